This design comes from an exercise in tuning for small area on the open sky130 flow, not from production work. Where RTL was checked, it was by simulation tests only, not by an equivalence proof against the original. The runs stand in the order in which they began. Some may have run side by side, so a run need not build on the results above it, and the first need not be the original design. Some runs may be left out. An edit can pass the tests and still lose a function that they never use. For runs 1 and 2, only the layout was checked, not whether the RTL still works. Power figures rest on the tool's default switching activity, not on a simulated workload.

==> flow/design.v <==
`timescale 1ns/1ns
`default_nettype none
package tlp_core_pkg;
    localparam int CORE_DATA_W = 64;
    localparam int CORE_DW_PER_BEAT = 2;
    typedef enum logic [7:0] {
        KEEP_LOW_DW  = 8'h0f,
        KEEP_BOTH_DW = 8'hff
    } core_keep_e;
    typedef struct packed {
        logic [CORE_DATA_W-1:0] data;
        core_keep_e             keep;
        logic                   last;
    } core_beat_t;
endpackage
`default_nettype wire
`timescale 1ns/1ns
`default_nettype none
package tlp_fabric_pkg;
    localparam int FAB_DATA_W = 128;
    localparam int FAB_DW_PER_BEAT = 4;
    typedef struct packed {
        logic [FAB_DATA_W-1:0]      data;
        logic [FAB_DW_PER_BEAT-1:0] keep_dw;
        logic                       first;
        logic                       last;
    } fab_beat_t;
    typedef enum logic {
        UNPACK_LOW  = 1'b0,
        UNPACK_HIGH = 1'b1
    } unpack_state_e;
endpackage
`default_nettype wire
`timescale 1ns/1ns
`default_nettype none
module tlp_loopback_top #(
    parameter int FIFO_DEPTH = 8
) (
    input  wire         clk_pcie,
    input  wire         rst,
    input  wire  [63:0] rx_data,
    input  wire  [7:0]  rx_keep,
    input  wire         rx_last,
    input  wire         rx_valid,
    output logic        rx_ready,
    output logic [63:0] tx_data,
    output logic [7:0]  tx_keep,
    output logic        tx_last,
    output logic        tx_valid,
    input  wire         tx_ready
);
    localparam int AW = $clog2(FIFO_DEPTH);
    localparam int CW = AW + 1;
    logic [63:0] mem_lo [0:FIFO_DEPTH-1];
    logic [63:0] mem_hi [0:FIFO_DEPTH-1];
    logic [FIFO_DEPTH-1:0] two_m;
    logic [FIFO_DEPTH-1:0] keep_m;
    logic [FIFO_DEPTH-1:0] last_m;
    logic [AW-1:0] wr_ptr;
    logic          wr_half;
    logic          pend;
    logic [AW-1:0] rd_ptr;
    logic          rd_half;
    logic [CW-1:0] count;
    logic rx_fire;
    logic done;
    logic tx_fire;
    logic pop;
    logic head_two;
    assign rx_ready = (count <= CW'(FIFO_DEPTH - 2));
    assign tx_valid = (count != '0);
    assign rx_fire  = rx_valid && rx_ready;
    assign done     = wr_half || rx_last;
    assign tx_fire  = tx_valid && tx_ready;
    assign head_two = two_m[rd_ptr];
    assign pop      = tx_fire && (rd_half || !head_two);
    always_ff @(posedge clk_pcie) begin
        if (rst) begin
            wr_ptr  <= '0;
            wr_half <= 1'b0;
            pend    <= 1'b0;
            rd_ptr  <= '0;
            rd_half <= 1'b0;
            count   <= '0;
        end else begin
            pend <= rx_fire && done;
            if (rx_fire) begin
                wr_half <= !done;
                if (done) begin
                    wr_ptr <= wr_ptr + AW'(1);
                end
            end
            if (tx_fire) begin
                rd_half <= !rd_half && head_two;
            end
            if (pop) begin
                rd_ptr <= rd_ptr + AW'(1);
            end
            case ({pend, pop})
                2'b10:   count <= count + CW'(1);
                2'b01:   count <= count - CW'(1);
                default: count <= count;
            endcase
        end
    end
    always_ff @(posedge clk_pcie) begin
        for (int i = 0; i < FIFO_DEPTH; i++) begin
            if (rx_fire && wr_ptr == AW'(i)) begin
                if (wr_half) begin
                    mem_hi[i] <= rx_data;
                end else begin
                    mem_lo[i] <= rx_data;
                end
                if (done) begin
                    two_m[i]  <= wr_half;
                    keep_m[i] <= rx_keep[4];
                    last_m[i] <= rx_last;
                end
            end
        end
    end
    always_comb begin
        tx_data = rd_half ? mem_hi[rd_ptr] : mem_lo[rd_ptr];
        if (rd_half) begin
            tx_keep = {{4{keep_m[rd_ptr]}}, 4'hf};
            tx_last = last_m[rd_ptr];
        end else begin
            tx_keep = {{4{keep_m[rd_ptr] || two_m[rd_ptr]}}, 4'hf};
            tx_last = last_m[rd_ptr] && !two_m[rd_ptr];
        end
    end
endmodule
`default_nettype wire
==> flow/run.sh <==
#!/bin/bash
# synth_recipe.tcl (not shown) runs the flow's synth.tcl, then flattens the netlist and writes it again
# the make line also repeats each setting of config.mk as NAME=value (left out here)
make -C /OpenROAD-flow-scripts/flow DESIGN_CONFIG=/design/flow/config.mk WORK_HOME=/design/flow/orfs CLKGATE_MAP_FILE= SYNTH_SCRIPT=/design/flow/synth_recipe.tcl finish
==> flow/config.mk <==
export PLATFORM = sky130hd
export DESIGN_NAME = tlp_loopback_top
export DESIGN_NICKNAME = tlp_loopback_top
export VERILOG_FILES = /design/flow/design.v
export SDC_FILE = /design/flow/constraint.sdc
export NUM_CORES = 4
export LEC_CHECK = 0
export CAP_MARGIN = 20
export CORE_MARGIN = 2
export CORE_UTILIZATION = 40
export SLEW_MARGIN = 20
==> flow/constraint.sdc <==
create_clock -name core_clock -period 5.0 [get_ports {clk_pcie}]
set_input_delay 1.0000 -clock core_clock [delete_from_list [all_inputs] [get_ports {clk_pcie}]]
set_output_delay 1.0000 -clock core_clock [all_outputs]
set_load 0.01 [all_outputs]
==> summary.md, run 1 <==
| Metric | Value |
|---|---|
| # Post-CTS Setup Buffers | `0` |
| Vias in the first global route | `22599` |
| Max Freq | `roughly 210 MHz` |
| Synthesis-stage register bit count | `1061` |
| Die Ht | `320.2 um` |
| Die X | `between 300 and 400 um` |
| Global-route wire length before repair | `~150000 um` |
| Commonest non-fill, non-tap cell in the layout | `edfxtp_1` |
| Initial Util | `0.4052` |
| Worst path bufs/invs | `2` |
| R2R cell count | `11` |
| Critical Path Max Stage Delay | `0.76 ns` |
| Initial antenna violation count | `8` |
| Hold_buf cts | `0` |
| Share of layout cells above drive strength 1 | `0.1521` |
| RSZ-0062 raised after global routing | `no` |
| Max Cap Viol | `0` |
| Status | `finished clean` |
| PwrDens | `447.9 mW/mm2` |
| HP Start | `wr_ptr[1]` |
| Hold Path Sink | `wr_ptr[1]` |
| Leakage | `14.58 nW` |
| Num ports | `152` |
| Top post-synthesis cells by area | `edfxtp_1 79%, a222oi_1 3.3%, mux2_2 2.2%` |
| Final period utilization | `0.9592` |
| Cell total after placement | `3500` |
| HPWL Detailed | `around 52000 um` |
| IO Port Bufs | `140` |
| Die area | `0.1025 mm2` |
| WS Path Type | `reg2out` |
| Reg-to-reg startpoint | `rd_ptr[2]` |
| Largest fanout on the critical path | `5` |
| Final ANT Viol Nets | `0` |
| Post-synth top area share | `0.7868` |
| Final Critical Period | `between 4 and 5 ns` |
| Post-Layout Cell Count | `3694` |
| Tightest Pin Transition | `about 1.1 ns` |
| Sink Count | `1061` |
| Later-pin clock latency in the skew report | `0.69 ns` |
| Final hold viol count | `0` |
| Setup crit start kind | `flop` |
| Worst Setup End Kind | `primary output` |
| Final wirelength | `103400 um` |
| Mapped Area | `between 0.03 and 0.04 mm2` |
| DRC violations left | `0` |
| Routability congestion estimate from global placement | `around 0.74` |
| Htree depth | `3` |
| Post-Route Setup TNS | `0 ns` |
| Vias | `22094` |
| Core Area | `0.09871 mm2` |
| Clock skew | `approximately 0.047 ns` |
| Clk buf depth | `3` |
| Clock transition at path regs | `0.06 ns` |
| Grt total ovfl | `0` |
| Area growth, synth to finish | `16.82%` |
| Worst R2R Setup Slack | `1.48 ns` |
| Main synth FF type | `edfxtp_1` |
| Final setup violation count | `0` |
| Root buffer cell | `clkbuf_16` |
| Rel. slew slack | `0.2885` |
| Syn. warnings | `3` |
| Drt wl/cell | `27.99 um` |
| Number of cell rows | `115` |
| Post-synthesis sequential area ratio | `0.7933` |
| WP data required | `~4 ns` |
| TritonCTS clock tree | `built` |
| Fin nets | `approximately 2400` |
| Crit Reg-Reg Endpoint | `count[3]` |
| Slew Limit Fails | `0` |
| Total CTS buffers | `between 100 and 150` |
| Placed cell areas | `0.04337 mm2` |
| Max VDD drop | `297.0 uV` |
| Slowest-stage cell, CP | `or4_2` |
| Post-synthesis cell count | `2169` |
| Synth unique cells | `55` |
| Mean post-synth cell area | `between 15 and 20 um2` |
| CP top delay family | `simple AND/OR/NAND/NOR gates` |
| Cells along the critical path | `ha_1 -> ha_4 -> or4_2 -> nor2_1 -> buf_4 -> a211oi_1 -> mux2i_1 -> clkdlybuf4s50_1` |
| Arrival time at the worst endpoint | `3.80 ns` |
| Vias per inst | `5.981` |
| Highest-count cells in the layout ignoring fill and taps | `1048 x edfxtp_1, 140 x clkdlybuf4s50_1, 130 x a222oi_1` |
| Min-Delay Path Class | `reg2reg` |
| Post-synth EDFFs | `1048` |
| Total power | `0.02093 W` |
| Pre-CTS setup slack | `0.8653 ns` |
| Asr flop ratio synth | `0` |
| DR iter-0 viols | `2442` |
| Worst setup margin | `0.2041 ns` |
| Post-route cell area | `0.04673 mm2` |
| Post-cts gate resize count | `0` |
| Drt first pass iters | `12` |
| Largest net degree at the start of global routing | `73` |
| Hold depth | `2` |
| Gr usage total | `0.1993` |
| Cell taking the most area after synthesis | `edfxtp_1` |
cells by family after synthesis:
| family | after synthesis | share of synthesized area |
|---|---|---|
| compound gates | 532 | 0.1125 |
| xor+xnor | 3 | 0.0006570 |
| fa+ha+maj | 16 | 0.005193 |
| buf+inv | 185 | 0.01996 |
| flops | 1061 | 0.7933 |
| mux | 109 | 0.03725 |
| other cells | 1 | 0.00009375 |
| simple gates | 262 | 0.03109 |
worst max path at each step:
stage | from | end | slack (ns) | cells after the start
2_1_floorplan | rx_valid | mem_lo[3][0] | -1.40 | 2
3_3_place_gp | rd_ptr[0] | tx_data[21] | 0.90 | 9
3_5_place_dp | rd_ptr[0] | tx_data[27] | 0.87 | 9
4_1_cts | rd_ptr[0] | tx_data[27] | 0.15 | 9
5_1_grt | rd_ptr[0] | tx_data[58] | 0.05 | 8
6_report | rd_ptr[0] | tx_data[19] | 0.20 | 8
layout make-up:
class	count	area (um2)
Antenna cell	1	2.502
Tap cell	1287	1610
Clock buffer	132	2750
Clock inverter	61	604.3
Fill cell	8147	51980
Sequential cell	1061	31740
Multi-Input combinational cell	926	7696
Inverter	12	45.04
Timing Repair Buffer	214	2282
Yosys cell counts, types with 6 or more instances:
| library cell | instances |
|---|---|
| edfxtp_1 | 1048 |
| a222oi_1 | 130 |
| nand2_1 | 111 |
| clkbuf_1 | 98 |
| a221oi_1 | 86 |
| mux2_2 | 79 |
| a22o_1 | 71 |
| nor2_1 | 40 |
| buf_2 | 38 |
| nand3_1 | 36 |
| a22oi_1 | 31 |
| a21oi_1 | 29 |
| o31ai_1 | 27 |
| buf_1 | 24 |
| mux4_2 | 24 |
| nor3_1 | 24 |
| o2111ai_1 | 23 |
| and3_1 | 22 |
| o21ai_0 | 21 |
| o211ai_1 | 20 |
| a21o_1 | 19 |
| a41oi_1 | 15 |
| ha_1 | 15 |
| a311oi_1 | 14 |
| dfxtp_1 | 13 |
| o211a_1 | 13 |
| inv_1 | 12 |
| buf_4 | 11 |
| nor3_2 | 10 |
| o21ai_1 | 10 |
| a221o_1 | 9 |
| mux2i_1 | 6 |
worst reg2reg max path, stage by stage (launching register included):
cell and delay [ns]:
dfxtp_4 0.42, buf_4 0.66, nor2_1 0.18, a21o_1 0.23, a21oi_1 0.35, nor2_1 0.10, ha_1 0.27, ha_1 0.29
a21o_1 0.18, a21oi_1 0.17, mux2i_1 0.22, mux2_2 0.35
metrics by stage:
stage                     hold WS [ns]  utilization
after floorplan                 0.5136            -
after global placement          0.5354       0.4394
after detailed placement        0.5778       0.4394
after CTS                       0.5878       0.4734
after global routing            0.6100       0.4734
final                           0.5793       0.4734
where the power goes:
part / internal (W) / total, W / switching [W]
sequential: 0.00994 / 0.0100 / 0.0000721
combinational: 0.00138 / 0.00327 / 0.00189
clock: 0.00437 / 0.00765 / 0.00328
registers in the layout (all words and copies together) (netlist names):
register and count:
mem_hi 512, two_m 8, wr_ptr 3, mem_lo 512
count 4, pend 1, last_m 8, wr_half 1
rd_ptr 3, rd_half 1, keep_m 8
layer usage:
metal	part of all wire	GRT usage
met1	0.40	0.2588
met2	0.50	0.3438
met3	0.074	0.03467
met4	0.023	0.05749
met5	0.00078	0
==> inputs of run 2 (changes only) <==
--- a/flow/design.v
+++ b/flow/design.v
@@ -32,2 +32,28 @@
 endpackage
+`default_nettype wire
+`timescale 1ns/1ns
+`default_nettype none
+module tlp_aoi222 (
+    input  wire [2:0] d,
+    input  wire [2:0] s,
+    output logic      yn
+);
+    assign yn = !((d[0] && s[0]) || (d[1] && s[1]) || (d[2] && s[2]));
+endmodule
+module tlp_rd_mux16 (
+    input  wire [15:0] d,
+    input  wire [15:0] sel,
+    output logic       y
+);
+    logic [5:0] grp_n;
+    for (genvar g = 0; g < 5; g++) begin : g_grp
+        tlp_aoi222 u_aoi (
+            .d  (d[3*g +: 3]),
+            .s  (sel[3*g +: 3]),
+            .yn (grp_n[g])
+        );
+    end
+    assign grp_n[5] = !(d[15] && sel[15]);
+    assign y = !(&grp_n);
+endmodule
 `default_nettype wire
@@ -121,4 +147,22 @@
     end
+    logic [2*FIFO_DEPTH-1:0] rd_sel;
+    logic [FIFO_DEPTH-1:0]   rd_word;
+    for (genvar b = 0; b < 64; b++) begin : g_rd
+        logic [2*FIFO_DEPTH-1:0] col;
+        for (genvar i = 0; i < FIFO_DEPTH; i++) begin : g_col
+            assign col[2*i]     = mem_lo[i][b];
+            assign col[2*i + 1] = mem_hi[i][b];
+        end
+        tlp_rd_mux16 u_mux (
+            .d   (col),
+            .sel (rd_sel),
+            .y   (tx_data[b])
+        );
+    end
     always_comb begin
-        tx_data = rd_half ? mem_hi[rd_ptr] : mem_lo[rd_ptr];
+        for (int i = 0; i < FIFO_DEPTH; i++) begin
+            rd_word[i]      = (rd_ptr == AW'(i));
+            rd_sel[2*i]     = rd_word[i] && !rd_half;
+            rd_sel[2*i + 1] = rd_word[i] && rd_half;
+        end
         if (rd_half) begin
--- a/flow/config.mk
+++ b/flow/config.mk
@@ -11 +11,3 @@
 export SLEW_MARGIN = 20
+export SYNTH_HIERARCHICAL = 1
+export SYNTH_MINIMUM_KEEP_SIZE = 0
==> run 2 against run 1 <==
Against the previous run:
- final cell count fell by 8.4%
- sequential power barely moved
- sequential share of layout area rose by 3.2 points
- power fell by 5.2%
- non-clock buffer count rose by 3
- clock-buffer cell count fell by 4
- clock skew fell by 0.020 ns
- clock power barely moved
==> summary.md, run 2 <==
| Metric | Value |
|---|---|
| Status | `finished clean` |
| Final setup violation count | `0 (unchanged)` |
| Later-pin clock latency in the skew report | `0.68 ns (about the same)` |
| Core Util, Final | `0.4858 (+0.01241)` |
| Clock skew | `0.02734 ns (-0.01962 ns)` |
| Min-Delay Path Class | `reg2reg` |
| Highest-count cells in the layout ignoring fill and taps | `1048 x edfxtp_1, 320 x a222oi_1, 140 x clkdlybuf4s50_1` |
| Seq pwr share | `0.504 (+0.025)` |
| Final Critical Period | `4.856 ns (+0.05969 ns)` |
| Slew Limit Fails | `0 (unchanged)` |
| Cell total after placement | `3187 (-8.9%)` |
| Grt total ovfl | `0 (unchanged)` |
| Post-synth top area share | `0.8471 (+0.06036)` |
| Largest net degree at the start of global routing | `65 (-11%)` |
| Area growth, synth to finish | `20.05%` |
| Max Cap Viol | `0 (unchanged)` |
| Gr usage total | `0.1995 (about the same)` |
| # Post-CTS Setup Buffers | `0 (unchanged)` |
| Final hold viol count | `0 (unchanged)` |
| RSZ-0062 raised after global routing | `no` |
| Max Freq | `205.9 MHz (-1.2%)` |
| Critical Path Start | `rd_ptr[2]` |
| Tightest Pin Transition | `1.022 ns (-0.04506 ns)` |
| Critical path destination | `tx_data[29]` |
| Hold_buf cts | `0 (unchanged)` |
| Max VDD drop | `278.5 uV (-6.2%)` |
| Pre-CTS setup slack | `0.5714 ns (-0.2939 ns)` |
| Routability congestion estimate from global placement | `0.7398 (+0.48%)` |
| Final period utilization | `0.9711 (+0.01194)` |
| Drt first pass iters | `10 (-2)` |
| HPWL Detailed | `50800 um (-2.0%)` |
| Initial Util | `0.4047 (-0.0005657)` |
| Die area | `0.09533 mm2 (-7.0%)` |
| Final wirelength | `96160 um (-7.0%)` |
| Post-Layout Cell Count | `3384 (-8.4%)` |
| Mapped Area | `0.03715 mm2 (-7.1%)` |
| Commonest non-fill, non-tap cell in the layout | `edfxtp_1` |
| Fin nets | `2144 (-11%)` |
| Largest fanout on the critical path | `31 (+26)` |
| R2R cell count | `5 (-6)` |
| Drt wl/cell | `28.42 um (+1.5%)` |
| Total CTS buffers | `105 (unchanged)` |
| Mean post-synth cell area | `21.33 um2 (+16%)` |
| DR iter-0 viols | `3545 (+45%)` |
| Post-synthesis sequential area ratio | `0.8541 (+0.06086)` |
| Die Ht | `308.8 um (-3.6%)` |
| Most numerous cell in the Yosys netlist | `edfxtp_1` |
| PwrDens | `444.7 mW/mm2 (-0.71%)` |
| Leakage | `13.77 nW (-5.5%)` |
| Post-cts gate resize count | `2 (+2)` |
| Cell taking the most area after synthesis | `edfxtp_1` |
| Root buffer cell | `clkbuf_16` |
| Num ports | `152 (unchanged)` |
| WS Path Type | `reg2out` |
| Total power | `0.01983 W (-5.2%)` |
| Post-Route Setup TNS | `0 ns (unchanged)` |
| Crit Reg-Reg Endpoint | `mem_hi[2][48]` |
| Worst Setup End Kind | `primary output` |
| Worst setup margin | `0.1444 ns (-0.05969 ns)` |
| Comb pwr share | `0.110 (-0.046)` |
| Post-synth EDFFs | `1048 (unchanged)` |
| WP data required | `4.00 ns (about the same)` |
| Synth unique cells | `45 (-18%)` |
| Initial antenna violation count | `10 (+2)` |
| Global-route wire length before repair | `137500 um (-8.7%)` |
| Main synth FF type | `edfxtp_1` |
| Final ANT Viol Nets | `0 (unchanged)` |
| Clock transition at path regs | `0.06 ns (about the same)` |
| Top post-synthesis cells by area | `edfxtp_1 85%, a222oi_1 8.6%, and3_1 1.3%` |
| IO Port Bufs | `140 (unchanged)` |
| Vias | `20278 (-8.2%)` |
| Post-synth top cells | `1048 x edfxtp_1, 320 x a222oi_1, 76 x nand2_1, 75 x and3_1, 64 x nand4_1` |
| Largest regs | `mem_hi x512, mem_lo x512` |
| Worst R2R Setup Slack | `2.02 ns (+0.54 ns)` |
| Reg-to-reg startpoint | `count[1]` |
| Vias per inst | `5.992 (+0.19%)` |
| Number of cell rows | `111 (-3.5%)` |
| TritonCTS clock tree | `built` |
| Vias in the first global route | `20194 (-11%)` |
| Core Area | `0.09180 mm2 (-7.0%)` |
| DRC violations left | `0 (unchanged)` |
| Die X | `308.8 um (-3.6%)` |
| Synthesis-stage register bit count | `1061 (unchanged)` |
| Rel. slew slack | `0.3164 (+0.02783)` |
| Syn. warnings | `9 (+6)` |
| Sink Count | `1061 (unchanged)` |
| Arrival time at the worst endpoint | `3.86 ns (+0.06 ns)` |
| Clk buf depth | `3 (unchanged)` |
| Htree depth | `3 (unchanged)` |
| Switching share of power | `0.2270 (-0.02321)` |
| Pint | `0.01533 W (-2.3%)` |
| Clock power share | `0.386 (+0.021)` |
| Share of layout cells above drive strength 1 | `0.1250 (-0.02712)` |
| Switching pwr | `0.004503 W (-14%)` |
| Post-synthesis cell count | `1742 (-20%)` |
| Asr flop ratio synth | `0 (unchanged)` |
| Setup crit start kind | `flop` |
run 2: cells by family (layout without fill, tap and decap cells):
group,count (synthesis),in the layout,share of synthesized area
AOI/OAI and AO/OA,341,341,0.09063
xor gates and xnor gates,3,3,0.0007074
adders and majority gates,16,16,0.005591
buffers and inverters,30,421,0.004008
DFF,1061,1061,0.8541
muxes,11,11,0.005086
other,1,9,0.0001009
and+or+nand+nor,279,279,0.03974
run 2: power by group through the flow:
stage	Sequential, W	Clock, W	Combinational, W
2_1_floorplan	0.0102	0	0.000933
3_3_place_gp	0.0102	0	0.00219
3_5_place_dp	0.0102	0	0.00220
4_1_cts	0.0100	0.00777	0.00222
5_1_grt	0.0100	0.00810	0.00232
6_report	0.0100	0.00765	0.00218
run 2: metal layers:
metal,vias to the layer above,part of all wire,track usage,wire length [um]
met5,-,0.00078,0,75
met2,1087,0.48,0.3257,46630
met1,10452,0.39,0.2727,37630
met4,10,0.021,0.05944,2026
li1,8587,-,-,-
met3,142,0.10,0.03823,9800
run 2: worst min path at each step:
stage                     cells past startpoint   endpoint      start
after floorplan                               2  wr_ptr[1]  wr_ptr[1]
after global placement                        2  wr_ptr[1]  wr_ptr[1]
after detailed placement                      2  wr_ptr[0]  wr_ptr[0]
after CTS                                     2  wr_ptr[0]  wr_ptr[0]
after global routing                          2  wr_ptr[0]  wr_ptr[0]
final                                         2  wr_ptr[0]  wr_ptr[0]
run 2: area by class of cell:
cell class / instances / area (um2)
diodes: 5 / 12.51
clock buffers: 128 / 2744
clock inverters: 64 / 619.3
fillers: 7386 / 47200
inverters: 12 / 45.04
multi-input cells: 654 / 5449
flip-flops and latches: 1061 / 31730
well taps: 1243 / 1555
repair buffers: 217 / 2442
run 2: per-module statistics from Yosys (local to each module, per instance):
module,times used,cells inside,area (um2),flops+latches
tlp_aoi222,320,1,10.01,0
tlp_rd_mux16,64,3,16.27,0
tlp_loopback_top,1,1230,32910,1061
run 2: worst max-delay path, cell delays in order, from the launching register on:
cell	delay (ns)
dfxtp_1	0.65
inv_1	0.28
nor2_1	0.25
and2_4	0.60
buf_4	0.34
a222oi_1	0.13
and3_1	0.20
nand4_1	0.15
clkdlybuf4s50_1	0.57
run 2: metrics by stage:
| stage | hold slack, ns | instance area (um2) |
|---|---|---|
| 5_1_grt | 0.6082 | 44590 |
| 4_1_cts | 0.5823 | 44580 |
| 3_5_place_dp | 0.5622 | 41210 |
| 3_3_place_gp | 0.5310 | 41210 |
| 2_1_floorplan | 0.5136 | 37180 |
| 6_report | 0.5754 | 44600 |
==> inputs of run 3 (changes only) <==
==> flow/design.v (replaced) <==
`timescale 1ns/1ns
`default_nettype none
package tlp_core_pkg;
    localparam int CORE_DATA_W = 64;
    localparam int CORE_DW_PER_BEAT = 2;
    typedef enum logic [7:0] {
        KEEP_LOW_DW  = 8'h0f,
        KEEP_BOTH_DW = 8'hff
    } core_keep_e;
    typedef struct packed {
        logic [CORE_DATA_W-1:0] data;
        core_keep_e             keep;
        logic                   last;
    } core_beat_t;
endpackage
`default_nettype wire
`timescale 1ns/1ns
`default_nettype none
package tlp_fabric_pkg;
    localparam int FAB_DATA_W = 128;
    localparam int FAB_DW_PER_BEAT = 4;
    typedef struct packed {
        logic [FAB_DATA_W-1:0]      data;
        logic [FAB_DW_PER_BEAT-1:0] keep_dw;
        logic                       first;
        logic                       last;
    } fab_beat_t;
    typedef enum logic {
        UNPACK_LOW  = 1'b0,
        UNPACK_HIGH = 1'b1
    } unpack_state_e;
endpackage
`default_nettype wire
`timescale 1ns/1ns
`default_nettype none
module tlp_aoi222 (
    input  wire [2:0] d,
    input  wire [2:0] s,
    output logic      yn
);
    assign yn = !((d[0] && s[0]) || (d[1] && s[1]) || (d[2] && s[2]));
endmodule
module tlp_rd_mux15 (
    input  wire [14:0] d,
    input  wire [14:0] sel,
    output logic       y
);
    logic [4:0] grp_n;
    for (genvar g = 0; g < 5; g++) begin : g_grp
        tlp_aoi222 u_aoi (
            .d  (d[3*g +: 3]),
            .s  (sel[3*g +: 3]),
            .yn (grp_n[g])
        );
    end
    assign y = !(&grp_n);
endmodule
`default_nettype wire
`timescale 1ns/1ns
`default_nettype none
module tlp_loopback_top #(
    parameter int FIFO_DEPTH = 8
) (
    input  wire         clk_pcie,
    input  wire         rst,
    input  wire  [63:0] rx_data,
    input  wire  [7:0]  rx_keep,
    input  wire         rx_last,
    input  wire         rx_valid,
    output logic        rx_ready,
    output logic [63:0] tx_data,
    output logic [7:0]  tx_keep,
    output logic        tx_last,
    output logic        tx_valid,
    input  wire         tx_ready
);
    localparam int CW    = $clog2(FIFO_DEPTH) + 1;
    localparam int SLOTS = 15;
    logic [63:0] mem    [1:SLOTS];
    logic [SLOTS:1] keep_m;
    logic [SLOTS:1] last_m;
    logic [3:0]    wr_ptr;
    logic [3:0]    rd_ptr;
    logic          wr_half;
    logic          rd_half;
    logic          pend;
    logic [CW-1:0] count;
    logic rx_fire;
    logic tx_fire;
    logic pop;
    logic head_last;
    assign rx_ready = (count <= CW'(FIFO_DEPTH - 2));
    assign tx_valid = (count != '0);
    assign rx_fire  = rx_valid && rx_ready;
    assign tx_fire  = tx_valid && tx_ready;
    assign pop      = tx_fire && (rd_half || head_last);
    logic [3:0] wr_next;
    logic [3:0] rd_next;
    assign wr_next = {wr_ptr[2:0], wr_ptr[3] ^ wr_ptr[2]};
    assign rd_next = {rd_ptr[2:0], rd_ptr[3] ^ rd_ptr[2]};
    always_ff @(posedge clk_pcie) begin
        if (rst) begin
            wr_ptr  <= 4'd1;
            rd_ptr  <= 4'd1;
            wr_half <= 1'b0;
            rd_half <= 1'b0;
            pend    <= 1'b0;
            count   <= '0;
        end else begin
            pend <= rx_fire && (wr_half || rx_last);
            if (rx_fire) begin
                wr_ptr  <= wr_next;
                wr_half <= !wr_half && !rx_last;
            end
            if (tx_fire) begin
                rd_ptr  <= rd_next;
                rd_half <= !rd_half && !head_last;
            end
            case ({pend, pop})
                2'b10:   count <= count + CW'(1);
                2'b01:   count <= count - CW'(1);
                default: count <= count;
            endcase
        end
    end
    always_ff @(posedge clk_pcie) begin
        for (int i = 1; i <= SLOTS; i++) begin
            if (rx_fire && wr_ptr == 4'(i)) begin
                mem[i]    <= rx_data;
                keep_m[i] <= rx_keep[4];
                last_m[i] <= rx_last;
            end
        end
    end
    logic [SLOTS-1:0] rd_sel;
    logic [65:0]      rd_beat;
    always_comb begin
        for (int i = 1; i <= SLOTS; i++) begin
            rd_sel[i-1] = (rd_ptr == 4'(i));
        end
    end
    for (genvar b = 0; b < 66; b++) begin : g_rd
        logic [SLOTS-1:0] col;
        for (genvar i = 1; i <= SLOTS; i++) begin : g_col
            if (b < 64) begin : g_data
                assign col[i-1] = mem[i][b];
            end else if (b == 64) begin : g_keep
                assign col[i-1] = keep_m[i];
            end else begin : g_last
                assign col[i-1] = last_m[i];
            end
        end
        tlp_rd_mux15 u_mux (
            .d   (col),
            .sel (rd_sel),
            .y   (rd_beat[b])
        );
    end
    assign tx_data   = rd_beat[63:0];
    assign tx_keep   = {{4{rd_beat[64]}}, 4'hf};
    assign tx_last   = rd_beat[65];
    assign head_last = rd_beat[65];
endmodule
`default_nettype wire
--- a/flow/config.mk
+++ b/flow/config.mk
@@ -10,2 +10,5 @@
 export CORE_UTILIZATION = 40
+export CTS_BUF_LIST = sky130_fd_sc_hd__clkbuf_8
+export CTS_CLUSTER_DIAMETER = 50
+export CTS_CLUSTER_SIZE = 20
 export SLEW_MARGIN = 20
==> run 3 against run 2 <==
Against the previous run:
- die area shrank 6.1%
- power fell by 22%
- area after synthesis decreased by 6.2%
- clock skew up 0.0056 ns
- sequential power is 6% lower
- critical path depth fell by 1
- largest cell class unchanged
- synthesized cell count decreased by 8.7%
- clock power down 35%
- flip-flop and latch count decreased by 56
==> summary.md, run 3 <==
| Metric | Value |
|---|---|
| Status | `finished clean` |
| Tightest Pin Transition | `1.076 ns (+0.05370 ns)` |
| WS Path Type | `reg2out` |
| Highest-count cells in the layout ignoring fill and taps | `990 x edfxtp_1, 330 x a222oi_1, 140 x clkdlybuf4s50_1` |
| Post-synth EDFFs | `990 (-5.5%)` |
| TritonCTS clock tree | `built` |
| Max VDD drop | `187.6 uV (-33%)` |
| Post-Route Setup TNS | `0 ns (unchanged)` |
| Largest net degree at the start of global routing | `67 (+3.1%)` |
| Num ports | `152 (unchanged)` |
| Setup crit start kind | `flop` |
| PwrDens | `382.8 mW/mm2 (-14%)` |
| Pint | `0.01175 W (-23%)` |
| WP data required | `4.00 ns (about the same)` |
| Total CTS buffers | `86 (-18%)` |
| Commonest non-fill, non-tap cell in the layout | `edfxtp_1` |
| Number of cell rows | `108 (-2.7%)` |
| HP Start | `wr_half` |
| Initial Util | `0.4025 (-0.002159)` |
| R2R cell count | `13 (+8)` |
| Synthesis-stage register bit count | `1005 (-5.3%)` |
| Seq pwr share | `0.607 (+0.103)` |
| Final Critical Period | `4.799 ns (-0.05652 ns)` |
| Initial antenna violation count | `7 (-3)` |
| Htree depth | `3 (unchanged)` |
| Final period utilization | `0.9598 (-0.01130)` |
| Die area | `0.08954 mm2 (-6.1%)` |
| Die X | `299.2 um (-3.1%)` |
| Final ANT Viol Nets | `0 (unchanged)` |
| Die Ht | `299.2 um (-3.1%)` |
| Largest fanout on the critical path | `31 (unchanged)` |
| Hold Path Sink | `wr_half` |
| Max Cap Viol | `0 (unchanged)` |
| Placed cell areas | `0.03840 mm2 (-6.8%)` |
| Mapped Area | `0.03486 mm2 (-6.2%)` |
| Critical Path Max Stage Delay | `0.90 ns (+0.25 ns)` |
| Drt wl/cell | `28.85 um (+1.5%)` |
| Drt first pass iters | `9 (-1)` |
| Hold depth | `2 (unchanged)` |
| Post-synth top area share | `0.8527 (+0.005557)` |
| Vias per inst | `6.058 (+1.1%)` |
| Hold_buf cts | `0 (unchanged)` |
| Top post-synthesis cells by area | `edfxtp_1 85%, a222oi_1 9.5%, and3_1 1.3%` |
| Vias | `18676 (-7.9%)` |
| Post-synthesis cell count | `1590 (-8.7%)` |
| Syn. warnings | `8 (-1)` |
| Leakage | `12.20 nW (-11%)` |
| Grt total ovfl | `0 (unchanged)` |
| Area growth, synth to finish | `15.61%` |
| Clock transition at path regs | `0.10 ns (+0.04 ns)` |
| Max Freq | `208.4 MHz (+1.2%)` |
| # Post-CTS Setup Buffers | `0 (unchanged)` |
| Final setup violation count | `0 (unchanged)` |
| Reg-to-reg startpoint | `rd_ptr[0]` |
| Share of layout cells above drive strength 1 | `0.1189 (-0.006101)` |
| Main synth FF type | `edfxtp_1` |
| Max FFs per register | `960` |
| Slew Limit Fails | `0 (unchanged)` |
| HPWL Detailed | `45010 um (-11%)` |
| Worst R2R Setup Slack | `0.91 ns (-1.11 ns)` |
| Total power | `0.01543 W (-22%)` |
| Switching pwr | `0.003680 W (-18%)` |
| Mean post-synth cell area | `21.93 um2 (+2.8%)` |
| Post-cts gate resize count | `0 (-2)` |
| Root buffer cell | `clkbuf_8` |
| Post-synthesis sequential area ratio | `0.8613 (+0.007165)` |
| Post-route cell area | `0.04031 mm2 (-9.6%)` |
| Vias in the first global route | `19058 (-5.6%)` |
| Min-Delay Path Class | `reg2reg` |
| Clock skew | `0.03292 ns (+0.005584 ns)` |
| Final wirelength | `88940 um (-7.5%)` |
| Global-route wire length before repair | `127900 um (-6.9%)` |
| Fin nets | `1948 (-9.1%)` |
| Comb pwr share | `0.071 (-0.039)` |
| Core Area | `0.08662 mm2 (-5.6%)` |
| Core Util, Final | `0.4653 (-0.02047)` |
| Switching share of power | `0.2385 (+0.01146)` |
| Clk buf depth | `3 (unchanged)` |
| RSZ-0062 raised after global routing | `no` |
| Later-pin clock latency in the skew report | `0.73 ns (+0.05 ns)` |
| IO Port Bufs | `140 (unchanged)` |
| Critical Path Start | `rd_ptr[0]` |
| Most numerous cell in the Yosys netlist | `edfxtp_1` |
| Crit Reg-Reg Endpoint | `count[3]` |
| Routability congestion estimate from global placement | `0.7082 (-4.3%)` |
| Asr flop ratio synth | `0 (unchanged)` |
| Cell taking the most area after synthesis | `edfxtp_1` |
| Slowest-stage cell, CP | `and2_2` |
| Clock power share | `0.322 (-0.064)` |
| Final hold viol count | `0 (unchanged)` |
| Largest register by flop count | `mem` |
| Gr usage total | `0.1954 (-0.004042)` |
| DRC violations left | `0 (unchanged)` |
| Largest regs | `mem x960, keep_m x15, last_m x15` |
| Cells along the critical path | `nor2b_1 -> and2_2 -> buf_4 -> a222oi_1 -> and3_1 -> nand3_1 -> clkdlybuf4s50_1` |
| DR iter-0 viols | `3143 (-11%)` |
| Arrival time at the worst endpoint | `3.80 ns (-0.06 ns)` |
| Post-synth top cells | `990 x edfxtp_1, 330 x a222oi_1, 75 x and3_1, 72 x nand3_1, 19 x and2_1` |
| Worst Setup End Kind | `primary output` |
| Sink Count | `1005 (-5.3%)` |
| Rel. slew slack | `0.2828 (-0.03359)` |
| Synth unique cells | `28 (-38%)` |
[run 3: worst max-delay path, delay by kind of cell (launching register included)]
kind	cells	cell delay, ns
compound gates	1	0.11
buf+inv	2	0.92
flops	1	0.48
simple gates	4	1.55
[run 3: layout make-up]
| cell class | count | area [um2] |
|---|---|---|
| Timing Repair Buffer | 190 | 2090 |
| Inverter | 8 | 30.03 |
| Tap cell | 1155 | 1445 |
| Multi-Input combinational cell | 568 | 4805 |
| Fill cell | 7039 | 46310 |
| Clock buffer | 88 | 1211 |
| Sequential cell | 1005 | 30030 |
| Antenna cell | 2 | 5.005 |
| Clock inverter | 67 | 693.2 |
[run 3: routing by layer]
metal	part of all wire	wire length (um)	track usage
met1	0.40	35730	0.2664
met2	0.48	42840	0.3230
met3	0.099	8774	0.03885
met4	0.017	1541	0.05095
met5	0.00057	51	0
[run 3: through the flow]
stage | instances | hold WS (ns) | setup slack (ns)
final | 3083 | 0.4706 | 0.2009
after global routing | 3082 | 0.4999 | 0.04530
after CTS | 3081 | 0.4709 | 0.1776
after detailed placement | 2926 | 0.4571 | 0.9921
after global placement | 2926 | 0.4533 | 1.050
after floorplan | 1593 | 0.4307 | 1.141
[run 3: worst max path at each step]
stage / to / slack [ns] / cells after the start
3_3_place_gp: tx_data[25] / 1.05 / 7
4_1_cts: tx_data[44] / 0.18 / 7
2_1_floorplan: count[3] / 1.14 / 13
6_report: tx_data[59] / 0.20 / 7
5_1_grt: tx_data[25] / 0.05 / 7
3_5_place_dp: tx_data[44] / 0.99 / 7
[run 3: power groups by stage]
stage                     Combinational, W  Sequential [W]  Clock [W]
after floorplan                   0.000451         0.00956          0
after global placement             0.00109         0.00956          0
after detailed placement           0.00110         0.00956          0
after CTS                          0.00111         0.00937    0.00506
after global routing               0.00118         0.00938    0.00537
final                              0.00110         0.00937    0.00496
[run 3: kinds of logic after synthesis]
family	count (synthesis)	synth area share
adders and majority gates	12	0.004522
muxes	1	0.0002871
buffers and inverters	20	0.003122
and+or+nand+nor	205	0.03320
other	1	0.0001076
DFF	1005	0.8613
AOI/OAI and AO/OA	344	0.09697
xor gates and xnor gates	2	0.0005025
[run 3: per-module statistics from Yosys, one instance, submodules excluded]
module	copies in the design	flip-flops and latches	cells inside
tlp_aoi222	330	0	1
tlp_loopback_top	1	1005	1128
tlp_rd_mux15	66	0	2
==> inputs of run 4 (changes only) <==
--- a/flow/config.mk
+++ b/flow/config.mk
@@ -10,5 +10,5 @@
 export CORE_UTILIZATION = 40
-export CTS_BUF_LIST = sky130_fd_sc_hd__clkbuf_8
-export CTS_CLUSTER_DIAMETER = 50
-export CTS_CLUSTER_SIZE = 20
+export CTS_BUF_LIST = sky130_fd_sc_hd__clkbuf_4
+export CTS_CLUSTER_DIAMETER = 40
+export CTS_CLUSTER_SIZE = 10
 export SLEW_MARGIN = 20
==> run 4 against run 3 <==
Against the previous run:
- still clean
- core utilization is 0.51 points lower
- non-clock buffer count stayed put
- clock-buffer cell count is 59 higher
- first-iteration DRC count is 1.4% higher
- hold slack better by 0.00097 ns
- synthesized cell count stayed put
- clock skew is 0.022 ns higher
- sequential share of layout area is 0.82 points higher
==> summary.md, run 4 <==
| Metric | Value |
|---|---|
| Highest-count cells in the layout ignoring fill and taps | `990 x edfxtp_1, 330 x a222oi_1, 147 x clkbuf_4` |
| Vias in the first global route | `19408 (+1.8%)` |
| Final ANT Viol Nets | `0 (unchanged)` |
| Final period utilization | `0.9640 (+0.004192)` |
| TritonCTS clock tree | `built` |
| Slowest-stage cell, CP | `and2_4` |
| Max VDD drop | `175.7 uV (-6.3%)` |
| Cell total after placement | `2926 (unchanged)` |
| Leakage | `12.10 nW (-0.76%)` |
| CP top delay family | `simple AND/OR/NAND/NOR gates` |
| Slew Limit Fails | `0 (unchanged)` |
| Largest register by flop count | `mem` |
| Core Area | `0.08662 mm2 (unchanged)` |
| Initial Util | `0.4025 (unchanged)` |
| Setup crit start kind | `flop` |
| Tightest Pin Transition | `0.7698 ns (-0.3060 ns)` |
| IO Port Bufs | `140 (unchanged)` |
| Post-synth top area share | `0.8527 (unchanged)` |
| Layout fillers | `7126 (+1.2%)` |
| Arrival time at the worst endpoint | `3.82 ns (+0.02 ns)` |
| XOR/XNOR share of the synthesized area | `0.0005024 (unchanged)` |
| Routability congestion estimate from global placement | `0.7082 (unchanged)` |
| Die area | `0.08954 mm2 (unchanged)` |
| Area growth, synth to finish | `14.35%` |
| Number of cell rows | `108 (unchanged)` |
| Initial antenna violation count | `6 (-1)` |
| Synthesis-stage register bit count | `1005 (unchanged)` |
| Clk buf depth | `3 (unchanged)` |
| Post-Layout Cell Count | `3109 (+0.84%)` |
| Largest fanout on the critical path | `31 (unchanged)` |
| Clock skew | `0.05535 ns (+0.02243 ns)` |
| Post-synthesis simple-gate area fraction | `0.03320 (unchanged)` |
| Largest regs | `mem x960, keep_m x15, last_m x15` |
| Later-pin clock latency in the skew report | `0.96 ns (+0.23 ns)` |
| Post-synth top cells | `990 x edfxtp_1, 330 x a222oi_1, 75 x and3_1, 72 x nand3_1, 19 x and2_1` |
| WP data required | `4.00 ns (about the same)` |
| WS Path Type | `reg2out` |
| Cells along the critical path | `nor2b_1 -> and2_4 -> buf_4 -> a222oi_1 -> and3_1 -> nand3_1 -> clkdlybuf4s50_1` |
| Global-route wire length before repair | `129200 um (+1.0%)` |
| Gr usage total | `0.1976 (+0.002148)` |
| Hold_buf cts | `0 (unchanged)` |
| Compound-Gate Fraction of Synth Area | `0.09697 (unchanged)` |
| DRC violations left | `0 (unchanged)` |
| Min-Delay Path Class | `reg2reg` |
| DR iter-0 viols | `3187 (+1.4%)` |
| Die Ht | `299.2 um (unchanged)` |
| Cell taking the most area after synthesis | `edfxtp_1` |
| Share of layout cells above drive strength 1 | `0.1285 (+0.009621)` |
| Mean post-synth cell area | `21.93 um2 (unchanged)` |
| Main combinational cell family by area after synthesis | `compound AO/OA/AOI/OAI gates` |
| Adder-Cell Fraction of Synth Area | `0.004522 (unchanged)` |
| RSZ-0062 raised after global routing | `no` |
| Top post-synthesis cells by area | `edfxtp_1 85%, a222oi_1 9.5%, and3_1 1.3%` |
| Total CTS buffers | `121 (+41%)` |
| Sink Count | `1005 (unchanged)` |
| Final hold viol count | `0 (unchanged)` |
| Post-synthesis sequential area ratio | `0.8613 (unchanged)` |
| Drt wl/cell | `28.82 um (about the same)` |
| Num ports | `152 (unchanged)` |
| # Post-CTS Setup Buffers | `0 (unchanged)` |
| Largest net degree at the start of global routing | `67 (unchanged)` |
| Post-synthesis cell count | `1590 (unchanged)` |
| Post-synth EDFFs | `990 (unchanged)` |
| Final setup violation count | `0 (unchanged)` |
| Mux cell area share after synthesis | `0.0002871 (unchanged)` |
| Syn. warnings | `8 (unchanged)` |
| PwrDens | `371.5 mW/mm2 (-2.9%)` |
| Grt total ovfl | `0 (unchanged)` |
| Post-Route Setup TNS | `0 ns (unchanged)` |
| Mapped Area | `0.03486 mm2 (unchanged)` |
| Rel. slew slack | `0.4868 (+0.2040)` |
| Main synth FF type | `edfxtp_1` |
| Critical Path Max Stage Delay | `0.60 ns (-0.30 ns)` |
| Fin nets | `1983 (+1.8%)` |
| Synth unique cells | `28 (unchanged)` |
| Max Cap Viol | `0 (unchanged)` |
| Status | `finished clean` |
| Htree depth | `3 (unchanged)` |
| Asr flop ratio synth | `0 (unchanged)` |
| Final wirelength | `89620 um (+0.76%)` |
| Core Util, Final | `0.4603 (-0.005084)` |
| Max FFs per register | `960 (unchanged)` |
| Clock transition at path regs | `0.10 ns (about the same)` |
| Vias per inst | `6.059 (about the same)` |
| Post-cts gate resize count | `1 (+1)` |
| HPWL Detailed | `45010 um (unchanged)` |
| Die X | `299.2 um (unchanged)` |
| Worst Setup End Kind | `primary output` |
| Max Freq | `207.5 MHz (-0.44%)` |
| Worst path bufs/invs | `2 (unchanged)` |
| Final Critical Period | `4.820 ns (+0.02096 ns)` |
| Worst hold margin | `0.4716 ns (+0.0009660 ns)` |
| Drt first pass iters | `12 (+3)` |
| Commonest non-fill, non-tap cell in the layout | `edfxtp_1` |
| Root buffer cell | `clkbuf_4` |
| Vias | `18836 (+0.86%)` |
| Most numerous cell in the Yosys netlist | `edfxtp_1` |
-- run 4: cell counts after synthesis --
Identical to the previous run, type by type.
-- run 4: path summary, 6_finish.rpt --
check,from,to,slack (ns),cells after the start
setup / recovery,rd_ptr[0],tx_data[32],0.18,7
hold / removal,wr_half,wr_half,0.47,2
setup reg to reg,rd_ptr[2],count[3],1.03,14
hold reg to reg,wr_half,wr_half,0.47,2
-- run 4: kinds of logic after synthesis --
| kind of cell | count (synthesis) |
|---|---|
| flip-flops | 1005 |
| AND/OR/NAND/NOR | 205 |
| XOR/XNOR | 2 |
| AO/OA/AOI/OAI | 344 |
| adder cells (fa/ha/maj) | 12 |
| multiplexers | 1 |
| other | 1 |
| buffers and inverters | 20 |
-- run 4: worst min-delay path: cells and delay by family, from the launching register on --
kind | cells | cell delay [ns]
simple gates | 1 | 0.05
compound gates | 1 | 0.05
flops | 1 | 0.33
-- run 4: power by group --
part           total [W]  leakage [nW]  switching [W]  internal [W]
combinational    0.00110          2.20       0.000615      0.000484
sequential       0.00937          9.06      0.0000314       0.00934
clock            0.00434         0.843        0.00260       0.00174
total             0.0148          12.1        0.00325        0.0116
-- run 4: layer usage --
layer | global-route usage | part of all wire
met1 | 0.2674 | 0.41
met2 | 0.3257 | 0.48
met3 | 0.04139 | 0.095
met4 | 0.05440 | 0.018
met5 | 0 | 0.00049
-- run 4: cell type report --
cell class	instances	area (um2)	share of cell area
diodes	1	2.502	0.00006277
multi-input cells	568	4817	0.1208
repair buffers	190	2090	0.05241
clock inverters	35	350.3	0.008788
well taps	1155	1445	0.03625
inverters	8	30.03	0.0007532
clock buffers	147	1104	0.02768
flip-flops and latches	1005	30030	0.7532
-- run 4: Yosys stat by module, one instance, submodules excluded --
module | area (um2) | times used | flip-flops and latches | cells
tlp_aoi222 | 10.01 | 330 | 0 | 1
tlp_loopback_top | 30820 | 1 | 1005 | 1128
tlp_rd_mux15 | 11.26 | 66 | 0 | 2
-- run 4: stage by stage --
stage / worst slack, ns / total power (W) / instance area [um2]
finish: 0.1799 / 0.01481 / 39870
global route: 0.001170 / 0.01533 / 39870
CTS: 0.001891 / 0.01493 / 39850
detailed placement: 0.9921 / 0.01067 / 38400
global placement: 1.050 / 0.01065 / 38400
floorplan: 1.141 / 0.01001 / 34880
==> inputs of run 5 (changes only) <==
==> flow/flow/run.sh (new file) <==
#!/bin/bash
# The standard layout (standard.sh) with two changes: the port buffers are plain buf_1
# cells (repair may still size them up), and clock tree synthesis adds no dummy loads.
set -euo pipefail
CTS_ARGS="-sink_clustering_enable -repair_clock_nets -sink_clustering_size 10 -sink_clustering_max_diameter 40 -buf_list sky130_fd_sc_hd__clkbuf_4 -dont_use_dummy_load"
bash standard.sh "BUFFER_PORTS_ARGS=-buffer_cell sky130_fd_sc_hd__buf_1" "CTS_ARGS=${CTS_ARGS}" finish > standard_make.log 2>&1
==> flow/standard.sh (new file) <==
#!/bin/bash
# synth_recipe.tcl (not shown) runs the flow's synth.tcl, then flattens the netlist and writes it again
# the make line also repeats each setting of config.mk as NAME=value (left out here)
make -C /OpenROAD-flow-scripts/flow DESIGN_CONFIG=/design/flow/config.mk WORK_HOME=/design/flow/orfs CLKGATE_MAP_FILE= SYNTH_SCRIPT=/design/flow/synth_recipe.tcl "${@:-finish}"
removed: flow/run.sh
==> run 5 against run 4 <==
Against the previous run:
- global-route usage barely moved
- clock skew rose by 0.016 ns
- highest routed layer unchanged
- still clean on timing, DRC and antenna
- synthesized cell count did not move
- power fell by 6.0%
==> summary.md, run 5 <==
| Metric | Value |
|---|---|
| Hold Path Sink | `wr_ptr[1]` |
| Post-synth top cells | `990 x edfxtp_1, 330 x a222oi_1, 75 x and3_1, 72 x nand3_1, 19 x and2_1` |
| PwrDens | `363.6 mW/mm2 (-2.1%)` |
| Post-synthesis sequential area ratio | `0.8613 (unchanged)` |
| Main synth FF type | `edfxtp_1` |
| Post-Layout Cell Count | `3066 (-1.4%)` |
| Total CTS buffers | `130 (+7.4%)` |
| Asr flop ratio synth | `0 (unchanged)` |
| Reg-to-reg startpoint | `rd_ptr[3]` |
| Hold depth | `3 (+1)` |
| Pre-CTS setup slack | `1.088 ns (+0.09631 ns)` |
| Global-route wire length before repair | `128600 um (-0.50%)` |
| Sink Count | `1005 (unchanged)` |
| Vias per inst | `6.199 (+2.3%)` |
| Die X | `299.2 um (unchanged)` |
| Largest net degree at the start of global routing | `67 (unchanged)` |
| Highest-count cells in the layout ignoring fill and taps | `990 x edfxtp_1, 330 x a222oi_1, 140 x buf_1` |
| Final Critical Period | `4.772 ns (-0.04844 ns)` |
| Initial antenna violation count | `11 (+5)` |
| Final ANT Viol Nets | `0 (unchanged)` |
| Rel. slew slack | `0.3170 (-0.1698)` |
| Later-pin clock latency in the skew report | `0.99 ns (+0.03 ns)` |
| TritonCTS clock tree | `built` |
| Hold_buf cts | `0 (unchanged)` |
| Fin nets | `1995 (+0.61%)` |
| Commonest non-fill, non-tap cell in the layout | `edfxtp_1` |
| DRC violations left | `0 (unchanged)` |
| Cell total after placement | `2929 (+0.10%)` |
| Max FFs per register | `960 (unchanged)` |
| Post-synth top area share | `0.8527 (unchanged)` |
| Mapped Area | `0.03486 mm2 (unchanged)` |
| Root buffer cell | `clkbuf_4` |
| Clock skew | `0.07174 ns (+0.01639 ns)` |
| Max Freq | `209.6 MHz (+1.0%)` |
| Synth unique cells | `28 (unchanged)` |
| Gr usage total | `0.1972 (-0.0003749)` |
| Min-Delay Path Class | `in2reg` |
| Worst R2R Setup Slack | `1.01 ns (-0.02 ns)` |
| Worst setup margin | `0.2284 ns (+0.04844 ns)` |
| Post-synth EDFFs | `990 (unchanged)` |
| Synthesis-stage register bit count | `1005 (unchanged)` |
| Clk buf depth | `3 (unchanged)` |
| Slew Limit Fails | `0 (unchanged)` |
| Post-synthesis cell count | `1590 (unchanged)` |
| Die area | `0.08954 mm2 (unchanged)` |
| Leakage | `11.44 nW (-5.5%)` |
| Initial Util | `0.4025 (unchanged)` |
| Final setup violation count | `0 (unchanged)` |
| Final hold viol count | `0 (unchanged)` |
| Post-cts gate resize count | `0 (-1)` |
| WP data required | `4.00 ns (about the same)` |
| Vias | `19007 (+0.91%)` |
| Tightest Pin Transition | `1.024 ns (+0.2546 ns)` |
| Most numerous cell in the Yosys netlist | `edfxtp_1` |
| # Post-CTS Setup Buffers | `0 (unchanged)` |
| Layout fillers | `7387 (+3.7%)` |
| Mean post-synth cell area | `21.93 um2 (unchanged)` |
| WS Path Type | `reg2out` |
| Final period utilization | `0.9543 (-0.009689)` |
| Largest regs | `mem x960, keep_m x15, last_m x15` |
| Worst Setup End Kind | `primary output` |
| IO Port Bufs | `140 (unchanged)` |
| Area growth, synth to finish | `9.794%` |
| Setup crit start kind | `flop` |
| Post-Route Setup TNS | `0 ns (unchanged)` |
| Clock transition at path regs | `0.08 ns (-0.02 ns)` |
| RSZ-0062 raised after global routing | `no` |
| Number of cell rows | `108 (unchanged)` |
| Max Cap Viol | `0 (unchanged)` |
| Final wirelength | `89390 um (-0.25%)` |
| Num ports | `152 (unchanged)` |
| HP Start | `rx_valid` |
| Top post-synthesis cells by area | `edfxtp_1 85%, a222oi_1 9.5%, and3_1 1.3%` |
| DR iter-0 viols | `3031 (-4.9%)` |
| Core Area | `0.08662 mm2 (unchanged)` |
| Routability congestion estimate from global placement | `0.7272 (+2.7%)` |
| Vias in the first global route | `19296 (-0.58%)` |
| Syn. warnings | `8 (unchanged)` |
| Max VDD drop | `234.2 uV (+33%)` |
| Drt wl/cell | `29.16 um (+1.1%)` |
| HPWL Detailed | `45600 um (+1.3%)` |
| R2R cell count | `15 (+1)` |
| Grt total ovfl | `0 (unchanged)` |
| Drt first pass iters | `10 (-2)` |
| Post-route cell area | `0.03828 mm2 (-4.0%)` |
| Crit Reg-Reg Endpoint | `count[3]` |
| Largest register by flop count | `mem` |
| Die Ht | `299.2 um (unchanged)` |
| Largest fanout on the critical path | `28 (-9.7%)` |
| Status | `finished clean` |
| Arrival time at the worst endpoint | `3.77 ns (-0.05 ns)` |
| Cell taking the most area after synthesis | `edfxtp_1` |
| Htree depth | `4 (+1)` |
| Share of layout cells above drive strength 1 | `0.1134 (-0.01507)` |
| Placed cell areas | `0.03729 mm2 (-2.9%)` |
[run 5: cell counts after synthesis]
No cell type changed its count.
[run 5: logic make-up (layout without fill, tap and decap cells)]
kind of cell,Yosys count,after routing,synth area share
adders and majority gates,12,12,0.004522
muxes,1,1,0.0002871
xor gates and xnor gates,2,2,0.0005025
buffers and inverters,20,331,0.003122
AOI/OAI and AO/OA,344,344,0.09697
DFF,1005,1005,0.8613
other,1,11,0.0001076
and+or+nand+nor,205,205,0.03320
[run 5: per-stage QoR]
stage | hold WS [ns] | total power, W | util
6_report | 0.3471 | 0.01392 | 0.4419
5_1_grt | 0.3398 | 0.01441 | 0.4419
4_1_cts | 0.2540 | 0.01402 | 0.4417
3_5_place_dp | 0.4564 | 0.01047 | 0.4305
3_3_place_gp | 0.4515 | 0.01045 | 0.4305
2_1_floorplan | 0.4307 | 0.01001 | -
[run 5: worst max path at each step]
stage / start / end
2_1_floorplan: rd_ptr[0] / count[3]
3_3_place_gp: rd_ptr[1] / tx_data[16]
3_5_place_dp: rd_ptr[3] / count[3]
4_1_cts: rd_ptr[0] / tx_data[44]
5_1_grt: rd_ptr[0] / tx_keep[5]
6_report: rd_ptr[0] / tx_data[7]
[run 5: Yosys stat by module (local to each module, per instance)]
module	flip-flops and latches	area, um2	cells	times used
tlp_loopback_top	1005	30820	1128	1
tlp_rd_mux15	0	11.26	2	66
tlp_aoi222	0	10.01	1	330
[run 5: critical path: stages, from the launching register on]
cell      delay [ns]
dfxtp_1         0.49
nor2b_1         0.29
and2_2          0.64
buf_4           0.56
a222oi_1        0.21
and3_1          0.22
nand3_1         0.15
buf_1           0.18
[run 5: cell type report]
| cell class | count | area [um2] | share of cell area |
|---|---|---|---|
| Sequential cell | 1005 | 30030 | 0.7845 |
| Timing Repair Buffer | 193 | 973.4 | 0.02543 |
| Inverter | 8 | 30.03 | 0.0007845 |
| Tap cell | 1155 | 1445 | 0.03775 |
| Clock buffer | 130 | 975.9 | 0.02550 |
| Multi-Input combinational cell | 568 | 4808 | 0.1256 |
| Antenna cell | 7 | 17.52 | 0.0004576 |
[run 5: where the power goes]
| part | leakage, nW | internal [W] | switching [W] |
|---|---|---|---|
| clock | 0.598 | 0.00120 | 0.00245 |
| sequential | 9.06 | 0.00934 | 0.0000318 |
| combinational | 1.78 | 0.000280 | 0.000616 |
| total | 11.4 | 0.0108 | 0.00310 |
[run 5: routing by layer]
layer	vias to the layer above	routed length, um	GRT usage
met5	-	57	0
met4	10	1787	0.05500
met3	143	9145	0.04284
met2	1075	43070	0.3213
met1	9815	35330	0.2690
li1	7964	-	-
==> inputs of run 6 (changes only) <==
--- a/flow/config.mk
+++ b/flow/config.mk
@@ -9,6 +9,3 @@
 export CORE_MARGIN = 2
-export CORE_UTILIZATION = 40
-export CTS_BUF_LIST = sky130_fd_sc_hd__clkbuf_4
-export CTS_CLUSTER_DIAMETER = 40
-export CTS_CLUSTER_SIZE = 10
+export CORE_UTILIZATION = 60
 export SLEW_MARGIN = 20
==> run 6 against run 5 <==
Against the previous run:
- worst setup slack improved by 0.094 ns
- sequential share of layout area is 0.99 points higher
- via count down 0.71%
- sequential power is essentially flat
- combinational power fell by 4.6%
- critical path type unchanged
==> summary.md, run 6 <==
| Metric | Value |
|---|---|
| Slew Limit Fails | `0 (unchanged)` |
| Setup crit start kind | `flop` |
| PwrDens | `366.6 mW/mm2 (+0.82%)` |
| Global-route wire length before repair | `125200 um (-2.6%)` |
| Gr usage total | `0.2962 (+0.09902)` |
| Post-Route Setup TNS | `0 ns (unchanged)` |
| TritonCTS clock tree | `built` |
| Initial Util | `0.6054 (+0.2029)` |
| Final period utilization | `0.9355 (-0.01878)` |
| Commonest non-fill, non-tap cell in the layout | `edfxtp_1` |
| Max VDD drop | `217.2 uV (-7.2%)` |
| WP data required | `4.00 ns (about the same)` |
| Crit Reg-Reg Endpoint | `count[3]` |
| Post-synthesis simple-gate area fraction | `0.03320 (unchanged)` |
| Root buffer cell | `clkbuf_4` |
| R2R cell count | `12 (-3)` |
| Htree depth | `4 (unchanged)` |
| Worst R2R Setup Slack | `1.16 ns (+0.15 ns)` |
| Cell taking the most area after synthesis | `edfxtp_1` |
| Max Cap Viol | `0 (unchanged)` |
| Asr flop ratio synth | `0 (unchanged)` |
| Fin nets | `1992 (-0.15%)` |
| Post-synth top cells | `990 x edfxtp_1, 330 x a222oi_1, 75 x and3_1, 72 x nand3_1, 19 x and2_1` |
| Grt total ovfl | `0 (unchanged)` |
| Post-Layout Cell Count | `2671 (-13%)` |
| Main synth FF type | `edfxtp_1` |
| Reg-to-reg startpoint | `rd_ptr[1]` |
| DRC violations left | `0 (unchanged)` |
| Status | `finished clean` |
| Max FFs per register | `960 (unchanged)` |
| Min-Delay Path Class | `in2reg` |
| Post-synth EDFFs | `990 (unchanged)` |
| Drt first pass iters | `10 (unchanged)` |
| Number of cell rows | `88 (-19%)` |
| Critical Path Max Stage Delay | `0.79 ns (+0.15 ns)` |
| WS Path Type | `reg2out` |
| Clock skew | `0.06039 ns (-0.01135 ns)` |
| Num ports | `152 (unchanged)` |
| Final hold viol count | `0 (unchanged)` |
| Die area | `0.06005 mm2 (-33%)` |
| Post-synth top area share | `0.8527 (unchanged)` |
| Post-cts gate resize count | `0 (unchanged)` |
| Synthesis-stage register bit count | `1005 (unchanged)` |
| Sink Count | `1005 (unchanged)` |
| Largest regs | `mem x960, keep_m x15, last_m x15` |
| Largest fanout on the critical path | `46 (+64%)` |
| Slowest-stage cell, CP | `and3_4` |
| Largest register by flop count | `mem` |
| Die X | `245.1 um (-18%)` |
| HP Start | `rx_valid` |
| Hold_buf cts | `0 (unchanged)` |
| Hold Path Sink | `wr_ptr[1]` |
| Die Ht | `245.1 um (-18%)` |
| Initial antenna violation count | `5 (-6)` |
| Vias per inst | `7.066 (+14%)` |
| Cell total after placement | `2535 (-13%)` |
| Compound-Gate Fraction of Synth Area | `0.09697 (unchanged)` |
| # Post-CTS Setup Buffers | `0 (unchanged)` |
| Clk buf depth | `3 (unchanged)` |
| Later-pin clock latency in the skew report | `0.99 ns (about the same)` |
| IO Port Bufs | `140 (unchanged)` |
| Tightest Pin Transition | `1.058 ns (+0.03393 ns)` |
| Cells along the critical path | `inv_1 -> ha_1 -> and3_4 -> buf_4 -> a222oi_1 -> and3_1 -> nand3_1 -> buf_1` |
| Main combinational cell family by area after synthesis | `compound AO/OA/AOI/OAI gates` |
| Mux cell area share after synthesis | `0.0002871 (unchanged)` |
| Rel. slew slack | `0.2944 (-0.02262)` |
| Vias in the first global route | `18965 (-1.7%)` |
| Final Critical Period | `4.678 ns (-0.09389 ns)` |
| Post-synthesis cell count | `1590 (unchanged)` |
| Synth unique cells | `28 (unchanged)` |
| Syn. warnings | `8 (unchanged)` |
| Worst hold margin | `0.3564 ns (+0.009334 ns)` |
| Leakage | `11.43 nW (-0.12%)` |
| Max Freq | `213.8 MHz (+2.0%)` |
| Post-synthesis sequential area ratio | `0.8613 (unchanged)` |
| Most numerous cell in the Yosys netlist | `edfxtp_1` |
| RSZ-0062 raised after global routing | `no` |
| Share of layout cells above drive strength 1 | `0.1120 (-0.001399)` |
| Highest-count cells in the layout ignoring fill and taps | `990 x edfxtp_1, 330 x a222oi_1, 140 x buf_1` |
| Largest net degree at the start of global routing | `62 (-7.5%)` |
| XOR/XNOR share of the synthesized area | `0.0005024 (unchanged)` |
| Top post-synthesis cells by area | `edfxtp_1 85%, a222oi_1 9.5%, and3_1 1.3%` |
| Routability congestion estimate from global placement | `0.7131 (-1.9%)` |
| Mean post-synth cell area | `21.93 um2 (unchanged)` |
| Drt wl/cell | `32.61 um (+12%)` |
| Clock transition at path regs | `0.09 ns (about the same)` |
| Final ANT Viol Nets | `0 (unchanged)` |
| Final setup violation count | `0 (unchanged)` |
| Total power | `0.01386 W (-0.44%)` |
| Total CTS buffers | `131 (+0.77%)` |
| Mapped Area | `0.03486 mm2 (unchanged)` |
| Core Area | `0.05759 mm2 (-34%)` |
| Worst Setup End Kind | `primary output` |
| Vias | `18872 (-0.71%)` |
| Adder-Cell Fraction of Synth Area | `0.004522 (unchanged)` |
| HPWL Detailed | `43350 um (-4.9%)` |
| Final wirelength | `87110 um (-2.6%)` |
| Area growth, synth to finish | `8.423%` |
| DR iter-0 viols | `3334 (+10%)` |
| Arrival time at the worst endpoint | `3.68 ns (-0.09 ns)` |
| Hold depth | `3 (unchanged)` |
-- run 6: changes by cell type in the layout (fill, tap and decap cells not counted), sizes merged --
| cell | before | now |
|---|---|---|
| clkbuf | 130 | 131 |
| buf | 193 | 189 |
| diode | 7 | 5 |
-- run 6: kinds of logic (layout without fill, tap and decap cells) --
kind of cell    Yosys count  after routing
xor+xnor                  2              2
simple gates            205            205
mux                       1              1
flops                  1005           1005
fa+ha+maj                12             12
other cells               1              9
buf+inv                  20            328
compound gates          344            344
-- run 6: layer usage --
metal | vias up | global-route usage | routed length [um]
met4 | 6 | 0.08967 | 1833
met1 | 9644 | 0.4353 | 34400
met3 | 154 | 0.07271 | 10580
li1 | 7968 | - | -
met5 | - | 0 | 34
met2 | 1100 | 0.4469 | 40260
-- run 6: critical path: cells and delay by family, from the launching register on --
kind / cells / cell delay [ns]
AOI/OAI and AO/OA: 1 / 0.15
adders and majority gates: 1 / 0.18
buffers and inverters: 3 / 0.89
DFF: 1 / 0.36
and+or+nand+nor: 3 / 1.09
-- run 6: stage by stage --
stage,utilization,instance area [um2],setup WS [ns]
2_1_floorplan,-,34880,1.141
3_5_place_dp,0.6391,36810,1.198
3_3_place_gp,0.6391,36810,1.409
6_report,0.6564,37800,0.3223
4_1_cts,0.6562,37790,0.2772
5_1_grt,0.6563,37790,0.1398
-- run 6: power breakdown --
part	switching, W	internal [W]	leakage [nW]	total, W
clock	0.00242	0.00121	0.603	0.00363
combinational	0.000575	0.000281	1.77	0.000855
sequential	0.0000317	0.00934	9.06	0.00937
-- run 6: worst max path at each step --
stage	startpoint	to	slack, ns	cells after the start
after floorplan	rd_ptr[0]	count[3]	1.14	13
after global placement	rd_ptr[2]	tx_data[59]	1.41	8
after detailed placement	rd_ptr[1]	count[3]	1.20	12
after CTS	rd_ptr[2]	tx_data[59]	0.28	8
after global routing	rd_ptr[3]	tx_data[59]	0.14	8
final	rd_ptr[2]	tx_data[59]	0.32	8
-- run 6: cell type report --
cell class / count / area [um2]
antenna: 5 / 12.51
clock buffer: 131 / 983.4
sequential: 1005 / 30030
timing repair buffer: 189 / 955.9
inverter: 8 / 30.03
fill: 3940 / 19780
tap: 765 / 957.2
multi-input combinational: 568 / 4833
-- run 6: Yosys stat by module (local to each module, per instance) --
module            copies in the design  area [um2]  flip-flops and latches  cells inside
tlp_aoi222                         330       10.01                       0             1
tlp_loopback_top                     1       30820                    1005          1128
tlp_rd_mux15                        66       11.26                       0             2
==> inputs of run 7 (changes only) <==
==> flow/flow/run.sh (replaced) <==
#!/bin/bash
# The standard layout (standard.sh) with two changes: the port buffers are plain buf_1
# cells (repair may still size them up), and clock tree synthesis adds no dummy loads.
set -euo pipefail
CTS_ARGS="-sink_clustering_enable -repair_clock_nets -sink_clustering_size 16 -sink_clustering_max_diameter 50 -buf_list sky130_fd_sc_hd__clkbuf_8 -dont_use_dummy_load"
bash standard.sh "BUFFER_PORTS_ARGS=-buffer_cell sky130_fd_sc_hd__buf_1" "CTS_ARGS=${CTS_ARGS}" finish > standard_make.log 2>&1
--- a/flow/config.mk
+++ b/flow/config.mk
@@ -7,6 +7,6 @@
 export LEC_CHECK = 0
-export CAP_MARGIN = 20
+export CAP_MARGIN = 0
 export CORE_MARGIN = 2
-export CORE_UTILIZATION = 60
-export SLEW_MARGIN = 20
+export CORE_UTILIZATION = 40
+export SLEW_MARGIN = 0
 export SYNTH_HIERARCHICAL = 1
==> run 7 against run 6 <==
Against the previous run:
- worst setup slack better by 0.19 ns
- clock power is 11% higher
- combinational power is 4.9% higher
- sequential power hardly changed
- clock skew is 0.014 ns higher
- cell area is 1.9% higher
- core utilization is 21 points lower
- flip-flop and latch count stayed put
==> summary.md, run 7 <==
| Metric | Value |
|---|---|
| Max Cap Viol | `0 (unchanged)` |
| Commonest non-fill, non-tap cell in the layout | `edfxtp_1` |
| Slowest-stage cell, CP | `and2_2` |
| Post-synth EDFFs | `990 (unchanged)` |
| DRC violations left | `0 (unchanged)` |
| Die X | `299.2 um (+22%)` |
| Asr flop ratio synth | `0 (unchanged)` |
| Clk buf depth | `3 (unchanged)` |
| Largest fanout on the critical path | `28 (-39%)` |
| Die area | `0.08954 mm2 (+49%)` |
| Min-Delay Path Class | `reg2reg` |
| Cell taking the most area after synthesis | `edfxtp_1` |
| Final setup violation count | `0 (unchanged)` |
| Worst path bufs/invs | `2 (-1)` |
| Crit Reg-Reg Endpoint | `count[3]` |
| Clock transition at path regs | `0.08 ns (about the same)` |
| Clock skew | `0.07391 ns (+0.01352 ns)` |
| HP Start | `wr_half` |
| Synth unique cells | `28 (unchanged)` |
| Highest-count cells in the layout ignoring fill and taps | `990 x edfxtp_1, 330 x a222oi_1, 140 x buf_1` |
| WP data required | `4.00 ns (about the same)` |
| Main synth FF type | `edfxtp_1` |
| Rel. slew slack | `0.3047 (+0.01027)` |
| Reg-to-reg startpoint | `rd_ptr[3]` |
| Num ports | `152 (unchanged)` |
| Worst R2R Setup Slack | `1.02 ns (-0.14 ns)` |
| # Post-CTS Setup Buffers | `0 (unchanged)` |
| WS Path Type | `reg2out` |
| Vias in the first global route | `18994 (+0.15%)` |
| Status | `finished clean` |
| Global-route wire length before repair | `127700 um (+2.0%)` |
| TritonCTS clock tree | `built` |
| Die Ht | `299.2 um (+22%)` |
| Largest regs | `mem x960, keep_m x15, last_m x15` |
| Most numerous cell in the Yosys netlist | `edfxtp_1` |
| Arrival time at the worst endpoint | `3.49 ns (-0.19 ns)` |
| Final Critical Period | `4.488 ns (-0.1898 ns)` |
| Vias | `18636 (-1.3%)` |
| Max Freq | `222.8 MHz (+4.2%)` |
| Final hold viol count | `0 (unchanged)` |
| Post-synth top cells | `990 x edfxtp_1, 330 x a222oi_1, 75 x and3_1, 72 x nand3_1, 19 x and2_1` |
| Met3 wire length | `8857 um (-16%)` |
| Synthesis-stage register bit count | `1005 (unchanged)` |
| DR iter-0 viols | `3178 (-4.7%)` |
| Final period utilization | `0.8976 (-0.03796)` |
| Critical Path Max Stage Delay | `0.64 ns (-0.15 ns)` |
| Mapped Area | `0.03486 mm2 (unchanged)` |
| IO Port Bufs | `140 (unchanged)` |
| Largest net degree at the start of global routing | `67 (+8.1%)` |
| Fin nets | `1955 (-1.9%)` |
| Max layer used | `met5` |
| Met2 Routed Length | `43010 um (+6.8%)` |
| Total CTS buffers | `90 (-31%)` |
| Grt total ovfl | `0 (unchanged)` |
| Slew Limit Fails | `0 (unchanged)` |
| Htree depth | `3 (-1)` |
| Post-cts gate resize count | `0 (unchanged)` |
| RSZ-0062 raised after global routing | `no` |
| Post-synth top area share | `0.8527 (unchanged)` |
| Hold_buf cts | `0 (unchanged)` |
| Vias per inst | `6.167 (-13%)` |
| Area growth, synth to finish | `10.52%` |
| Post-synthesis sequential area ratio | `0.8613 (unchanged)` |
| Final wirelength | `89100 um (+2.3%)` |
| Sink Count | `1005 (unchanged)` |
| Largest register by flop count | `mem` |
| Top post-synthesis cells by area | `edfxtp_1 85%, a222oi_1 9.5%, and3_1 1.3%` |
| Initial antenna violation count | `10 (+5)` |
| Layout fillers | `7326 (+86%)` |
| Leakage | `11.49 nW (+0.55%)` |
| Gr usage total | `0.1949 (-0.1013)` |
| Cells along the critical path | `nor2b_1 -> and2_2 -> buf_4 -> a222oi_1 -> and3_1 -> nand3_1 -> buf_1` |
| Core Area | `0.08662 mm2 (+50%)` |
| CP top delay family | `simple AND/OR/NAND/NOR gates` |
| Hold depth | `2 (-1)` |
| Max VDD drop | `209.4 uV (-3.6%)` |
| Max FFs per register | `960 (unchanged)` |
| Initial Util | `0.4025 (-0.2029)` |
| Worst hold margin | `0.4665 ns (+0.1101 ns)` |
| PwrDens | `371.3 mW/mm2 (+1.3%)` |
| Routability congestion estimate from global placement | `0.7272 (+2.0%)` |
| Mean post-synth cell area | `21.93 um2 (unchanged)` |
| Tightest Pin Transition | `1.043 ns (-0.01541 ns)` |
| Drt first pass iters | `11 (+1)` |
| Worst Setup End Kind | `primary output` |
| Syn. warnings | `8 (unchanged)` |
| Share of layout cells above drive strength 1 | `0.09442 (-0.01763)` |
| Post-synthesis cell count | `1590 (unchanged)` |
| R2R cell count | `15 (+3)` |
| Number of cell rows | `108 (+23%)` |
| HPWL Detailed | `45600 um (+5.2%)` |
| Final ANT Viol Nets | `0 (unchanged)` |
| Root buffer cell | `clkbuf_8` |
| Drt wl/cell | `29.49 um (-9.6%)` |
| Hold Path Sink | `wr_half` |
| Later-pin clock latency in the skew report | `0.76 ns (-0.23 ns)` |
| DRT met1 WL | `35720 um (+3.8%)` |
| Post-Route Setup TNS | `0 ns (unchanged)` |
| Setup crit start kind | `flop` |
run 7: layout make-up:
class | instances | area [um2] | area share
Timing Repair Buffer | 193 | 973.4 | 0.02526
Inverter | 8 | 30.03 | 0.0007793
Clock buffer | 90 | 1239 | 0.03215
Tap cell | 1155 | 1445 | 0.03750
Antenna cell | 3 | 7.507 | 0.0001948
Multi-Input combinational cell | 568 | 4808 | 0.1248
Sequential cell | 1005 | 30030 | 0.7793
run 7: routing by layer:
metal	track usage	vias up
met5	0	-
met4	0.04619	12
met3	0.03754	115
met2	0.3219	989
met1	0.2686	9693
li1	-	7827
run 7: kinds of logic after synthesis:
group / count (synthesis) / synth area share
flops: 1005 / 0.8613
compound gates: 344 / 0.09697
simple gates: 205 / 0.03320
buf+inv: 20 / 0.003122
fa+ha+maj: 12 / 0.004522
xor+xnor: 2 / 0.0005025
other cells: 1 / 0.0001076
mux: 1 / 0.0002871
run 7: worst min-delay path: cells and delay by family (launching register included):
| kind | cells | cell delay, ns |
|---|---|---|
| compound gates | 1 | 0.05 |
| flops | 1 | 0.32 |
| simple gates | 1 | 0.05 |
run 7: metrics by stage:
step | total power [W] | std cells | setup slack (ns) | util | instance area, um2
global placement | 0.01045 | 2929 | 1.378 | 0.4305 | 37290
detailed placement | 0.01047 | 2929 | 1.088 | 0.4305 | 37290
floorplan | 0.01001 | 1593 | 1.141 | - | 34880
CTS | 0.01441 | 3019 | 0.5024 | 0.4448 | 38520
global route | 0.01477 | 3021 | 0.3866 | 0.4448 | 38530
finish | 0.01431 | 3022 | 0.5121 | 0.4448 | 38530
run 7: per-module statistics from Yosys, one instance, submodules excluded:
module | cells | cell area (um2)
tlp_loopback_top | 1128 | 30820
tlp_rd_mux15 | 2 | 11.26
tlp_aoi222 | 1 | 10.01
run 7: worst max-delay path by stage:
stage                         start  cells past startpoint  slack, ns           to
final                     rd_ptr[0]                      7       0.51   tx_keep[5]
after global routing      rd_ptr[0]                      7       0.39   tx_keep[5]
after CTS                 rd_ptr[0]                      7       0.50  tx_data[44]
after detailed placement  rd_ptr[3]                     15       1.09     count[3]
after global placement    rd_ptr[1]                      6       1.38  tx_data[16]
after floorplan           rd_ptr[0]                     13       1.14     count[3]
run 7: report_power, final:
group | leakage (nW) | total (W) | internal, W | switching [W]
registers | 9.06 | 0.00938 | 0.00934 | 0.0000316
clock network | 0.647 | 0.00403 | 0.00160 | 0.00243
logic | 1.78 | 0.000897 | 0.000280 | 0.000617
total | 11.5 | 0.0143 | 0.0112 | 0.00308
==> inputs of run 8 (changes only) <==
==> flow/flow/run.sh (replaced) <==
#!/bin/bash
# The standard layout (standard.sh) with two changes: the port buffers are plain buf_1
# cells (repair may still size them up), and clock tree synthesis adds no dummy loads.
set -euo pipefail
CTS_ARGS="-sink_clustering_enable -repair_clock_nets -sink_clustering_size 30 -sink_clustering_max_diameter 70 -buf_list sky130_fd_sc_hd__clkbuf_16 -dont_use_dummy_load"
bash standard.sh "BUFFER_PORTS_ARGS=-buffer_cell sky130_fd_sc_hd__buf_1" "CTS_ARGS=${CTS_ARGS}" finish > standard_make.log 2>&1
--- a/flow/config.mk
+++ b/flow/config.mk
@@ -7,6 +7,9 @@
 export LEC_CHECK = 0
-export CAP_MARGIN = 0
+export CAP_MARGIN = 20
 export CORE_MARGIN = 2
 export CORE_UTILIZATION = 40
-export SLEW_MARGIN = 0
+export CTS_BUF_LIST = sky130_fd_sc_hd__clkbuf_4
+export CTS_CLUSTER_DIAMETER = 40
+export CTS_CLUSTER_SIZE = 10
+export SLEW_MARGIN = 20
 export SYNTH_HIERARCHICAL = 1
==> run 8 against run 7 <==
Against the previous run:
- power is 0.46% lower
- clock-buffer cell count is 45 lower
- critical path depth stayed put
- fmax is 3.4% higher
- non-clock buffer count stayed put
- global-route usage is 0.27 points lower
- critical path type unchanged
- largest cell class unchanged
- largest power group unchanged
- highest routed layer unchanged
==> summary.md, run 8 <==
| Metric | Value |
|---|---|
| Max layer used | `met5` |
| Fin nets | `1910 (-2.3%)` |
| Final hold viol count | `0 (unchanged)` |
| Max VDD drop | `223.0 uV (+6.5%)` |
| Vias | `18429 (-1.1%)` |
| Post-synth top area share | `0.8527 (unchanged)` |
| Core Area | `0.08662 mm2 (unchanged)` |
| Share of layout cells above drive strength 1 | `0.07202 (-0.02240)` |
| Pint | `0.01124 W (+0.11%)` |
| Crit Reg-Reg Endpoint | `count[3]` |
| Drt wl/cell | `29.65 um (+0.56%)` |
| Post-synth top cells | `990 x edfxtp_1, 330 x a222oi_1, 75 x and3_1, 72 x nand3_1, 19 x and2_1` |
| Post-cts gate resize count | `0 (unchanged)` |
| Min-Delay Path Class | `reg2reg` |
| Htree depth | `2 (-1)` |
| Post-Route Setup TNS | `0 ns (unchanged)` |
| Post-synthesis sequential area ratio | `0.8613 (unchanged)` |
| HPWL Detailed | `45600 um (unchanged)` |
| Final wirelength | `88270 um (-0.93%)` |
| Status | `finished clean` |
| Leakage | `11.40 nW (-0.81%)` |
| Critical Path Start | `rd_ptr[0]` |
| TritonCTS clock tree | `built` |
| Setup crit start kind | `flop` |
| Cells along the critical path | `nor2b_1 -> and2_2 -> buf_4 -> a222oi_1 -> and3_1 -> nand3_1 -> buf_1` |
| IO Port Bufs | `140 (unchanged)` |
| Clock skew | `0.05937 ns (-0.01454 ns)` |
| Later-pin clock latency in the skew report | `0.62 ns (-0.14 ns)` |
| Critical Path Max Stage Delay | `0.64 ns (about the same)` |
| HP Start | `wr_half` |
| Grt total ovfl | `0 (unchanged)` |
| Die Ht | `299.2 um (unchanged)` |
| Hold Path Sink | `wr_half` |
| Drt first pass iters | `10 (-1)` |
| Mapped Area | `0.03486 mm2 (unchanged)` |
| Largest net degree at the start of global routing | `67 (unchanged)` |
| WP data required | `4.00 ns (about the same)` |
| Initial Util | `0.4025 (unchanged)` |
| PwrDens | `370.6 mW/mm2 (-0.17%)` |
| Switching pwr | `0.003001 W (-2.5%)` |
| RSZ-0062 raised after global routing | `no` |
| Largest fanout on the critical path | `28 (unchanged)` |
| Final ANT Viol Nets | `0 (unchanged)` |
| Post-synth EDFFs | `990 (unchanged)` |
| Routability congestion estimate from global placement | `0.7272 (unchanged)` |
| Reg-to-reg startpoint | `rd_ptr[3]` |
| Slowest-stage cell, CP | `and2_2` |
| Highest-count cells in the layout ignoring fill and taps | `990 x edfxtp_1, 330 x a222oi_1, 140 x buf_1` |
| Worst R2R Setup Slack | `1.04 ns (+0.02 ns)` |
| Worst Setup End Kind | `primary output` |
| Hold_buf cts | `0 (unchanged)` |
| Final period utilization | `0.8679 (-0.02966)` |
| Pre-CTS setup slack | `1.088 ns (unchanged)` |
| Cell taking the most area after synthesis | `edfxtp_1` |
| R2R cell count | `15 (unchanged)` |
| Number of cell rows | `108 (unchanged)` |
| Main synth FF type | `edfxtp_1` |
| Tightest Pin Transition | `1.026 ns (-0.01725 ns)` |
| Max Cap Viol | `0 (unchanged)` |
| Met2 Routed Length | `43000 um (about the same)` |
| Worst setup margin | `0.6603 ns (+0.1483 ns)` |
| Most numerous cell in the Yosys netlist | `edfxtp_1` |
| Clock power share | `0.279 (-0.003)` |
| Max Freq | `230.4 MHz (+3.4%)` |
| CP top delay family | `simple AND/OR/NAND/NOR gates` |
| Synth unique cells | `28 (unchanged)` |
| Top post-synthesis cells by area | `edfxtp_1 85%, a222oi_1 9.5%, and3_1 1.3%` |
| Root buffer cell | `clkbuf_16` |
| Clock transition at path regs | `0.06 ns (-0.02 ns)` |
| Vias per inst | `6.190 (+0.38%)` |
| Commonest non-fill, non-tap cell in the layout | `edfxtp_1` |
| Worst path bufs/invs | `2 (unchanged)` |
| Synthesis-stage register bit count | `1005 (unchanged)` |
| Slew Limit Fails | `0 (unchanged)` |
| Switching share of power | `0.2108 (-0.004509)` |
| Gr usage total | `0.1922 (-0.002696)` |
| Largest regs | `mem x960, keep_m x15, last_m x15` |
| Clk buf depth | `3 (unchanged)` |
| Seq pwr share | `0.658 (+0.003)` |
| WS Path Type | `reg2out` |
| Vias in the first global route | `18568 (-2.2%)` |
| Arrival time at the worst endpoint | `3.34 ns (-0.15 ns)` |
| Post-synthesis cell count | `1590 (unchanged)` |
| DRT met1 WL | `35700 um (about the same)` |
| Hold depth | `2 (unchanged)` |
| DR iter-0 viols | `2984 (-6.1%)` |
| Area growth, synth to finish | `10.20%` |
| Comb pwr share | `0.063 (about the same)` |
| Rel. slew slack | `0.3162 (+0.01150)` |
| Asr flop ratio synth | `0 (unchanged)` |
| Sink Count | `1005 (unchanged)` |
| DRC violations left | `0 (unchanged)` |
| Total CTS buffers | `45 (-50%)` |
| Final setup violation count | `0 (unchanged)` |
| Max FFs per register | `960 (unchanged)` |
| Die area | `0.08954 mm2 (unchanged)` |
| Largest register by flop count | `mem` |
| Syn. warnings | `8 (unchanged)` |
| Met3 wire length | `8202 um (-7.4%)` |
| Num ports | `152 (unchanged)` |
| Mean post-synth cell area | `21.93 um2 (unchanged)` |
| Initial antenna violation count | `9 (-1)` |
| Final Critical Period | `4.340 ns (-0.1483 ns)` |
| Die X | `299.2 um (unchanged)` |
| # Post-CTS Setup Buffers | `0 (unchanged)` |
| Global-route wire length before repair | `126500 um (-0.93%)` |
[run 8: cell counts after synthesis]
Identical to the previous run, type by type.
[run 8: cell type report]
class / instances / area (um2)
inverters: 8 / 30.03
multi-input cells: 568 / 4808
flip-flops and latches: 1005 / 30030
well taps: 1155 / 1445
fillers: 7314 / 48200
clock buffers: 45 / 1126
diodes: 3 / 7.507
repair buffers: 193 / 973.4
[run 8: layer usage]
layer,up-vias,track usage
li1,7747,-
met4,12,0.03476
met2,898,0.3214
met5,-,0
met3,97,0.03269
met1,9675,0.2688
[run 8: kinds of logic (layout without fill, tap and decap cells)]
kind of cell    count (synthesis)  count (layout)  share of synthesized area
flops                        1005            1005                     0.8613
fa+ha+maj                      12              12                   0.004522
xor+xnor                        2               2                  0.0005025
other cells                     1               7                  0.0001076
buf+inv                        20             246                   0.003122
simple gates                  205             205                    0.03320
compound gates                344             344                    0.09697
mux                             1               1                  0.0002871
[run 8: power by group through the flow]
stage               Sequential (W)  Combinational, W  Clock (W)
finish                     0.00937          0.000897    0.00397
floorplan                  0.00956          0.000451          0
detailed placement         0.00956          0.000904          0
global route               0.00938          0.000966    0.00430
CTS                        0.00937          0.000909    0.00402
global placement           0.00956          0.000890          0
[run 8: worst max-delay path by stage]
stage	end	slack, ns	cells after the start
2_1_floorplan	count[3]	1.14	13
3_3_place_gp	tx_data[16]	1.38	6
3_5_place_dp	count[3]	1.09	15
4_1_cts	tx_data[44]	0.65	7
5_1_grt	tx_data[51]	0.51	7
6_report	tx_data[7]	0.66	7
[run 8: per-module statistics from Yosys (local to each module, per instance)]
| module | copies in the design | cells | area (um2) | flops+latches |
|---|---|---|---|---|
| tlp_rd_mux15 | 66 | 2 | 11.26 | 0 |
| tlp_loopback_top | 1 | 1128 | 30820 | 1005 |
| tlp_aoi222 | 330 | 1 | 10.01 | 0 |
[run 8: metrics by stage]
stage | instance area, um2 | total power [W] | instances | utilization | hold slack [ns]
floorplan | 34880 | 0.01001 | 1593 | - | 0.4307
global route | 38410 | 0.01465 | 2975 | 0.4435 | 0.4890
detailed placement | 37290 | 0.01047 | 2929 | 0.4305 | 0.4564
finish | 38420 | 0.01424 | 2977 | 0.4435 | 0.4655
global placement | 37290 | 0.01045 | 2929 | 0.4305 | 0.4515
CTS | 38410 | 0.01430 | 2974 | 0.4435 | 0.4657
[run 8: worst min-delay path, cell delays in order, from the launching register on]
cell	delay [ns]
dfxtp_1	0.31
nand2_1	0.05
a21oi_1	0.05
==> inputs of run 9 (changes only) <==
==> flow/flow/run.sh (replaced) <==
#!/bin/bash
# The standard layout (standard.sh) with two changes: the port buffers are plain buf_1
# cells (repair may still size them up), and clock tree synthesis adds no dummy loads.
set -euo pipefail
CTS_ARGS="-sink_clustering_enable -repair_clock_nets -sink_clustering_size 6 -sink_clustering_max_diameter 30 -buf_list sky130_fd_sc_hd__clkbuf_2 -dont_use_dummy_load"
bash standard.sh "BUFFER_PORTS_ARGS=-buffer_cell sky130_fd_sc_hd__buf_1" "CTS_ARGS=${CTS_ARGS}" finish > standard_make.log 2>&1
==> run 9 against run 8 <==
Against the previous run:
- global-route usage grew 1.6 points
- fmax down 9.8%
- clock power shrank 7.3%
- power decreased by 1.4%
- flip-flop and latch count unchanged
- area after synthesis is the same
- die area unchanged
- clock-buffer cell count increased by 156
- non-clock buffer count up 62
- hold slack worse by 0.30 ns
- sequential power about the same
- largest power group unchanged
==> summary.md, run 9 <==
| Metric | Value |
|---|---|
| Synth unique cells | `28 (unchanged)` |
| Worst R2R Setup Slack | `0.94 ns (-0.10 ns)` |
| Mapped Area | `0.03486 mm2 (unchanged)` |
| Cell count along the critical path | `7 (unchanged)` |
| Gr usage total | `0.2083 (+0.01609)` |
| Post-route cell area | `0.03910 mm2 (+1.8%)` |
| Vias in the first global route | `20378 (+9.7%)` |
| Htree depth | `4 (+2)` |
| Reg-to-reg startpoint | `rd_ptr[3]` |
| Cells along the critical path | `nor2b_4 -> and2_4 -> buf_4 -> a222oi_1 -> and3_1 -> nand3_1 -> buf_1` |
| Asr flop ratio synth | `0 (unchanged)` |
| Drt first pass iters | `10 (unchanged)` |
| Largest net degree at the start of global routing | `67 (unchanged)` |
| R2R cell count | `15 (unchanged)` |
| Rel. slew slack | `0.3145 (-0.001716)` |
| Grt total ovfl | `0 (unchanged)` |
| Sink Count | `1005 (unchanged)` |
| Tightest Pin Transition | `1.028 ns (+0.002575 ns)` |
| Slew Limit Fails | `0 (unchanged)` |
| PwrDens | `359.0 mW/mm2 (-3.1%)` |
| WS Path Type | `reg2out` |
| Final setup violation count | `0 (unchanged)` |
| Commonest non-fill, non-tap cell in the layout | `edfxtp_1` |
| Placed cell areas | `0.03729 mm2 (unchanged)` |
| Initial antenna violation count | `6 (-3)` |
| RSZ-0062 raised after global routing | `no` |
| Total power | `0.01404 W (-1.4%)` |
| Mean post-synth cell area | `21.93 um2 (unchanged)` |
| Syn. warnings | `8 (unchanged)` |
| Die X | `299.2 um (unchanged)` |
| Global-route wire length before repair | `135300 um (+7.0%)` |
| Number of cell rows | `108 (unchanged)` |
| Post-synthesis cell count | `1590 (unchanged)` |
| Clock transition at path regs | `0.11 ns (+0.05 ns)` |
| Clock skew | `0.1557 ns (+0.09633 ns)` |
| Critical Path Max Stage Delay | `0.54 ns (-0.10 ns)` |
| Max Cap Viol | `0 (unchanged)` |
| Largest regs | `mem x960, keep_m x15, last_m x15` |
| Critical path destination | `tx_data[58]` |
| Final ANT Viol Nets | `0 (unchanged)` |
| Post-synth top area share | `0.8527 (unchanged)` |
| Drt wl/cell | `29.56 um (-0.30%)` |
| Num ports | `152 (unchanged)` |
| Multi-input logic area | `0.004932 mm2 (+2.6%)` |
| Total CTS buffers | `201 (+350%)` |
| IO Port Bufs | `140 (unchanged)` |
| Worst path bufs/invs | `2 (unchanged)` |
| Max FFs per register | `960 (unchanged)` |
| Status | `finished clean` |
| DR iter-0 viols | `3239 (+8.5%)` |
| Min-Delay Path Class | `in2reg` |
| Fin nets | `2138 (+12%)` |
| Later-pin clock latency in the skew report | `1.47 ns (+0.85 ns)` |
| DRC violations left | `0 (unchanged)` |
| Final Critical Period | `4.813 ns (+0.4730 ns)` |
| Main synth FF type | `edfxtp_1` |
| Clk buf depth | `3 (unchanged)` |
| Post-synth top cells | `990 x edfxtp_1, 330 x a222oi_1, 75 x and3_1, 72 x nand3_1, 19 x and2_1` |
| Worst Setup End Kind | `primary output` |
| Area growth, synth to finish | `12.16%` |
| Leakage | `12.00 nW (+5.3%)` |
| HPWL Detailed | `45600 um (unchanged)` |
| WP data required | `4.00 ns (about the same)` |
| Slowest-stage cell, CP | `dfxtp_4` |
| Vias per inst | `6.201 (+0.17%)` |
| Most numerous cell in the Yosys netlist | `edfxtp_1` |
| Share of layout cells above drive strength 1 | `0.1490 (+0.07698)` |
| Worst hold margin | `0.1693 ns (-0.2962 ns)` |
| Largest register by flop count | `mem` |
| Final wirelength | `94750 um (+7.3%)` |
| Routability congestion estimate from global placement | `0.7272 (unchanged)` |
| Max VDD drop | `218.1 uV (-2.2%)` |
| FF/Latch Area | `0.03004 mm2 (about the same)` |
| Layout fillers | `7408 (+1.3%)` |
| Post-synthesis sequential area ratio | `0.8613 (unchanged)` |
| Post-Route Setup TNS | `0 ns (unchanged)` |
| Top post-synthesis cells by area | `edfxtp_1 85%, a222oi_1 9.5%, and3_1 1.3%` |
| Core Area | `0.08662 mm2 (unchanged)` |
| Final period utilization | `0.9625 (+0.09460)` |
| Initial Util | `0.4025 (unchanged)` |
| Cell taking the most area after synthesis | `edfxtp_1` |
| Pre-CTS setup slack | `1.088 ns (unchanged)` |
| Final hold viol count | `0 (unchanged)` |
| Root buffer cell | `clkbuf_2` |
| Crit Reg-Reg Endpoint | `count[3]` |
| CP top delay family | `simple AND/OR/NAND/NOR gates` |
| Die Ht | `299.2 um (unchanged)` |
| Die area | `0.08954 mm2 (unchanged)` |
| Post-synth EDFFs | `990 (unchanged)` |
| Critical Path Start | `rd_ptr[0]` |
| Vias | `19875 (+7.8%)` |
| Highest-count cells in the layout ignoring fill and taps | `990 x edfxtp_1, 330 x a222oi_1, 201 x clkbuf_2` |
| Max Freq | `207.8 MHz (-9.8%)` |
| Arrival time at the worst endpoint | `3.81 ns (+0.47 ns)` |
| Setup crit start kind | `flop` |
| Worst setup margin | `0.1873 ns (-0.4730 ns)` |
| Largest fanout on the critical path | `19 (-32%)` |
| TritonCTS clock tree | `built` |
| Synthesis-stage register bit count | `1005 (unchanged)` |
## run 9: final cells by class
type / count / area share
antenna: 3 / 0.0001920
tap: 1155 / 0.03696
inverter: 8 / 0.0007679
multi-input combinational: 578 / 0.1261
sequential: 1005 / 0.7681
clock buffer: 201 / 0.02573
timing repair buffer: 255 / 0.04211
## run 9: how the worst min path moves through the flow
| stage | cells past startpoint | slack, ns | end | startpoint |
|---|---|---|---|---|
| finish | 1 | 0.17 | mem[11][36] | rx_data[36] |
| global placement | 2 | 0.45 | wr_half | wr_half |
| floorplan | 2 | 0.43 | wr_half | wr_half |
| CTS | 1 | 0.0002 | mem[14][33] | rx_data[33] |
| detailed placement | 2 | 0.46 | wr_half | wr_half |
| global route | 1 | 0.05 | mem[11][36] | rx_data[36] |
## run 9: logic make-up after synthesis
family | share of synthesized area
flip-flops | 0.8613
AO/OA/AOI/OAI | 0.09697
AND/OR/NAND/NOR | 0.03320
buffers and inverters | 0.003122
adder cells (fa/ha/maj) | 0.004522
XOR/XNOR | 0.0005025
other | 0.0001076
multiplexers | 0.0002871
## run 9: modules after synthesis (local to each module, per instance)
module / cells inside / flops+latches / copies in the design
tlp_loopback_top: 1128 / 1005 / 1
tlp_aoi222: 1 / 0 / 330
tlp_rd_mux15: 2 / 0 / 66
## run 9: power by group
group	total (W)	internal, W	switching (W)
clock	0.00368	0.00104	0.00264
combinational	0.000969	0.000322	0.000646
sequential	0.00939	0.00934	0.0000433
total	0.0140	0.0107	0.00333
## run 9: repair_timing
action	in CTS	in global routing
cloned	9	1
hold buffers	62	0
setup endpoints to repair	68	6
hold endpoints to repair	760	0
setup buffers	0	0
gates resized for setup	27	8
pin swaps	5	2
## run 9: through the flow
stage	util	cells
detailed placement	0.4305	2929
floorplan	-	1593
finish	0.4515	3205
global placement	0.4305	2929
global route	0.4514	3203
CTS	0.4510	3201
## run 9: per-layer routing
| metal | global-route usage | vias up | share of wire | routed length [um] |
|---|---|---|---|---|
| met2 | 0.3344 | 1207 | 0.48 | 45250 |
| met1 | 0.2766 | 10226 | 0.39 | 36830 |
| met3 | 0.05103 | 163 | 0.11 | 10220 |
| met4 | 0.07738 | 6 | 0.025 | 2413 |
| met5 | 0 | - | 0.00028 | 27 |
| li1 | - | 8273 | - | - |
==> inputs of run 10 (changes only) <==
==> flow/flow/run.sh (replaced) <==
#!/bin/bash
# The standard layout (standard.sh) with two changes: the port buffers are plain buf_1
# cells (repair may still size them up), and clock tree synthesis adds no dummy loads.
set -euo pipefail
CTS_ARGS="-sink_clustering_enable -repair_clock_nets -sink_clustering_size 10 -sink_clustering_max_diameter 40 -buf_list sky130_fd_sc_hd__clkbuf_4 -dont_use_dummy_load"
bash standard.sh "BUFFER_PORTS_ARGS=-buffer_cell sky130_fd_sc_hd__buf_1" "CTS_ARGS=${CTS_ARGS}" finish > standard_make.log 2>&1
--- a/flow/config.mk
+++ b/flow/config.mk
@@ -10,5 +10,3 @@
 export CORE_UTILIZATION = 40
-export CTS_BUF_LIST = sky130_fd_sc_hd__clkbuf_4
-export CTS_CLUSTER_DIAMETER = 40
-export CTS_CLUSTER_SIZE = 10
+export GPL_TIMING_DRIVEN = 0
 export SLEW_MARGIN = 20
==> run 10 against run 9 <==
Against the previous run:
- still clean
- critical path depth is 1 higher
- clock-buffer cell count is 67 lower
- clock skew decreased by 0.075 ns
- global-route usage fell by 0.98 points
- non-clock buffer count down 61
- die area unchanged
- cell area decreased by 0.48%
- hold slack gained 0.21 ns
- first-iteration DRC count is 0.86% higher
==> summary.md, run 10 <==
| Metric | Value |
|---|---|
| Status | `finished clean` |
| Hold depth | `3 (+2)` |
| Syn. warnings | `8 (unchanged)` |
| Initial Util | `0.4025 (unchanged)` |
| HP Start | `rx_valid` |
| Cell taking the most area after synthesis | `edfxtp_1` |
| Final hold viol count | `0 (unchanged)` |
| Final Critical Period | `4.604 ns (-0.2086 ns)` |
| TritonCTS clock tree | `built` |
| Die Ht | `299.2 um (unchanged)` |
| Critical Path Max Stage Delay | `0.61 ns (+0.07 ns)` |
| Most numerous cell in the Yosys netlist | `edfxtp_1` |
| IO Port Bufs | `140 (unchanged)` |
| Number of cell rows | `108 (unchanged)` |
| Final ANT Viol Nets | `0 (unchanged)` |
| Largest register by flop count | `mem` |
| Tightest Pin Transition | `0.7509 ns (-0.2774 ns)` |
| Reg-to-reg startpoint | `rd_ptr[0]` |
| Largest regs | `mem x960, keep_m x15, last_m x15` |
| Vias per inst | `6.201 (about the same)` |
| Largest net degree at the start of global routing | `42 (-37%)` |
| Slew Limit Fails | `0 (unchanged)` |
| Leakage | `11.60 nW (-3.3%)` |
| DRC violations left | `0 (unchanged)` |
| Worst R2R Setup Slack | `0.93 ns (about the same)` |
| Hold Path Sink | `wr_ptr[1]` |
| Synthesis-stage register bit count | `1005 (unchanged)` |
| Final wirelength | `90020 um (-5.0%)` |
| Vias in the first global route | `19646 (-3.6%)` |
| Drt wl/cell | `29.35 um (-0.72%)` |
| Arrival time at the worst endpoint | `3.60 ns (-0.21 ns)` |
| Placed cell areas | `0.03790 mm2 (+1.7%)` |
| Setup crit start kind | `flop` |
| Max Cap Viol | `0 (unchanged)` |
| Post-synth EDFFs | `990 (unchanged)` |
| Share of layout cells above drive strength 1 | `0.1137 (-0.03533)` |
| Routability congestion estimate from global placement | `0.6773 (-6.9%)` |
| Max Freq | `217.2 MHz (+4.5%)` |
| RSZ-0062 raised after global routing | `no` |
| Num ports | `152 (unchanged)` |
| Layout fillers | `7271 (-1.8%)` |
| Hold_buf cts | `0 (-100%)` |
| PwrDens | `359.6 mW/mm2 (+0.17%)` |
| Total CTS buffers | `134 (-33%)` |
| Cells along the critical path | `nor2b_1 -> and2_4 -> buf_16 -> a222oi_1 -> and3_1 -> nand3_1 -> buf_4 -> buf_1` |
| Clk buf depth | `3 (unchanged)` |
| WS Path Type | `reg2out` |
| FF/Latch Area | `0.03003 mm2 (about the same)` |
| Gr usage total | `0.1985 (-0.009820)` |
| Final setup violation count | `0 (unchanged)` |
| Post-synth top cells | `990 x edfxtp_1, 330 x a222oi_1, 75 x and3_1, 72 x nand3_1, 19 x and2_1` |
| Synth unique cells | `28 (unchanged)` |
| Post-route cell area | `0.03892 mm2 (-0.48%)` |
| Worst hold margin | `0.3795 ns (+0.2102 ns)` |
| Commonest non-fill, non-tap cell in the layout | `edfxtp_1` |
| Die X | `299.2 um (unchanged)` |
| # Post-CTS Setup Buffers | `0 (unchanged)` |
| Multi-input logic area | `0.004833 mm2 (-2.0%)` |
| WP data required | `4.00 ns (about the same)` |
| Vias | `19020 (-4.3%)` |
| Area growth, synth to finish | `11.62%` |
| DR iter-0 viols | `3267 (+0.86%)` |
| Post-synthesis sequential area ratio | `0.8613 (unchanged)` |
| Final period utilization | `0.9208 (-0.04171)` |
| Drt first pass iters | `10 (unchanged)` |
| Min-Delay Path Class | `in2reg` |
| Core Area | `0.08662 mm2 (unchanged)` |
| Post-synth top area share | `0.8527 (unchanged)` |
| Clock skew | `0.08044 ns (-0.07526 ns)` |
| Top post-synthesis cells by area | `edfxtp_1 85%, a222oi_1 9.5%, and3_1 1.3%` |
| Post-synthesis cell count | `1590 (unchanged)` |
| R2R cell count | `14 (-1)` |
| Initial antenna violation count | `6 (unchanged)` |
| Htree depth | `4 (unchanged)` |
| Root buffer cell | `clkbuf_4` |
| HPWL Detailed | `47330 um (+3.8%)` |
| Fin nets | `2000 (-6.5%)` |
| Max FFs per register | `960 (unchanged)` |
| Max VDD drop | `159.3 uV (-27%)` |
| Highest-count cells in the layout ignoring fill and taps | `990 x edfxtp_1, 330 x a222oi_1, 140 x buf_1` |
| Post-cts gate resize count | `0 (-100%)` |
| Grt total ovfl | `0 (unchanged)` |
| Largest fanout on the critical path | `35 (+16)` |
| Sink Count | `1005 (unchanged)` |
| Mapped Area | `0.03486 mm2 (unchanged)` |
| Mean post-synth cell area | `21.93 um2 (unchanged)` |
| Worst Setup End Kind | `primary output` |
| Die area | `0.08954 mm2 (unchanged)` |
| Global-route wire length before repair | `129300 um (-4.4%)` |
| Clock transition at path regs | `0.06 ns (-0.05 ns)` |
| Slowest-stage cell, CP | `and2_4` |
| Main synth FF type | `edfxtp_1` |
| Later-pin clock latency in the skew report | `0.98 ns (-0.49 ns)` |
| Crit Reg-Reg Endpoint | `count[3]` |
| Rel. slew slack | `0.4994 (+0.1849)` |
| Asr flop ratio synth | `0 (unchanged)` |
-- run 10: cell type report --
cell class              instances  area share
clock buffers                 134     0.02585
repair buffers                182     0.03820
diodes                          3   0.0001929
inverters                       8   0.0007716
well taps                    1155     0.03713
plain buffers                  12    0.002026
multi-input cells             568      0.1242
flip-flops and latches       1005      0.7716
-- run 10: logic make-up after synthesis --
logic type,count (synthesis),share of synthesized area
adder cells (fa/ha/maj),12,0.004522
AND/OR/NAND/NOR,205,0.03320
AO/OA/AOI/OAI,344,0.09697
buffers and inverters,20,0.003122
multiplexers,1,0.0002871
other,1,0.0001076
XOR/XNOR,2,0.0005025
flip-flops,1005,0.8613
-- run 10: worst max-delay path by stage --
| stage | startpoint | to | cells after the start |
|---|---|---|---|
| floorplan | rd_ptr[0] | count[3] | 13 |
| global placement | rd_ptr[0] | count[3] | 13 |
| detailed placement | rd_ptr[1] | count[3] | 14 |
| CTS | rd_ptr[0] | tx_keep[5] | 8 |
| global route | rd_ptr[0] | tx_keep[5] | 8 |
| finish | rd_ptr[0] | tx_keep[5] | 8 |
-- run 10: per-module statistics from Yosys, one instance, submodules excluded --
module | times used | flip-flops and latches
tlp_loopback_top | 1 | 1005
tlp_rd_mux15 | 66 | 0
tlp_aoi222 | 330 | 0
-- run 10: critical path, delay by kind of cell (launching register included) --
kind / cells / cell delay, ns
AO/OA/AOI/OAI: 1 / 0.14
buffers and inverters: 3 / 0.61
flip-flops: 1 / 0.50
AND/OR/NAND/NOR: 4 / 1.37
-- run 10: metal layers --
metal	part of all wire	vias up	GRT usage	wire (um)
met5	0.00044	-	0	40
met4	0.022	8	0.06357	1969
met3	0.12	161	0.05175	10370
met2	0.48	1175	0.3150	42790
met1	0.39	9701	0.2689	34840
li1	-	7975	-	-
-- run 10: through the flow --
step	total power [W]	setup slack (ns)	instances	util	setup TNS (ns)
after CTS	0.01413	0.3235	3064	0.4492	0
final	0.01400	0.3959	3067	0.4493	0
after global routing	0.01451	0.2042	3065	0.4492	0
after detailed placement	0.01051	1.003	2930	0.4376	0
after global placement	0.01047	-1.264	2888	0.4254	-494.98
after floorplan	0.01001	1.141	1593	-	0
-- run 10: report_power, final --
group	internal [W]	switching, W	leakage, nW
registers	0.00934	0.0000301	9.06
clock network	0.00123	0.00246	0.617
logic	0.000310	0.000620	1.93
==> inputs of run 11 (changes only) <==
==> flow/flow/run.sh (replaced) <==
#!/bin/bash
# The standard layout (standard.sh) with two changes: the port buffers are plain buf_1
# cells (repair may still size them up), and clock tree synthesis adds no dummy loads.
set -euo pipefail
CTS_ARGS="-sink_clustering_enable -repair_clock_nets -sink_clustering_size 36 -sink_clustering_max_diameter 60 -buf_list sky130_fd_sc_hd__clkbuf_16 -dont_use_dummy_load"
bash standard.sh "BUFFER_PORTS_ARGS=-buffer_cell sky130_fd_sc_hd__buf_1" "CTS_ARGS=${CTS_ARGS}" finish > standard_make.log 2>&1
--- a/flow/config.mk
+++ b/flow/config.mk
@@ -10,3 +10,5 @@
 export CORE_UTILIZATION = 40
-export GPL_TIMING_DRIVEN = 0
+export CTS_BUF_LIST = sky130_fd_sc_hd__clkbuf_4
+export CTS_CLUSTER_DIAMETER = 40
+export CTS_CLUSTER_SIZE = 10
 export SLEW_MARGIN = 20
==> run 11 against run 10 <==
Against the previous run:
- still clean on timing, DRC and antenna
- non-clock buffer count is 1 lower
- synthesized cell count stayed put
- global-route usage is 0.52 points lower
- clock-buffer cell count is 74 lower
- fmax is 4.2% higher
- register-to-register slack better by 0.09 ns
- hold slack better by 0.086 ns
==> summary.md, run 11 <==
| Metric | Value |
|---|---|
| Slew Limit Fails | `0 (unchanged)` |
| Asr flop ratio synth | `0 (unchanged)` |
| Final ANT Viol Nets | `0 (unchanged)` |
| Die X | `299.2 um (unchanged)` |
| Drt first pass iters | `14 (+4)` |
| Max FFs per register | `960 (unchanged)` |
| Commonest non-fill, non-tap cell in the layout | `edfxtp_1` |
| Post-synth top cells | `990 x edfxtp_1, 330 x a222oi_1, 75 x and3_1, 72 x nand3_1, 19 x and2_1` |
| Total CTS buffers | `60 (-55%)` |
| Post-cts gate resize count | `0 (unchanged)` |
| Htree depth | `2 (-2)` |
| WP data required | `4.00 ns (about the same)` |
| Post-synthesis cell count | `1590 (unchanged)` |
| Largest fanout on the critical path | `28 (-20%)` |
| Largest net degree at the start of global routing | `67 (+60%)` |
| Fin nets | `1925 (-3.8%)` |
| Post-synth top area share | `0.8527 (unchanged)` |
| Final hold viol count | `0 (unchanged)` |
| PwrDens | `382.7 mW/mm2 (+6.4%)` |
| Layout fillers | `7286 (+0.21%)` |
| Initial antenna violation count | `9 (+3)` |
| Final setup violation count | `0 (unchanged)` |
| Setup crit start kind | `flop` |
| Slowest-stage cell, CP | `and2_2` |
| Final Critical Period | `4.419 ns (-0.1853 ns)` |
| # Post-CTS Setup Buffers | `0 (unchanged)` |
| Grt total ovfl | `0 (unchanged)` |
| IO Port Bufs | `140 (unchanged)` |
| Post-synthesis sequential area ratio | `0.8613 (unchanged)` |
| Gr usage total | `0.1932 (-0.005248)` |
| Post-synth EDFFs | `990 (unchanged)` |
| Worst Setup End Kind | `primary output` |
| Clk buf depth | `3 (unchanged)` |
| Largest regs | `mem x960, keep_m x15, last_m x15` |
| WS Path Type | `reg2out` |
| Status | `finished clean` |
| Top post-synthesis cells by area | `edfxtp_1 85%, a222oi_1 9.5%, and3_1 1.3%` |
| RSZ-0062 raised after global routing | `no` |
| Cells along the critical path | `nor2b_1 -> and2_2 -> buf_4 -> a222oi_1 -> and3_1 -> nand3_1 -> buf_1` |
| Vias per inst | `6.191 (-0.17%)` |
| Sink Count | `1005 (unchanged)` |
| Area growth, synth to finish | `11.27%` |
| Root buffer cell | `clkbuf_16` |
| Later-pin clock latency in the skew report | `0.67 ns (-0.31 ns)` |
| Most numerous cell in the Yosys netlist | `edfxtp_1` |
| Die Ht | `299.2 um (unchanged)` |
| Drt wl/cell | `29.61 um (+0.90%)` |
| Syn. warnings | `8 (unchanged)` |
| Pint | `0.01174 W (+7.8%)` |
| Clock power share | `0.308 (+0.044)` |
| Mapped Area | `0.03486 mm2 (unchanged)` |
| Num ports | `152 (unchanged)` |
| Min-Delay Path Class | `reg2reg` |
| Share of layout cells above drive strength 1 | `0.07961 (-0.03406)` |
| Number of cell rows | `108 (unchanged)` |
| Leakage | `11.58 nW (-0.18%)` |
| Final period utilization | `0.8838 (-0.03706)` |
| Arrival time at the worst endpoint | `3.42 ns (-0.18 ns)` |
| Synth unique cells | `28 (unchanged)` |
| Max VDD drop | `268.8 uV (+69%)` |
| Mean post-synth cell area | `21.93 um2 (unchanged)` |
| Clock skew | `0.05367 ns (-0.02677 ns)` |
| HPWL Detailed | `45600 um (-3.7%)` |
| Highest-count cells in the layout ignoring fill and taps | `990 x edfxtp_1, 330 x a222oi_1, 140 x buf_1` |
| Cell taking the most area after synthesis | `edfxtp_1` |
| Comb pwr share | `0.060 (-0.007)` |
| TritonCTS clock tree | `built` |
| DRC violations left | `0 (unchanged)` |
| Max Freq | `226.3 MHz (+4.2%)` |
| Clock transition at path regs | `0.06 ns (about the same)` |
| Core Area | `0.08662 mm2 (unchanged)` |
| Vias in the first global route | `18804 (-4.3%)` |
| Main synth FF type | `edfxtp_1` |
| Worst R2R Setup Slack | `1.02 ns (+0.09 ns)` |
| Hold_buf cts | `0 (unchanged)` |
| Switching share of power | `0.2095 (-0.01265)` |
| Tightest Pin Transition | `1.018 ns (+0.2672 ns)` |
| Switching pwr | `0.003111 W (about the same)` |
| Synthesis-stage register bit count | `1005 (unchanged)` |
| Vias | `18524 (-2.6%)` |
| Largest register by flop count | `mem` |
| Core Util, Final | `0.4479 (-0.001402)` |
| Final wirelength | `88610 um (-1.6%)` |
| Routability congestion estimate from global placement | `0.7272 (+7.4%)` |
| Global-route wire length before repair | `127300 um (-1.5%)` |
| Initial Util | `0.4025 (unchanged)` |
| DR iter-0 viols | `3126 (-4.3%)` |
| Post-Route Setup TNS | `0 ns (unchanged)` |
| Max Cap Viol | `0 (unchanged)` |
| Critical Path Max Stage Delay | `0.64 ns (+0.03 ns)` |
| Rel. slew slack | `0.3212 (-0.1781)` |
| Die area | `0.08954 mm2 (unchanged)` |
| Seq pwr share | `0.631 (-0.039)` |
## run 11: stage by stage
step	worst slack, ns	power [W]	hold WS, ns	cell area [um2]	std cells
after floorplan	1.141	0.01001	0.4307	34880	1593
after global placement	1.378	0.01045	0.4515	37290	2929
after detailed placement	1.088	0.01047	0.4564	37290	2929
after CTS	0.6051	0.01491	0.4655	38790	2989
after global routing	0.4666	0.01528	0.4887	38790	2990
final	0.5812	0.01485	0.4654	38790	2992
## run 11: kinds of logic after synthesis
kind of cell             Yosys count  share of synthesized area
buffers and inverters             20                   0.003122
other                              1                  0.0001076
AO/OA/AOI/OAI                    344                    0.09697
flip-flops                      1005                     0.8613
multiplexers                       1                  0.0002871
AND/OR/NAND/NOR                  205                    0.03320
adder cells (fa/ha/maj)           12                   0.004522
XOR/XNOR                           2                  0.0005025
## run 11: power by group through the flow
stage                     registers (W)  logic (W)  clock network (W)
after floorplan                 0.00956   0.000451                  0
after global placement          0.00956   0.000890                  0
after detailed placement        0.00956   0.000904                  0
after CTS                       0.00938   0.000908            0.00463
after global routing            0.00938   0.000966            0.00493
final                           0.00938   0.000897            0.00457
## run 11: critical path, delay by kind of cell, from the launching register on
kind / cells / cell delay (ns)
flops: 1 / 0.48
simple gates: 4 / 1.32
buf+inv: 2 / 0.73
compound gates: 1 / 0.21
## run 11: layout make-up
| type | count | area, um2 | share of cell area |
|---|---|---|---|
| Tap cell | 1155 | 1445 | 0.03725 |
| Antenna cell | 3 | 7.507 | 0.0001935 |
| Inverter | 8 | 30.03 | 0.0007740 |
| Multi-Input combinational cell | 568 | 4808 | 0.1239 |
| Sequential cell | 1005 | 30030 | 0.7740 |
| Timing Repair Buffer | 193 | 973.4 | 0.02509 |
| Clock buffer | 60 | 1501 | 0.03870 |
## run 11: worst paths after layout
check,depth (start not counted),startpoint,endpoint
setup reg to reg,15,rd_ptr[3],count[3]
hold / removal,2,wr_half,wr_half
setup / recovery,7,rd_ptr[0],tx_data[7]
hold reg to reg,2,wr_half,wr_half
## run 11: metal layers
metal / up-vias / share of wire / track usage
met5: - / 0.00078 / 0
met4: 12 / 0.018 / 0.03964
met3: 115 / 0.093 / 0.03334
met2: 917 / 0.48 / 0.3196
met1: 9705 / 0.41 / 0.2711
li1: 7775 / - / -
## run 11: Yosys stat by module, one instance, submodules excluded
| module | area (um2) | cells | copies in the design |
|---|---|---|---|
| tlp_loopback_top | 30820 | 1128 | 1 |
| tlp_rd_mux15 | 11.26 | 2 | 66 |
| tlp_aoi222 | 10.01 | 1 | 330 |

## separate check: timing with driven ports
The flow's constraints put no driver on any port. The routed layouts listed below were extracted and timed again, unchanged, in two steps.
Step 1 assumes that a clkbuf_16 drives the clock port and a buf_2 every other input.
Step 2 adds t to the input delays and takes it off the output delays; t is the mean of the earliest and latest rising clock arrival at the registers after step 1. Input paths then give back, and output paths get back, about the clock's delay inside the block.
Slacks: ideal ports / drivers / drivers and shift; pairs: ideal ports / drivers.
run	t (ns)	setup WS [ns]	worst setup path at the end
run 1	0.728	0.204 / 0.138 / 0.867	register to output
run 2	0.725	0.144 / 0.080 / 0.805	register to output
run 3	0.768	0.201 / 0.138 / 0.906	register to output
run 4	1.010	0.180 / 0.117 / 1.033	register to register
run 5	1.037	0.228 / 0.166 / 1.005	register to register
run 6	1.023	0.322 / 0.266 / 1.161	register to register
run 7	0.764	0.512 / 0.448 / 1.016	register to register
run 8	0.657	0.660 / 0.594 / 1.038	register to register
run 9	1.407	0.187 / 0.124 / 0.937	register to register
run 10	1.000	0.396 / 0.338 / 0.927	register to register
run 11	0.694	0.581 / 0.515 / 1.021	register to register
After both steps every run listed still meets setup and hold.
